Source: an optimization exercise on an open RTL-to-GDS flow (aim: small area). Production flows keep margins and buffers that such runs may drop. Function was checked by simulation only, so behaviour that the tests miss may differ from the original. Order is by start time. A run may have started before the one above it ended, and the first run may already hold edits. The series may have gaps, and a smaller design here may also do less where the tests do not look. Power figures rest on the tool's default switching activity, not on a simulated workload.

File: flow/run.sh
#!/bin/bash
# synth_recipe.tcl (not shown) runs the flow's synth.tcl, then flattens the netlist and writes it again
# the make line also repeats each setting of config.mk as NAME=value (left out here)
make -C /OpenROAD-flow-scripts/flow DESIGN_CONFIG=/design/flow/config.mk WORK_HOME=/design/flow/orfs CLKGATE_MAP_FILE= SYNTH_SCRIPT=/design/flow/synth_recipe.tcl finish
File: flow/config.mk
export PLATFORM = sky130hd
export DESIGN_NAME = mips_regfile_wr_decode
export DESIGN_NICKNAME = mips_regfile_wr_decode
export VERILOG_FILES = /design/flow/design.v
export SDC_FILE = /design/flow/constraint.sdc
export NUM_CORES = 4
export LEC_CHECK = 0
export CAP_MARGIN = 20
export CORE_MARGIN = 2
export CORE_UTILIZATION = 35
export SLEW_MARGIN = 20
File: flow/design.v
`default_nettype none
module mips_regfile_wr_decode #(
   parameter int WIDTH  = 32,
   parameter int ADDR_W = 5
) (
   input  logic                   clk,
   input  logic                   rst_n,
   input  logic                   wr_en,
   input  logic [ADDR_W-1:0]      wr_addr,
   input  logic [WIDTH-1:0]       wr_data,
   input  logic [ADDR_W-1:0]      rd_addr1,
   input  logic [ADDR_W-1:0]      rd_addr2,
   output logic [WIDTH-1:0]       rd_data1,
   output logic [WIDTH-1:0]       rd_data2,
   input  logic                   claim_en,
   input  logic [ADDR_W-1:0]      claim_addr,
   output logic                   pend1,
   output logic                   pend2,
   output logic [(1<<ADDR_W)-1:0] wr_onehot
);
   localparam int DEPTH = 1 << ADDR_W;
   logic [WIDTH-1:0] r_regs [DEPTH];
   logic [DEPTH-1:0] r_pend;
   logic [DEPTH-1:0] r_wr_onehot;
   logic [DEPTH-1:0] w_dec;
   logic [DEPTH-1:0] w_claim;
   always_comb begin
      w_dec   = '0;
      w_claim = '0;
      if (wr_en)
         w_dec[wr_addr] = 1'b1;
      if (claim_en)
         w_claim[claim_addr] = 1'b1;
      w_dec[0]   = 1'b0;
      w_claim[0] = 1'b0;
   end
   always_ff @(posedge clk or negedge rst_n) begin
      if (!rst_n) begin
         for (int i = 0; i < DEPTH; i++)
            r_regs[i] <= '0;
      end else begin
         for (int i = 0; i < DEPTH; i++)
            if (w_dec[i])
               r_regs[i] <= wr_data;
      end
   end
   always_ff @(posedge clk or negedge rst_n) begin
      if (!rst_n) begin
         r_pend      <= '0;
         r_wr_onehot <= '0;
      end else begin
         r_pend      <= (r_pend & ~w_dec) | w_claim;
         r_wr_onehot <= w_dec;
      end
   end
   assign wr_onehot = r_wr_onehot;
   assign rd_data1 = r_regs[rd_addr1];
   assign rd_data2 = r_regs[rd_addr2];
   assign pend1    = r_pend[rd_addr1];
   assign pend2    = r_pend[rd_addr2];
endmodule
`default_nettype wire
File: flow/constraint.sdc
create_clock -name core_clock -period 8.0 [get_ports {clk}]
set_input_delay 1.6000 -clock core_clock [delete_from_list [all_inputs] [get_ports {clk}]]
set_output_delay 1.6000 -clock core_clock [all_outputs]
set_load 0.01 [all_outputs]
==> impl_metrics.csv, run 1 <==
group,metric,value,unit
run_status,status,"finished clean",
sta,fmax,0.129,GHz
sta,fin_ws,229,ps
final_layout,multi_input_area,25000,um2
worst_setup_path,crit_required,6400,ps
routing,ant_nets,0,
clocking,clock_sinks,1054,
sta,skew,0,ps
final_layout,finish.utilization,40.4,%
routing,wl_met2,103000,um
clocking,post_cts_buffers,0,
sta,relSlewSlack,13.9,%
synthesis,ys_top_cells_by_area,"dfrtp_1, mux2_2, a22oi_1",
final_layout,seq_area,26400,um2
sta,finalHoldViolations,0,
final_layout,fin_area,61300,um2
power,p_leak,27.3,nW
worst_setup_path,cp_data_arrival_time,6170,ps
synthesis,ys_warn_count,2,
sta,fin_tns_setup,0,ps
worst_setup_path,critPathCaptureType,"output port",
power,finalPower,16.2,mW
sta,setup_viol,0,
worst_setup_path,critPathMaxStageDelay,970,ps
clocking,htree_levels,3,
worst_setup_path,slowest_stage,"a2111oi_0",
power,irDropWorstVdd,0.200,mV
die,rows,143,
synthesis,synth.distinct_cells,63,
synthesis,ys_top_cells_by_count,"dfrtp_1, mux2_2, a22oi_1",
worst_setup_path,r2r_slack,7070,ps
synthesis,synth_most_common_cell,"dfrtp_1",
clocking,cts_buffers,114,
hold_path,whs_path_depth,1,
synthesis,synth.avg_cell_area,11.8,um2
clocking,cts_tree,"done",
sta,rsz0062_at_grt,"no",
final_layout,nets,4539,
synthesis,synth_flop_cell,"dfrtp_1",
routing,top_layer,"met5",
routing,viasPerCell,7.01,
die,fp.dieArea,156000,um2
sta,fin_crit_sh,97.1,%
synthesis,netlist_instances,4504,
worst_setup_path,worst-path-buf-inv,2,
synthesis,netlist_area,53400,um2
global_routing,grt_pass1_vias,44693,
worst_setup_path,cpLargestDelayFamily,"simple AND/OR/NAND/NOR gates",
synthesis,yosysTopAreaCellShare,49.4,%
worst_setup_path,crit_fanout,38,
placement,routabilityCongestion,0.965,
synthesis,yosysSeqAreaShare,49.4,%
synthesis,synth_edf_count,0,
global_routing,grt_pass1_wl,352000,um
routing,finalWirelength,254000,um
clocking,cts_root_buf,"clkbuf_16",
clocking,cts_buffer_depth,3,
synthesis,syn_nets,4566,
placement,dpl.hpwl,149000,um
clocking,ctsResizeCount,0,
worst_setup_path,r2r-start,"r_regs[18][8]",
clocking,ctsHoldBuffers,0,
routing,drt-wirelength-per-cell,38.3,um
flow_run,max_cap_violations,0,
final_layout,synthToLayoutAreaGrowth,14.8,%
synthesis,synthArstFlopShare,100,%
placement,dpl_cell_area,57300,um2
placement,io_buffers,152,
global_routing,antenna_found_initial,22,
final_layout,fillers,14594,
worst_setup_path,cpMostUsedCell,"clkdlybuf4s50_1",
die,pin_count,154,
sta,worst_pin_slew,1290,ps
die,start_util,35.2,%
worst_setup_path,path_class,"in2out",
worst_setup_path,cp_cell_sequence,"clkdlybuf4s50_1 > and2_4 > and2_2 > a2111oi_0 > nand3_1 > or4_1 > clkdlybuf4s50_1",
worst_setup_path,r2r_end,"r_regs[18][8]",
routing,routed-wl-met3,35900,um
routing,drt-met1-wl,93300,um
routing,first_pass_iters,9,
sta,fin_crit,7770,ps
synthesis,synth-seq-cells,1054,
die,fp.dieW,394,um
global_routing,grt.total_usage,31.6,%
hold_path,min_to,"r_pend[1]",
die,die_h,394,um
power,p_per_area,264,nW/um2
final_layout,fin_cells,6620,
global_routing,grt_max_degree,159,
routing,via_count,46397,
final_layout,drive_gt1_share,33.0,%
worst_setup_path,start_kind,"input port",
global_routing,overflow,0,
routing,drcViolationCount,0,
die,core_area,152000,um2
synthesis,yosys.area.top_type,"dfrtp_1",
clocking,insertion_delay,750,ps
placement,place_ws,691,ps
routing,dr.first_iter.drc_count,8201,
sta,hold_slack,516,ps
hold_path,hp-start,"r_pend[1]",
clocking,clkSlewWorstSetupHoldPaths,60,ps
worst_setup_path,r2r_cells,1,
hold_path,hold_path_class,"reg2reg",
sta,drv_slew,0,
placement,place_inst,6389,
cells in the final DEF, fill, tap and decap left out, drive strengths merged, types with 7 or more instances in the layout:
| master | instances |
|---|---|
| o21ai | 46 |
| diode | 17 |
| a222oi | 39 |
| a221oi | 27 |
| nand3 | 343 |
| a22oi | 470 |
| mux4 | 14 |
| and3 | 313 |
| nor3b | 8 |
| a22o | 27 |
| buf | 217 |
| mux2 | 1002 |
| clkinvlp | 7 |
| clkdlybuf4s50 | 141 |
| a2111oi | 98 |
| or2 | 13 |
| a32oi | 84 |
| clkinv | 28 |
| or4 | 50 |
| nor2 | 32 |
| mux2i | 12 |
| nand2b | 7 |
| nor2b | 11 |
| nor4 | 14 |
| clkbuf | 162 |
| bufinv | 11 |
| dfrtp | 1054 |
| and2 | 54 |
| nand4 | 143 |
| o2bb2ai | 13 |
| nor3 | 11 |
| nand2 | 53 |
| and3b | 7 |
| inv | 29 |
routing by layer:
metal	track usage, %	vias to the layer above
li1	-	17351
met1	40.0	23504
met2	44.4	4265
met3	11.6	1261
met4	21.8	16
met5	0.154	-
cell type report:
type	count	share of cell area [%]
repair buffers	358	5.43
inverters	25	0.153
multi-input cells	2924	40.7
clock inverters	50	0.978
flip-flops and latches	1054	43.1
clock buffers	162	5.43
well taps	2030	4.15
diodes	17	0.0694
how the worst max path moves through the flow:
stage	endpoint	slack [ps]	startpoint	cells past startpoint
floorplan	rd_data2[25]	3060	rd_addr2[1]	9
global placement	rd_data2[22]	680	rd_addr2[4]	8
detailed placement	rd_data2[22]	690	rd_addr2[4]	8
CTS	rd_data2[22]	680	rd_addr2[4]	8
global route	rd_data2[27]	530	rd_addr2[0]	7
finish	rd_data2[27]	230	rd_addr2[0]	7
state kept, by name (all words and copies together) (netlist names):
| signal | flops |
|---|---|
| r_wr_onehot | 31 |
| r_regs | 992 |
| r_pend | 31 |
power breakdown:
part / switching (mW) / internal, mW
clock: 2.38 / 3.24
sequential: 1.24 / 6.64
combinational: 1.26 / 1.41
logic make-up (layout without fill, tap and decap cells):
group	after synthesis	count (layout)	synth area share [%]
other	1	18	0.00703
and+or+nand+nor	1061	1061	11.6
DFF	1054	1054	49.4
adders and majority gates	6	6	0.141
AOI/OAI and AO/OA	823	823	12.5
xor gates and xnor gates	5	5	0.0821
buffers and inverters	526	595	4.33
muxes	1028	1028	22.0
==> run 2, diff against run 1 <==
==> flow/design.v (replaced) <==
`default_nettype none
module mips_regfile_wr_decode #(
   parameter int WIDTH  = 32,
   parameter int ADDR_W = 5
) (
   input  logic                   clk,
   input  logic                   rst_n,
   input  logic                   wr_en,
   input  logic [ADDR_W-1:0]      wr_addr,
   input  logic [WIDTH-1:0]       wr_data,
   input  logic [ADDR_W-1:0]      rd_addr1,
   input  logic [ADDR_W-1:0]      rd_addr2,
   output logic [WIDTH-1:0]       rd_data1,
   output logic [WIDTH-1:0]       rd_data2,
   input  logic                   claim_en,
   input  logic [ADDR_W-1:0]      claim_addr,
   output logic                   pend1,
   output logic                   pend2,
   output logic [(1<<ADDR_W)-1:0] wr_onehot
);
   localparam int DEPTH = 1 << ADDR_W;
   logic [WIDTH-1:0]  r_regs [1:DEPTH-1];
   logic [DEPTH-1:1]  r_valid;
   logic [DEPTH-1:1]  r_pend;
   logic [ADDR_W-1:0] r_wa;         
   logic [DEPTH-1:1]  w_dec;
   logic [DEPTH-1:1]  w_claim;
   logic [DEPTH-1:1]  s1, s2;       
   logic [DEPTH-1:1]  h1, h2;       
   always_comb begin
      for (int i = 1; i < DEPTH; i++) begin
         w_dec[i]   = wr_en    && (wr_addr    == ADDR_W'(i));
         w_claim[i] = claim_en && (claim_addr == ADDR_W'(i));
         h1[i]      = (rd_addr1 == ADDR_W'(i));
         h2[i]      = (rd_addr2 == ADDR_W'(i));
      end
      s1 = h1 & r_valid;
      s2 = h2 & r_valid;
   end
   for (genvar i = 1; i < DEPTH; i++) begin : g_reg
      always_ff @(posedge clk)
         if (w_dec[i])
            r_regs[i] <= wr_data;
   end
   always_ff @(posedge clk or negedge rst_n) begin
      if (!rst_n) begin
         r_valid <= '0;
         r_pend  <= '0;
         r_wa    <= '0;
      end else begin
         r_valid <= r_valid | w_dec;
         r_pend  <= (r_pend & ~w_dec) | w_claim;
         r_wa    <= (wr_en && wr_addr != '0) ? wr_addr : '0;
      end
   end
   always_comb begin
      for (int i = 0; i < DEPTH; i++)
         wr_onehot[i] = (i != 0) && (r_wa == ADDR_W'(i));
   end
   for (genvar b = 0; b < WIDTH; b++) begin : g_rd
      logic [10:0] n1, n2;
      for (genvar g = 0; g < 10; g++) begin : g_grp
         mips_regfile_aoi222 u1 (
            .a0(s1[3*g+1]), .b0(r_regs[3*g+1][b]),
            .a1(s1[3*g+2]), .b1(r_regs[3*g+2][b]),
            .a2(s1[3*g+3]), .b2(r_regs[3*g+3][b]),
            .y(n1[g]));
         mips_regfile_aoi222 u2 (
            .a0(s2[3*g+1]), .b0(r_regs[3*g+1][b]),
            .a1(s2[3*g+2]), .b1(r_regs[3*g+2][b]),
            .a2(s2[3*g+3]), .b2(r_regs[3*g+3][b]),
            .y(n2[g]));
      end
      assign n1[10] = ~(s1[31] & r_regs[31][b]);
      assign n2[10] = ~(s2[31] & r_regs[31][b]);
      assign rd_data1[b] = ~&n1;
      assign rd_data2[b] = ~&n2;
   end
   assign pend1 = |(h1 & r_pend);
   assign pend2 = |(h2 & r_pend);
endmodule
module mips_regfile_aoi222 (
   input  logic a0, b0, a1, b1, a2, b2,
   output logic y
);
   assign y = ~((a0 & b0) | (a1 & b1) | (a2 & b2));
endmodule
`default_nettype wire
--- a/flow/config.mk
+++ b/flow/config.mk
@@ -8,4 +8,5 @@
 export CAP_MARGIN = 20
 export CORE_MARGIN = 2
-export CORE_UTILIZATION = 35
+export CORE_UTILIZATION = 50
 export SLEW_MARGIN = 20
+export SYNTH_HIERARCHICAL = 1
==> run 2 against run 1 <==
  * Worst hold slack got worse by 30 ps
  * Non-clock buffer count decreased by 103
  * Core utilization increased by 19 points
  * Synthesized area decreased by 21%
  * Count of clock-buffer cells in the layout decreased by 32
  * Final area decreased by 19%
  * Combinational power decreased by 69%
  * Flip-flop and latch count increased by 5
  * Maximum frequency increased by 9.0%
  * Clock skew unchanged
  * Largest power group unchanged
  * Die area decreased by 44%
==> impl_metrics.csv, run 2 <==
group,metric,value,unit
hold_path,hp-start,"r_valid[11]",
synthesis,netlist_area,42200,um2
clocking,cts_buffer_depth,3,
synthesis,yosysSeqAreaShare,74.5,%
worst_setup_path,cp_data_arrival_time,5530,ps
placement,io_buffers,152,
clocking,cts_root_buf,"clkbuf_16",
sta,finalHoldViolations,0,
synthesis,synth.avg_cell_area,17.6,um2
synthesis,synth_flop_cell,"edfxtp_1",
worst_setup_path,start_kind,"input port",
clocking,cts_tree,"done",
sta,setup_viol,0,
worst_setup_path,crit_fanout,17,
die,rows,106,
die,fp.dieW,295,um
flow_run,max_cap_violations,0,
run_status,status,"finished clean",
sta,fin_crit,7130,ps
worst_setup_path,cp_cell_sequence,"clkdlybuf4s50_1 > nor3b_1 > and3_2 > buf_12 > a222oi_1 > nand4_1 > a2111o_1 > clkdlybuf4s50_1",
worst_setup_path,cpLargestDelayFamily,"simple AND/OR/NAND/NOR gates",
synthesis,yosysTopAreaCellShare,70.5,%
synthesis,ys_top_cells_by_area,"edfxtp_1, a222oi_1, dfrtp_1",
power,finalPower,12.3,mW
synthesis,synth_most_common_cell,"edfxtp_1",
clocking,post_cts_buffers,0,
worst_setup_path,r2r-start,"r_valid[13]",
synthesis,yosys.area.top_type,"edfxtp_1",
power,irDropWorstVdd,0.189,mV
routing,finalWirelength,162000,um
routing,drt-wirelength-per-cell,41.2,um
routing,drcViolationCount,0,
final_layout,nets,2777,
routing,viasPerCell,8.04,
worst_setup_path,critPathLaunch,"rd_addr2[1]",
synthesis,netlist_instances,2396,
final_layout,fin_cells,3947,
sta,drv_slew,0,
hold_path,hold_path_class,"reg2reg",
sta,skew,0,ps
routing,via_count,31731,
worst_setup_path,crit_required,6400,ps
synthesis,syn_nets,2452,
synthesis,synth.distinct_cells,51,
die,pin_count,154,
placement,dpl_cell_area,46100,um2
final_layout,final_cell_mix,"edfxtp_1, a222oi_1, clkdlybuf4s50_1, nand4_1, clkbuf_16",
clocking,clkSlewWorstSetupHoldPaths,60,ps
synthesis,synth_edf_count,992,
global_routing,antenna_found_initial,3,
placement,dpl.hpwl,95900,um
final_layout,fin_area,49600,um2
routing,first_pass_iters,12,
final_layout,largest_reg_flops,992,
final_layout,final_common_cell,"edfxtp_1",
sta,fin_tns_setup,0,ps
sta,relSlewSlack,19.4,%
clocking,ctsResizeCount,0,
global_routing,grt_pass1_wl,224000,um
global_routing,grt.total_usage,36.8,%
clocking,ctsHoldBuffers,0,
sta,rsz0062_at_grt,"no",
final_layout,top_regs,"r_regs: 992 flops, r_pend: 31 flops, r_valid: 31 flops",
clocking,insertion_delay,670,ps
die,start_util,50.5,%
global_routing,overflow,0,
clocking,htree_levels,3,
placement,place_inst,3747,
power,p_leak,16.3,nW
synthesis,ys_top_cells_by_count,"edfxtp_1, a222oi_1, nand4_1",
routing,ant_nets,0,
global_routing,grt_max_degree,68,
die,core_area,83700,um2
final_layout,finish.utilization,59.3,%
worst_setup_path,critPathMaxStageDelay,880,ps
sta,fin_crit_sh,89.2,%
worst_setup_path,cpMostUsedCell,"clkdlybuf4s50_1",
worst_setup_path,slowest_stage,"and3_2",
routing,dr.first_iter.drc_count,8135,
synthesis,ys_warn_count,9,
sta,worst_pin_slew,1210,ps
clocking,cts_buffers,106,
placement,routabilityCongestion,0.922,
synthesis,synth-seq-cells,1059,
sta,fmax,0.140,GHz
final_layout,top_register,"r_regs",
clocking,clock_sinks,1059,
final_layout,drive_gt1_share,14.1,%
synthesis,synthArstFlopShare,6.33,%
worst_setup_path,critPathCaptureType,"output port",
die,die_h,295,um
worst_setup_path,path_class,"in2out",
power,p_per_area,248,nW/um2
die,fp.dieArea,86800,um2
final_layout,synthToLayoutAreaGrowth,17.5,%
worst_setup_path,worst-path-buf-inv,3,
global_routing,grt_pass1_vias,30582,
run 2: cell types whose count changed in the layout (fill, tap and decap cells not counted), sizes merged, moves of 46 or more:
cell / change
mux2: -995
edfxtp: +992
dfrtp: -987
a222oi: +601
a22oi: -468
nand3: -327
and3: -246
buf: -101
a2111oi: -97
a32oi: -80
a2111o: +63
or4: -50
and2: -46
run 2: path summary, 6_finish.rpt:
path                            cells past startpoint           end  slack, ps
min in group asynchronous                           2     r_pend[3]       1140
worst min-delay path                                1   r_valid[11]        490
max in group asynchronous                           2   r_valid[29]       6280
worst max-delay path                                8  rd_data2[18]        870
worst min register to register                      1   r_valid[11]        490
worst max register to register                      1   r_valid[13]       7110
run 2: kinds of logic (layout without fill, tap and decap cells):
group	after synthesis	count (layout)	share of synthesized area, %
mux	10	10	0.258
simple gates	476	476	6.22
compound gates	789	789	18.2
flops	1059	1059	74.5
other cells	1	2	0.00888
buf+inv	61	477	0.761
run 2: area by class of cell:
type	instances	area [um2]
fillers	6186	34100
flip-flops and latches	1059	31500
multi-input cells	1276	10600
clock buffers	130	2840
repair buffers	255	2380
well taps	1134	1420
clock inverters	69	788
inverters	23	87.6
diodes	1	2.50
run 2: modules after synthesis, one instance, submodules excluded:
module	times used	flops+latches
mips_regfile_aoi222	640	0
mips_regfile_wr_decode	1	1059
run 2: through the flow:
| stage | hold slack, ps | worst slack (ps) |
|---|---|---|
| 3_3_place_gp | 463 | 1090 |
| 2_1_floorplan | 440 | 2910 |
| 5_1_grt | 493 | 825 |
| 3_5_place_dp | 464 | 1050 |
| 6_report | 487 | 868 |
| 4_1_cts | 482 | 1040 |
run 2: report_power, final:
group	leakage, nW	internal (mW)	switching, mW	total, mW
Sequential	9.73	6.20	0.123	6.32
Combinational	4.78	0.330	0.502	0.833
Clock	1.79	3.01	2.16	5.17
run 2: layer usage:
metal  vias up  track usage [%]  share of wire (%)
met5         -                0              0.025
met4         6             15.9                4.5
met3       481             11.1                 15
met2      2954             55.6                 45
met1     16014             49.6                 36
li1      12276                -                  -
==> run 3, diff against run 2 <==
==> flow/flow/run.sh (new file) <==
#!/bin/bash
# Own layout flow: the standard flow (standard.sh, unchanged synthesis,
# floorplan, power grid, placement, routing), with two settings changed:
#  * the port buffers are the smallest buffer cell (buf_1);
#  * clock tree synthesis uses clkbuf_4/clkbuf_8 with larger sink clusters
#    and no dummy loads.
# Each tool's full output goes to the ORFS logs under orfs/logs; the make
# output of each step goes to a log file in this folder.
set -euo pipefail
export BUFFER_PORTS_ARGS="-buffer_cell sky130_fd_sc_hd__buf_1"
export CTS_ARGS="-sink_clustering_enable -repair_clock_nets -dont_use_dummy_load -buf_list {sky130_fd_sc_hd__clkbuf_4 sky130_fd_sc_hd__clkbuf_8} -sink_clustering_size 18 -sink_clustering_max_diameter 60"
bash standard.sh finish > flow_make.log 2>&1
==> flow/standard.sh (new file) <==
#!/bin/bash
# synth_recipe.tcl (not shown) runs the flow's synth.tcl, then flattens the netlist and writes it again
# the make line also repeats each setting of config.mk as NAME=value (left out here)
make -C /OpenROAD-flow-scripts/flow DESIGN_CONFIG=/design/flow/config.mk WORK_HOME=/design/flow/orfs CLKGATE_MAP_FILE= SYNTH_SCRIPT=/design/flow/synth_recipe.tcl "${@:-finish}"
--- a/flow/config.mk
+++ b/flow/config.mk
@@ -8,5 +8,5 @@
 export CAP_MARGIN = 20
 export CORE_MARGIN = 2
-export CORE_UTILIZATION = 50
+export CORE_UTILIZATION = 60
 export SLEW_MARGIN = 20
 export SYNTH_HIERARCHICAL = 1
removed: flow/run.sh
==> run 3 against run 2 <==
  * Still clean
  * Clock skew stayed put
  * Via count is 0.85% lower
  * Power is 23% lower
  * Global-route usage is 4.7 points higher
  * Largest power group unchanged
==> impl_metrics.csv, run 3 <==
group,metric,value,unit
worst_setup_path,slowest_stage,"and3_2",
synthesis,synth-seq-cells,1059,
final_layout,final_cell_mix,"edfxtp_1, a222oi_1, nand4_1, buf_1, nand2_1",
worst_setup_path,cpMostUsedCell,"buf_1",
worst_setup_path,r2r_cells,1,
clocking,cts_buffers,74,
worst_setup_path,r2r_slack,7140,ps
synthesis,synth.distinct_cells,51,
clocking,post_cts_buffers,0,
power,p_leak,14.4,nW
hold_path,whs_path_depth,1,
final_layout,top_regs,"r_regs: 992 flops, r_pend: 31 flops, r_valid: 31 flops",
placement,io_buffers,152,
hold_path,min_to,"r_valid[17]",
final_layout,final_common_cell,"edfxtp_1",
sta,setup_viol,0,
clocking,ctsHoldBuffers,0,
die,fp.dieW,269,um
routing,first_pass_iters,14,
final_layout,seq_area,31500,um2
clocking,cts_buffer_depth,3,
worst_setup_path,path_class,"in2out",
synthesis,ys_top_cells_by_count,"edfxtp_1, a222oi_1, nand4_1",
synthesis,synthArstFlopShare,6.33,%
synthesis,yosys.area.top_type,"edfxtp_1",
die,core_area,69900,um2
routing,drt-wirelength-per-cell,43.3,um
global_routing,grt.total_usage,41.5,%
clocking,cts_tree,"done",
clocking,ctsResizeCount,0,
worst_setup_path,cp_cell_sequence,"buf_1 > inv_1 > and3_1 > and3_2 > buf_4 > a222oi_1 > nand2_1 > a2111o_1 > buf_1",
final_layout,multi_input_area,10700,um2
die,pin_count,154,
placement,routabilityCongestion,0.930,
die,rows,97,
global_routing,grt_pass1_wl,214000,um
final_layout,nets,2686,
routing,drcViolationCount,0,
worst_setup_path,critPathCaptureType,"output port",
sta,skew,0,ps
synthesis,yosysTopAreaCellShare,70.5,%
final_layout,fin_cells,3569,
synthesis,synth.avg_cell_area,17.6,um2
die,fp.dieArea,72500,um2
placement,dpl_cell_area,44300,um2
worst_setup_path,cp_data_arrival_time,4930,ps
clocking,cts_root_buf,"clkbuf_8",
worst_setup_path,crit_required,6400,ps
power,p_per_area,209,nW/um2
clocking,clock_sinks,1059,
final_layout,finish.utilization,64.9,%
final_layout,synthToLayoutAreaGrowth,7.44,%
routing,viasPerCell,8.82,
power,irDropWorstVdd,0.160,mV
sta,fin_crit,6530,ps
routing,dr.first_iter.drc_count,9083,
sta,fin_tns_setup,0,ps
worst_setup_path,critPathMaxStageDelay,600,ps
die,start_util,60.4,%
synthesis,syn_nets,2452,
routing,finalWirelength,154000,um
synthesis,yosysSeqAreaShare,74.5,%
synthesis,netlist_instances,2396,
synthesis,synth_flop_cell,"edfxtp_1",
routing,ant_nets,0,
worst_setup_path,r2r-start,"r_valid[23]",
worst_setup_path,worst-path-buf-inv,4,
hold_path,hp-start,"r_valid[17]",
final_layout,fin_area,45400,um2
hold_path,hold_path_class,"reg2reg",
sta,rsz0062_at_grt,"no",
placement,place_inst,3493,
global_routing,overflow,0,
worst_setup_path,r2r_end,"r_valid[23]",
synthesis,synth_edf_count,992,
worst_setup_path,start_kind,"input port",
sta,hold_slack,487,ps
clocking,htree_levels,3,
worst_setup_path,cpLargestDelayFamily,"buffers and inverters",
placement,dpl.hpwl,82400,um
clocking,insertion_delay,700,ps
sta,drv_slew,0,
clocking,clkSlewWorstSetupHoldPaths,70,ps
sta,worst_pin_slew,1300,ps
final_layout,largest_reg_flops,992,
synthesis,ys_top_cells_by_area,"edfxtp_1, a222oi_1, dfrtp_1",
sta,fin_crit_sh,81.6,%
routing,via_count,31462,
sta,relSlewSlack,13.4,%
die,die_h,269,um
sta,fmax,0.153,GHz
global_routing,grt_max_degree,68,
synthesis,synth_most_common_cell,"edfxtp_1",
run_status,status,"finished clean",
synthesis,ys_warn_count,9,
synthesis,netlist_area,42200,um2
global_routing,grt_pass1_vias,30674,
final_layout,fillers,4923,
worst_setup_path,crit_fanout,26,
final_layout,drive_gt1_share,10.0,%
final_layout,top_register,"r_regs",
sta,finalHoldViolations,0,
flow_run,max_cap_violations,0,
global_routing,antenna_found_initial,2,
[run 3: metrics by stage]
stage          worst slack (ps)  total power, mW
2_1_floorplan              2910             6.73
3_3_place_gp               1670             7.09
3_5_place_dp               1640             7.10
4_1_cts                    1640             9.44
5_1_grt                    1440             9.72
6_report                   1470             9.49
[run 3: modules after synthesis, one instance, submodules excluded]
module,times used,cells inside
mips_regfile_wr_decode,1,1756
mips_regfile_aoi222,640,1
[run 3: final cells by class]
| type | instances | share of cell area [%] |
|---|---|---|
| inverters | 23 | 0.201 |
| repair buffers | 196 | 2.10 |
| clock buffers | 74 | 2.24 |
| multi-input cells | 1276 | 23.5 |
| flip-flops and latches | 1059 | 69.3 |
| diodes | 1 | 0.00552 |
| well taps | 940 | 2.59 |
[run 3: where the power goes]
group          switching (mW)  total (mW)  internal, mW  leakage (nW)
sequential              0.112        6.30          6.19          9.73
combinational           0.489       0.718         0.229          4.12
clock                    1.64        2.47         0.835         0.532
total                    2.24        9.49          7.25          14.4
[run 3: worst max-delay path by stage]
stage / start / to / slack [ps] / depth (start not counted)
4_1_cts: rd_addr1[4] / rd_data1[5] / 1640 / 9
3_3_place_gp: rd_addr1[4] / rd_data1[5] / 1670 / 9
6_report: rd_addr1[4] / rd_data1[9] / 1470 / 9
3_5_place_dp: rd_addr1[4] / rd_data1[5] / 1640 / 9
5_1_grt: rd_addr1[4] / rd_data1[5] / 1440 / 9
2_1_floorplan: rd_addr2[2] / rd_data2[0] / 2910 / 7
[run 3: logic make-up after synthesis]
kind of cell / count (synthesis) / synth area share [%]
DFF: 1059 / 74.5
AOI/OAI and AO/OA: 789 / 18.2
and+or+nand+nor: 476 / 6.22
buffers and inverters: 61 / 0.761
muxes: 10 / 0.258
other: 1 / 0.00888
[run 3: routing by layer]
layer | up-vias | routed length [um] | GRT usage [%]
met5 | - | 50 | 0
met4 | 4 | 9310 | 22.7
met3 | 654 | 26400 | 13.8
met2 | 3376 | 68000 | 62.4
met1 | 15485 | 50600 | 53.9
li1 | 11943 | - | -
==> run 4, diff against run 3 <==
--- a/flow/design.v
+++ b/flow/design.v
@@ -38,8 +38,16 @@
       s2 = h2 & r_valid;
    end
+   logic [DEPTH-1:1] w_hold;
+   assign w_hold = ~w_dec;
    for (genvar i = 1; i < DEPTH; i++) begin : g_reg
+      logic [WIDTH-1:0] d;
+      for (genvar b = 0; b < WIDTH; b++) begin : g_bit
+         mips_regfile_ao22 u_nx (
+            .a1(r_regs[i][b]), .a2(w_hold[i]),
+            .b1(wr_data[b]),   .b2(w_dec[i]),
+            .y(d[b]));
+      end
       always_ff @(posedge clk)
-         if (w_dec[i])
-            r_regs[i] <= wr_data;
+         r_regs[i] <= d;
    end
    always_ff @(posedge clk or negedge rst_n) begin
@@ -80,4 +88,10 @@
    assign pend2 = |(h2 & r_pend);
 endmodule
+module mips_regfile_ao22 (
+   input  logic a1, a2, b1, b2,
+   output logic y
+);
+   assign y = (a1 & a2) | (b1 & b2);
+endmodule
 module mips_regfile_aoi222 (
    input  logic a0, b0, a1, b1, a2, b2,
==> run 4 against run 3 <==
  * Sequential power rose by 15%
  * Via count rose by 31%
  * Wire length rose by 16%
  * First-iteration DRC count rose by 10%
  * Core utilization rose by 1.3 points
  * Worst hold slack barely moved
  * Clock power rose by 2%
  * Final area fell by 1.4%
  * Critical path depth fell by 1
  * Largest cell class unchanged
  * Largest power group unchanged
==> impl_metrics.csv, run 4 <==
group,metric,value,unit
synthesis,yosys.area.top_type,"dfxtp_1",
routing,first_pass_iters,14,
worst_setup_path,slowest_stage,"and3_1",
die,rows,95,
synthesis,synth_comb_area_leader,"compound AO/OA/AOI/OAI gates",
final_layout,fillers,5254,
routing,drcViolationCount,0,
synthesis,synth_most_common_cell,"a22o_1",
clocking,cts_buffers,73,
synthesis,synth_flop_cell,"dfxtp_1",
synthesis,synthArstFlopShare,6.33,%
sta,finalHoldViolations,0,
final_layout,largest_reg_flops,992,
synthesis,synth.area.mux_share,0.308,%
worst_setup_path,start_kind,"input port",
worst_setup_path,critPathMaxStageDelay,970,ps
die,fp.dieArea,70600,um2
global_routing,met2_usage,69.9,%
clocking,post_cts_buffers,0,
routing,dr.first_iter.drc_count,10033,
synthesis,ys_warn_count,9,
worst_setup_path,cpMostUsedCell,"buf_1",
global_routing,grt-busiest-layer,"met2",
worst_setup_path,critPathCaptureType,"output port",
worst_setup_path,path_class,"in2out",
sta,fin_crit,6860,ps
worst_setup_path,r2r-start,"r_pend[28]",
final_layout,fin_cells,4630,
global_routing,grt_pass1_vias,39791,
sta,relSlewSlack,23.7,%
worst_setup_path,r2r_slack,7160,ps
clocking,ctsResizeCount,0,
clocking,htree_levels,3,
worst_setup_path,cp_cell_sequence,"buf_1 > nor2b_1 > and3_1 > buf_4 > a222oi_1 > nand4_1 > a2111o_1 > buf_1",
final_layout,final_common_cell,"a22o_1",
die,die_h,266,um
placement,routabilityCongestion,1.00,
routing,ant_nets,0,
global_routing,grt_use_met3,19.4,%
sta,drv_slew,0,
synthesis,synth_edf_count,0,
clocking,cts_buffer_depth,3,
flow_run,max_cap_violations,0,
synthesis,synth_xor_area_share,0,%
run_status,status,"finished clean",
placement,io_buffers,152,
worst_setup_path,crit_fanout,19,
hold_path,hold_path_class,"reg2reg",
worst_setup_path,critPathLaunch,"rd_addr1[3]",
final_layout,final_cell_mix,"a22o_1, dfxtp_1, a222oi_1, buf_4, buf_1",
routing,finalWirelength,179000,um
sta,fin_crit_sh,85.8,%
synthesis,yosys.area_share.adder,0,%
placement,dpl.hpwl,107000,um
sta,worst_pin_slew,1140,ps
global_routing,use_met1,61.1,%
clocking,ctsHoldBuffers,0,
routing,viasPerCell,8.93,
synthesis,yosysTopAreaCellShare,48.3,%
synthesis,synth.avg_cell_area,12.0,um2
worst_setup_path,crit_required,6400,ps
clocking,clock_sinks,1059,
power,p_leak,17.6,nW
synthesis,synth.distinct_cells,52,
sta,hold_slack,487,ps
hold_path,hp-start,"r_valid[19]",
sta,setup_viol,0,
routing,drt-wirelength-per-cell,38.7,um
placement,dpl_cell_area,43700,um2
die,core_area,67500,um2
sta,skew,0,ps
final_layout,top_regs,"r_regs: 992 flops, r_pend: 31 flops, r_valid: 31 flops",
synthesis,ys_top_cells_by_area,"dfxtp_1, a22o_1, a222oi_1",
power,finalPower,11.6,mW
placement,place_inst,4553,
synthesis,synthSimpleGateAreaFrac,6.54,%
synthesis,synth-seq-cells,1059,
synthesis,netlist_area,41100,um2
global_routing,grt.total_usage,48.4,%
worst_setup_path,cp_data_arrival_time,5260,ps
die,fp.dieW,266,um
power,irDropWorstVdd,0.188,mV
synthesis,yosysSeqAreaShare,52.4,%
final_layout,drive_gt1_share,6.98,%
die,start_util,60.8,%
sta,rsz0062_at_grt,"no",
sta,fin_tns_setup,0,ps
final_layout,synthToLayoutAreaGrowth,8.89,%
clocking,clkSlewWorstSetupHoldPaths,60,ps
routing,via_count,41357,
final_layout,nets,3811,
synthesis,netlist_instances,3409,
clocking,insertion_delay,650,ps
synthesis,synth-compound-area-share,39.7,%
die,pin_count,154,
global_routing,grt_max_degree,68,
final_layout,top_register,"r_regs",
global_routing,grt_pass1_wl,258000,um
global_routing,overflow,0,
power,p_per_area,258,nW/um2
clocking,cts_root_buf,"clkbuf_8",
sta,fmax,0.146,GHz
clocking,cts_tree,"done",
synthesis,ys_top_cells_by_count,"a22o_1, dfxtp_1, a222oi_1",
final_layout,fin_area,44700,um2
synthesis,syn_nets,3465,
global_routing,antenna_found_initial,8,
## run 4: logic make-up (layout without fill, tap and decap cells)
logic type | after synthesis | in the layout
AND/OR/NAND/NOR | 496 | 496
flip-flops | 1059 | 1059
AO/OA/AOI/OAI | 1763 | 1763
other | 1 | 5
buffers and inverters | 78 | 422
multiplexers | 12 | 12
## run 4: routing by layer
layer,up-vias,wire (um)
met5,-,49
met1,19838,61000
met4,8,13000
li1,16204,-
met2,4206,73300
met3,1101,31700
## run 4: worst max-delay path, delay by kind of cell
family / cells / cell delay (ps)
AO/OA/AOI/OAI: 2 / 420
buffers and inverters: 3 / 1260
AND/OR/NAND/NOR: 3 / 1940
## run 4: Yosys stat by module, one instance, submodules excluded
module | area, um2 | cells inside | flip-flops and latches | copies in the design
mips_regfile_ao22 | 8.76 | 1 | 0 | 992
mips_regfile_aoi222 | 10.0 | 1 | 0 | 640
mips_regfile_wr_decode | 26000 | 1777 | 1059 | 1
## run 4: metrics by stage
stage,setup slack (ps),util [%]
after floorplan,2860,-
after global placement,1510,64.7
after detailed placement,1460,64.7
after CTS,1450,66.2
after global routing,1200,66.2
final,1140,66.2
## run 4: path summary, 6_finish.rpt
path	endpoint	cells after the start
worst max-delay path	rd_data1[13]	8
worst min-delay path	r_valid[19]	1
worst max register to register	r_pend[28]	1
worst min register to register	r_valid[19]	1
max in group asynchronous	r_pend[30]	2
min in group asynchronous	r_pend[11]	2
## run 4: report_power, final
part | internal [mW] | switching, mW
clock | 0.825 | 1.68
combinational | 1.03 | 0.806
sequential | 6.33 | 0.883
## run 4: cell type report
type,count,area [um2],share of cell area (%)
antenna,4,10.0,0.0224
clock buffer,73,1000,2.25
inverter,39,146,0.327
multi-input combinational,2272,19200,42.9
sequential,1059,21500,48.1
tap,873,1090,2.44
timing repair buffer,310,1760,3.93
==> run 5, diff against run 4 <==
--- a/flow/design.v
+++ b/flow/design.v
@@ -28,16 +28,37 @@
    logic [DEPTH-1:1]  s1, s2;       
    logic [DEPTH-1:1]  h1, h2;       
-   always_comb begin
-      for (int i = 1; i < DEPTH; i++) begin
-         w_dec[i]   = wr_en    && (wr_addr    == ADDR_W'(i));
-         w_claim[i] = claim_en && (claim_addr == ADDR_W'(i));
-         h1[i]      = (rd_addr1 == ADDR_W'(i));
-         h2[i]      = (rd_addr2 == ADDR_W'(i));
-      end
-      s1 = h1 & r_valid;
-      s2 = h2 & r_valid;
+   logic [3:0] wlo, wlo_n, clo_n, r1lo_n, r2lo_n, olo_n;
+   logic [7:0] whi, whi_n, chi_n, r1hi_n, r2hi_n, ohi_n;
+   for (genvar j = 0; j < 4; j++) begin : g_lo
+      assign wlo[j]    =  (wr_addr[1:0]    == 2'(j));
+      assign wlo_n[j]  = ~(wr_addr[1:0]    == 2'(j));
+      assign clo_n[j]  = ~(claim_addr[1:0] == 2'(j));
+      assign r1lo_n[j] = ~(rd_addr1[1:0]   == 2'(j));
+      assign r2lo_n[j] = ~(rd_addr2[1:0]   == 2'(j));
+      assign olo_n[j]  = ~(r_wa[1:0]       == 2'(j));
    end
-   logic [DEPTH-1:1] w_hold;
-   assign w_hold = ~w_dec;
+   for (genvar j = 0; j < 8; j++) begin : g_hi
+      assign whi[j]    =  (wr_en    && (wr_addr[4:2]    == 3'(j)));
+      assign whi_n[j]  = ~(wr_en    && (wr_addr[4:2]    == 3'(j)));
+      assign chi_n[j]  = ~(claim_en && (claim_addr[4:2] == 3'(j)));
+      assign r1hi_n[j] = ~(rd_addr1[4:2] == 3'(j));
+      assign r2hi_n[j] = ~(rd_addr2[4:2] == 3'(j));
+      assign ohi_n[j]  = ~(r_wa[4:2]     == 3'(j));
+   end
+   logic [DEPTH-1:1] w_hold;        
+   logic [DEPTH-1:1] v_next, p_next;
+   for (genvar i = 1; i < DEPTH; i++) begin : g_line
+      mips_regfile_and2  u_wd (.a(wlo[i%4]),    .b(whi[i/4]),    .y(w_dec[i]));
+      mips_regfile_or2   u_wh (.a(wlo_n[i%4]),  .b(whi_n[i/4]),  .y(w_hold[i]));
+      mips_regfile_nor2  u_cl (.a(clo_n[i%4]),  .b(chi_n[i/4]),  .y(w_claim[i]));
+      mips_regfile_nor2  u_h1 (.a(r1lo_n[i%4]), .b(r1hi_n[i/4]), .y(h1[i]));
+      mips_regfile_nor2  u_h2 (.a(r2lo_n[i%4]), .b(r2hi_n[i/4]), .y(h2[i]));
+      mips_regfile_and2  u_s1 (.a(h1[i]), .b(r_valid[i]), .y(s1[i]));
+      mips_regfile_and2  u_s2 (.a(h2[i]), .b(r_valid[i]), .y(s2[i]));
+      mips_regfile_nor2  u_oh (.a(olo_n[i%4]),  .b(ohi_n[i/4]),  .y(wr_onehot[i]));
+      mips_regfile_or2   u_vn (.a(r_valid[i]), .b(w_dec[i]), .y(v_next[i]));
+      mips_regfile_ao21  u_pn (.a1(r_pend[i]), .a2(w_hold[i]), .b(w_claim[i]), .y(p_next[i]));
+   end
+   assign wr_onehot[0] = 1'b0;
    for (genvar i = 1; i < DEPTH; i++) begin : g_reg
       logic [WIDTH-1:0] d;
@@ -57,12 +78,8 @@
          r_wa    <= '0;
       end else begin
-         r_valid <= r_valid | w_dec;
-         r_pend  <= (r_pend & ~w_dec) | w_claim;
+         r_valid <= v_next;
+         r_pend  <= p_next;
          r_wa    <= (wr_en && wr_addr != '0) ? wr_addr : '0;
       end
-   end
-   always_comb begin
-      for (int i = 0; i < DEPTH; i++)
-         wr_onehot[i] = (i != 0) && (r_wa == ADDR_W'(i));
    end
    for (genvar b = 0; b < WIDTH; b++) begin : g_rd
@@ -85,6 +102,36 @@
       assign rd_data2[b] = ~&n2;
    end
-   assign pend1 = |(h1 & r_pend);
-   assign pend2 = |(h2 & r_pend);
+   logic [10:0] q1, q2;
+   for (genvar g = 0; g < 10; g++) begin : g_pgrp
+      mips_regfile_aoi222 u1 (
+         .a0(h1[3*g+1]), .b0(r_pend[3*g+1]),
+         .a1(h1[3*g+2]), .b1(r_pend[3*g+2]),
+         .a2(h1[3*g+3]), .b2(r_pend[3*g+3]),
+         .y(q1[g]));
+      mips_regfile_aoi222 u2 (
+         .a0(h2[3*g+1]), .b0(r_pend[3*g+1]),
+         .a1(h2[3*g+2]), .b1(r_pend[3*g+2]),
+         .a2(h2[3*g+3]), .b2(r_pend[3*g+3]),
+         .y(q2[g]));
+   end
+   assign q1[10] = ~(h1[31] & r_pend[31]);
+   assign q2[10] = ~(h2[31] & r_pend[31]);
+   assign pend1 = ~&q1;
+   assign pend2 = ~&q2;
+endmodule
+module mips_regfile_nor2 (input logic a, b, output logic y);
+   assign y = ~(a | b);
+endmodule
+module mips_regfile_nand2 (input logic a, b, output logic y);
+   assign y = ~(a & b);
+endmodule
+module mips_regfile_and2 (input logic a, b, output logic y);
+   assign y = a & b;
+endmodule
+module mips_regfile_or2 (input logic a, b, output logic y);
+   assign y = a | b;
+endmodule
+module mips_regfile_ao21 (input logic a1, a2, b, output logic y);
+   assign y = (a1 & a2) | b;
 endmodule
 module mips_regfile_ao22 (
--- a/flow/flow/run.sh
+++ b/flow/flow/run.sh
@@ -9,4 +9,4 @@
 set -euo pipefail
 export BUFFER_PORTS_ARGS="-buffer_cell sky130_fd_sc_hd__buf_1"
-export CTS_ARGS="-sink_clustering_enable -repair_clock_nets -dont_use_dummy_load -buf_list {sky130_fd_sc_hd__clkbuf_4 sky130_fd_sc_hd__clkbuf_8} -sink_clustering_size 18 -sink_clustering_max_diameter 60"
+export CTS_ARGS="-sink_clustering_enable -repair_clock_nets -dont_use_dummy_load -buf_list {sky130_fd_sc_hd__clkbuf_4 sky130_fd_sc_hd__clkbuf_8} -sink_clustering_size 16 -sink_clustering_max_diameter 60"
 bash standard.sh finish > flow_make.log 2>&1
==> run 5 against run 4 <==
  * Still clean
  * Die area decreased by 0.42%
  * Sequential share of layout area up 0.15 points
  * Worst hold slack worse by 7.2 ps
  * Critical path depth is 1 higher
  * Wire length grew 7.0%
  * Critical path type unchanged
  * Highest routed layer unchanged
==> impl_metrics.csv, run 5 <==
group,metric,value,unit
run_status,status,"finished clean",
clocking,cts_root_buf,"clkbuf_8",
final_layout,synthToLayoutAreaGrowth,9.03,%
global_routing,grt.total_usage,52.1,%
synthesis,netlist_area,40900,um2
routing,finalWirelength,192000,um
synthesis,netlist_instances,3389,
sta,drv_slew,0,
synthesis,yosys.area_share.adder,0,%
worst_setup_path,path_class,"in2out",
final_layout,top_regs,"r_regs: 992 flops, r_pend: 31 flops, r_valid: 31 flops",
global_routing,grt_pass1_vias,41001,
die,core_area,67300,um2
global_routing,antenna_found_initial,9,
routing,drcViolationCount,0,
die,die_h,265,um
sta,fin_crit_sh,84.4,%
worst_setup_path,crit_required,6400,ps
synthesis,yosysTopAreaCellShare,48.6,%
routing,drt-wirelength-per-cell,41.5,um
final_layout,drive_gt1_share,6.83,%
synthesis,yosys.area.top_type,"dfxtp_1",
synthesis,synth_xor_area_share,0,%
worst_setup_path,crit_fanout,22,
clocking,clkSlewWorstSetupHoldPaths,90,ps
clocking,cts_buffers,79,
clocking,post_cts_buffers,0,
synthesis,ys_top_cells_by_count,"a22o_1, dfxtp_1, a222oi_1",
power,finalPower,11.6,mW
sta,rsz0062_at_grt,"no",
synthesis,synthSimpleGateAreaFrac,7.32,%
final_layout,top_register,"r_regs",
routing,via_count,42115,
sta,setup_viol,0,
synthesis,synth.distinct_cells,24,
sta,finalHoldViolations,0,
clocking,cts_tree,"done",
placement,dpl.hpwl,107000,um
synthesis,synth_edf_count,0,
routing,first_pass_iters,13,
worst_setup_path,cp_data_arrival_time,5160,ps
global_routing,overflow,0,
worst_setup_path,start_kind,"input port",
routing,ant_nets,0,
sta,relSlewSlack,14.8,%
synthesis,synth-seq-cells,1059,
sta,fmax,0.148,GHz
synthesis,synth_comb_area_leader,"compound AO/OA/AOI/OAI gates",
die,fp.dieW,265,um
routing,viasPerCell,9.13,
sta,skew,0,ps
clocking,ctsResizeCount,0,
sta,fin_crit,6760,ps
sta,fin_tns_setup,0,ps
placement,io_buffers,152,
die,rows,95,
flow_run,max_cap_violations,0,
clocking,ctsHoldBuffers,0,
synthesis,ys_warn_count,9,
clocking,cts_buffer_depth,3,
synthesis,synth_flop_cell,"dfxtp_1",
final_layout,final_cell_mix,"a22o_1, dfxtp_1, a222oi_1, buf_1, nor2_1",
sta,worst_pin_slew,1280,ps
global_routing,grt_pass1_wl,272000,um
power,p_leak,17.2,nW
synthesis,synthArstFlopShare,6.33,%
clocking,insertion_delay,710,ps
die,start_util,60.8,%
synthesis,yosysSeqAreaShare,52.7,%
synthesis,synth-compound-area-share,39.8,%
synthesis,syn_nets,3445,
synthesis,synth.avg_cell_area,12.1,um2
die,fp.dieArea,70300,um2
synthesis,ys_top_cells_by_area,"dfxtp_1, a22o_1, a222oi_1",
placement,routabilityCongestion,0.984,
clocking,clock_sinks,1059,
clocking,htree_levels,3,
final_layout,nets,3793,
power,irDropWorstVdd,0.183,mV
power,p_per_area,260,nW/um2
die,pin_count,154,
worst_setup_path,critPathCaptureType,"output port",
hold_path,hold_path_class,"reg2reg",
routing,dr.first_iter.drc_count,11168,
final_layout,largest_reg_flops,992,
global_routing,grt_max_degree,68,
synthesis,synth.area.mux_share,0,%
-- run 5: per-module statistics from Yosys (local to each module, per instance) --
| module | copies in the design | flip-flops and latches | area, um2 | cells inside |
|---|---|---|---|---|
| mips_regfile_nor2 | 124 | 0 | 3.75 | 1 |
| mips_regfile_or2 | 62 | 0 | 6.26 | 1 |
| mips_regfile_aoi222 | 660 | 0 | 10.0 | 1 |
| mips_regfile_and2 | 93 | 0 | 6.26 | 1 |
| mips_regfile_ao22 | 992 | 0 | 8.76 | 1 |
| mips_regfile_ao21 | 31 | 0 | 7.51 | 1 |
| mips_regfile_wr_decode | 1 | 1059 | 23900 | 1427 |
-- run 5: routing by layer --
layer	track usage, %	share of wire, %
met1	62.2	32
met2	73.2	39
met3	24.7	19
met4	38.0	9.5
met5	0.208	0.086
-- run 5: cell families (layout without fill, tap and decap cells) --
group	Yosys count	after routing
buffers and inverters	16	362
DFF	1059	1059
other	1	5
AOI/OAI and AO/OA	1749	1749
and+or+nand+nor	564	564
-- run 5: worst paths after layout --
| check | startpoint | endpoint | slack (ps) | depth (start not counted) |
|---|---|---|---|---|
| min in group asynchronous | rst_n | r_pend[19] | 1090 | 2 |
| max in group asynchronous | rst_n | r_pend[4] | 6280 | 2 |
| worst max register to register | r_valid[17] | r_valid[17] | 7230 | 1 |
| worst max-delay path | rd_addr1[4] | rd_data1[3] | 1240 | 9 |
| worst min register to register | r_valid[18] | r_valid[18] | 480 | 1 |
| worst min-delay path | r_valid[18] | r_valid[18] | 480 | 1 |
-- run 5: per-stage QoR --
step	cells	hold WS, ps	util [%]	cell area (um2)	worst slack, ps
final	4612	480	66.3	44600	1240
after detailed placement	4528	459	64.6	43500	1820
after global routing	4610	498	66.3	44600	1460
after floorplan	3389	437	-	40900	3070
after global placement	4528	451	64.6	43500	1830
after CTS	4607	482	66.2	44600	1800
-- run 5: final cells by class --
cell class	instances	area, um2
Fill cell	5217	22700
Sequential cell	1059	21500
Multi-Input combinational cell	2314	19300
Timing Repair Buffer	277	1530
Tap cell	873	1090
Clock buffer	79	1090
Inverter	6	22.5
Antenna cell	4	10.0
-- run 5: report_power, final --
| part | total (mW) | switching [mW] | internal [mW] |
|---|---|---|---|
| Clock | 2.61 | 1.72 | 0.888 |
| Sequential | 7.19 | 0.860 | 6.33 |
| Combinational | 1.81 | 0.791 | 1.01 |
-- run 5: critical path, cell delays in order --
cell	delay [ps]
buf_1	220
or3b_2	530
nor2_1	290
and2_1	890
buf_4	520
a222oi_1	200
nand4_1	530
a2111o_1	190
buf_1	170
==> run 6, diff against run 5 <==
==> flow/flow/run.sh (replaced) <==
#!/bin/bash
# Own layout flow: the standard flow (standard.sh: the standard synthesis,
# floorplan, power grid, placement, CTS, routing), with these changes:
#  * the port buffers are the smallest buffer cell (buf_1);
#  * before global placement, upsize.tcl raises the drive strength of the
#    drivers of high-fanout nets (decoded register lines) to size 2, so
#    repair_design needs fewer buffers;
#  * clock tree synthesis uses clkbuf_4/clkbuf_8 with larger sink clusters
#    and no dummy loads.
# Each tool's full output goes to the ORFS logs under orfs/logs; make's own
# output goes to flow_make.log in this folder.
set -euo pipefail
export BUFFER_PORTS_ARGS="-buffer_cell sky130_fd_sc_hd__buf_1"
export PRE_GLOBAL_PLACE_TCL="$PWD/flow/upsize.tcl"
export UP_SIZE=2
export UP_MIN_FANOUT=16
export CTS_ARGS="-sink_clustering_enable -repair_clock_nets -dont_use_dummy_load -buf_list {sky130_fd_sc_hd__clkbuf_4 sky130_fd_sc_hd__clkbuf_8} -sink_clustering_size 16 -sink_clustering_max_diameter 60"
bash standard.sh finish > flow_make.log 2>&1
==> flow/flow/upsize.tcl (new file) <==
# Upsize the drivers of high-fanout signal nets before global placement,
# so that repair_design needs fewer buffers. Drive strength only; the
# function and the cell family stay the same.
set up_min_fanout [expr {[info exists ::env(UP_MIN_FANOUT)] ? $::env(UP_MIN_FANOUT) : 16}]
set up_size [expr {[info exists ::env(UP_SIZE)] ? $::env(UP_SIZE) : 4}]
set n_up 0
foreach net [[ord::get_db_block] getNets] {
  if {[$net getSigType] ne "SIGNAL"} continue
  set its [$net getITerms]
  if {[llength $its] < $up_min_fanout + 1} continue
  foreach it $its {
    if {[$it isOutputSignal]} {
      set inst [$it getInst]
      set m [[$inst getMaster] getName]
      if {[regexp {^(sky130_fd_sc_hd__[a-z0-9]+)_(\d+)$} $m -> base sz]} {
        if {[string match "*df*" $base]} continue
        set target "${base}_$up_size"
        if {$sz < $up_size && [[ord::get_db] findMaster $target] ne "NULL"} {
          replace_cell [$inst getName] $target
          incr n_up
        }
      }
    }
  }
}
puts "upsize: replaced $n_up drivers of nets with fanout >= $up_min_fanout by size $up_size"
==> run 6 against run 5 <==
  * Cell count down 1.4%
  * Non-clock buffer count down 73
  * Core utilization shrank 0.67 points
  * Global-route usage up 0.44 points
  * Wire length grew 1.7%
  * Count of clock-buffer cells in the layout unchanged
  * Clock skew unchanged
  * Still clean on timing, DRC and antenna
  * Critical path type unchanged
  * Sequential power hardly changed
  * Register-to-register slack about the same
==> impl_metrics.csv, run 6 <==
group,metric,value,unit
worst_setup_path,r2r_slack,7230,ps
synthesis,yosysTopAreaCellShare,48.6,%
clocking,insertion_delay,710,ps
worst_setup_path,critPathCaptureType,"output port",
die,fp.dieArea,70300,um2
final_layout,nets,3720,
worst_setup_path,critPathLaunch,"rd_addr2[1]",
global_routing,grt.total_usage,52.6,%
synthesis,synth.avg_cell_area,12.1,um2
worst_setup_path,start_kind,"input port",
synthesis,synth-seq-cells,1059,
die,pin_count,154,
final_layout,finish.utilization,65.6,%
sta,fin_tns_setup,0,ps
placement,dpl_cell_area,43000,um2
final_layout,top_register,"r_regs",
final_layout,largest_reg_flops,992,
final_layout,synthToLayoutAreaGrowth,7.92,%
hold_path,whs_path_depth,1,
synthesis,synthArstFlopShare,6.33,%
final_layout,fin_cells,4546,
sta,fin_crit,6560,ps
die,rows,95,
synthesis,synth_edf_count,0,
clocking,cts_buffer_depth,3,
final_layout,final_cell_mix,"a22o_1, dfxtp_1, a222oi_1, buf_1, nor2_1",
final_layout,fillers,5255,
placement,place_inst,4455,
clocking,clock_sinks,1059,
synthesis,ys_warn_count,9,
final_layout,seq_area,21500,um2
sta,fin_crit_sh,82.0,%
sta,relSlewSlack,11.8,%
final_layout,drive_gt1_share,7.40,%
placement,place_ws,1950,ps
final_layout,multi_input_area,19400,um2
run_status,status,"finished clean",
routing,viasPerCell,9.30,
worst_setup_path,crit_required,6400,ps
global_routing,grt_max_degree,68,
final_layout,top_regs,"r_regs: 992 flops, r_pend: 31 flops, r_valid: 31 flops",
synthesis,netlist_area,40900,um2
synthesis,yosysSeqAreaShare,52.7,%
final_layout,fin_area,44100,um2
clocking,cts_buffers,79,
sta,fmax,0.153,GHz
clocking,clkSlewWorstSetupHoldPaths,70,ps
placement,dpl.hpwl,104000,um
worst_setup_path,path_class,"in2out",
clocking,ctsHoldBuffers,0,
sta,setup_viol,0,
clocking,cts_tree,"done",
die,die_h,265,um
clocking,cts_root_buf,"clkbuf_8",
power,p_per_area,264,nW/um2
synthesis,synth_flop_cell,"dfxtp_1",
synthesis,ys_top_cells_by_count,"a22o_1, dfxtp_1, a222oi_1",
global_routing,antenna_found_initial,17,
worst_setup_path,r2r_cells,1,
worst_setup_path,crit_fanout,32,
routing,first_pass_iters,16,
clocking,ctsResizeCount,0,
routing,dr.first_iter.drc_count,12411,
worst_setup_path,cp_data_arrival_time,4960,ps
sta,fin_ws,1440,ps
placement,io_buffers,152,
routing,ant_nets,0,
sta,worst_pin_slew,1320,ps
routing,via_count,42274,
synthesis,ys_top_cells_by_area,"dfxtp_1, a22o_1, a222oi_1",
global_routing,grt_pass1_wl,273000,um
placement,routabilityCongestion,1.01,
die,start_util,60.8,%
die,fp.dieW,265,um
synthesis,netlist_instances,3389,
power,finalPower,11.7,mW
power,irDropWorstVdd,0.192,mV
clocking,htree_levels,3,
global_routing,overflow,0,
synthesis,syn_nets,3445,
power,p_leak,16.9,nW
sta,drv_slew,0,
routing,drt-wirelength-per-cell,42.9,um
worst_setup_path,r2r-start,"r_valid[21]",
sta,skew,0,ps
sta,finalHoldViolations,0,
routing,drcViolationCount,0,
clocking,post_cts_buffers,0,
die,core_area,67300,um2
sta,rsz0062_at_grt,"no",
synthesis,synth.distinct_cells,24,
synthesis,yosys.area.top_type,"dfxtp_1",
flow_run,max_cap_violations,0,
global_routing,grt_pass1_vias,40828,
sta,hold_slack,477,ps
worst_setup_path,critPathCapture,"rd_data2[21]",
routing,finalWirelength,195000,um
worst_setup_path,r2r_end,"r_valid[21]",
hold_path,hold_path_class,"reg2reg",
[run 6: cell types whose count changed in the layout (fill, tap and decap cells not counted)]
cell     previous run  this run
and2_1             68         4
and2_2             28        89
and2_4              1         4
buf_4             124        51
diode_2             4        11
or2_1              56        31
or2_2               7        34
or2_4               3         1
[run 6: modules after synthesis (local to each module, per instance)]
module	copies in the design	flip-flops and latches
mips_regfile_and2	93	0
mips_regfile_nor2	124	0
mips_regfile_ao22	992	0
mips_regfile_aoi222	660	0
mips_regfile_or2	62	0
mips_regfile_wr_decode	1	1059
mips_regfile_ao21	31	0
[run 6: power by group]
part	internal [mW]	total, mW	switching [mW]	leakage (nW)
Clock	0.889	2.62	1.73	0.568
Combinational	1.01	1.83	0.819	7.26
Sequential	6.33	7.20	0.869	9.05
Total	8.23	11.7	3.42	16.9
[run 6: layout make-up]
class                           count  share of cell area (%)
Timing Repair Buffer              204                    2.22
Clock buffer                       79                    2.46
Multi-Input combinational cell   2314                    43.9
Antenna cell                       11                  0.0624
Inverter                            6                  0.0510
Sequential cell                  1059                    48.8
Tap cell                          873                    2.47
[run 6: how the worst min path moves through the flow]
stage	start	endpoint	slack [ps]
5_1_grt	r_valid[12]	r_valid[12]	500
3_3_place_gp	r_valid[31]	r_valid[31]	450
4_1_cts	r_valid[3]	r_valid[3]	480
3_5_place_dp	r_valid[3]	r_valid[3]	460
6_report	r_valid[3]	r_valid[3]	480
2_1_floorplan	r_valid[10]	r_valid[10]	440
[run 6: critical path, stage by stage]
cell and delay (ps):
buf_1 140, nand2b_1 480, nor2_1 110, and2_2 560
a222oi_1 540, nand4_1 640, a2111o_1 670, buf_1 190
[run 6: metal layers]
metal  GRT usage [%]  routed length [um]  up-vias
li1                -                   -    15951
met1            63.1               64000    20140
met2            72.2               76800     4748
met3            26.5               36700     1403
met4            36.6               16600       32
met5            6.65                 799        -
[run 6: cell families (layout without fill, tap and decap cells)]
group / count (synthesis) / count (layout) / synth area share, %
flops: 1059 / 1059 / 52.7
compound gates: 1749 / 1749 / 39.8
simple gates: 564 / 564 / 7.32
other cells: 1 / 12 / 0.00917
buf+inv: 16 / 289 / 0.229
==> run 7, diff against run 6 <==
--- a/flow/flow/run.sh
+++ b/flow/flow/run.sh
@@ -6,4 +6,7 @@
 #    drivers of high-fanout nets (decoded register lines) to size 2, so
 #    repair_design needs fewer buffers;
+#  * before repair_design, portfix.tcl removes the second buffer that global
+#    placement put behind some input port buffers and resizes the port buffer
+#    (buf_1 to buf_2) instead;
 #  * clock tree synthesis uses clkbuf_4/clkbuf_8 with larger sink clusters
 #    and no dummy loads.
@@ -15,4 +18,6 @@
 export UP_SIZE=2
 export UP_MIN_FANOUT=16
+export PRE_RESIZE_TCL="$PWD/flow/portfix.tcl"
+export PF_CELL=sky130_fd_sc_hd__buf_2
 export CTS_ARGS="-sink_clustering_enable -repair_clock_nets -dont_use_dummy_load -buf_list {sky130_fd_sc_hd__clkbuf_4 sky130_fd_sc_hd__clkbuf_8} -sink_clustering_size 16 -sink_clustering_max_diameter 60"
 bash standard.sh finish > flow_make.log 2>&1
==> flow/flow/portfix.tcl (new file) <==
# Input ports whose buffer (buf_1) only drives a second buffer: remove the
# second buffer and give the port buffer a stronger size instead.
set pf_size [expr {[info exists ::env(PF_CELL)] ? $::env(PF_CELL) : "sky130_fd_sc_hd__buf_2"}]
set block [ord::get_db_block]
set victims {}
set ports {}
foreach bt [$block getBTerms] {
  if {[$bt getIoType] ne "INPUT"} continue
  set net [$bt getNet]
  foreach it [$net getITerms] {
    if {![$it isInputSignal]} continue
    set pb [$it getInst]
    if {![string match "sky130_fd_sc_hd__buf_*" [[$pb getMaster] getName]]} continue
    foreach o [$pb getITerms] {
      if {![$o isOutputSignal]} continue
      set loads {}
      foreach l [[$o getNet] getITerms] { if {[$l isInputSignal]} { lappend loads $l } }
      if {[llength $loads] == 1} {
        set b2 [[lindex $loads 0] getInst]
        if {[string match "sky130_fd_sc_hd__buf_*" [[$b2 getMaster] getName]]} {
          lappend victims [$b2 getName]
          lappend ports [$pb getName]
        }
      }
    }
  }
}
if {[llength $victims] > 0} { remove_buffers {*}$victims }
foreach p $ports { replace_cell $p $pf_size }
puts "portfix: removed [llength $victims] second buffers, resized [llength $ports] port buffers to $pf_size"
==> run 7 against run 6 <==
  * Critical path depth unchanged
  * Flip-flop and latch count unchanged
  * Sequential power about the same
  * Combinational power about the same
  * Largest power group unchanged
==> impl_metrics.csv, run 7 <==
group,metric,value,unit
die,start_util,60.8,%
sta,skew,0,ps
power,seq_power_share,61.9,%
routing,finalWirelength,195000,um
hold_path,hp-start,"r_valid[3]",
routing,viasPerCell,9.45,
final_layout,final_cell_mix,"a22o_1, dfxtp_1, a222oi_1, nor2_1, nand4_1",
synthesis,synth.distinct_cells,24,
routing,ant_nets,0,
worst_setup_path,critPathCaptureType,"output port",
worst_setup_path,crit_required,6400,ps
sta,fin_tns_setup,0,ps
synthesis,yosysSeqAreaShare,52.7,%
placement,routabilityCongestion,1.01,
global_routing,overflow,0,
synthesis,ys_top_cells_by_count,"a22o_1, dfxtp_1, a222oi_1",
placement,io_buffers,152,
die,fp.dieW,265,um
synthesis,ys_top_cells_by_area,"dfxtp_1, a22o_1, a222oi_1",
routing,first_pass_iters,17,
clocking,cts_buffers,79,
global_routing,grt.total_usage,52.7,%
synthesis,synth.avg_cell_area,12.1,um2
synthesis,yosys.area.top_type,"dfxtp_1",
worst_setup_path,r2r_cells,1,
worst_setup_path,r2r-start,"r_regs[4][21]",
die,die_h,265,um
global_routing,grt_pass1_vias,40623,
die,fp.dieArea,70300,um2
power,clockPowerShare,22.5,%
routing,drcViolationCount,0,
synthesis,yosysTopAreaCellShare,48.6,%
clocking,ctsHoldBuffers,0,
sta,finalHoldViolations,0,
run_status,status,"finished clean",
power,finalPower,11.6,mW
synthesis,netlist_area,40900,um2
synthesis,synth-seq-cells,1059,
power,p_per_area,265,nW/um2
placement,dpl.hpwl,104000,um
clocking,cts_root_buf,"clkbuf_8",
hold_path,min_to,"r_valid[3]",
sta,relSlewSlack,10.3,%
worst_setup_path,r2r_slack,7230,ps
clocking,cts_tree,"done",
routing,via_count,42707,
clocking,cts_buffer_depth,3,
sta,fin_crit,6550,ps
flow_run,max_cap_violations,0,
sta,fmax,0.153,GHz
power,irDropWorstVdd,0.172,mV
clocking,htree_levels,3,
hold_path,hold_path_class,"reg2reg",
global_routing,grt_pass1_wl,274000,um
synthesis,netlist_instances,3389,
final_layout,drive_gt1_share,7.43,%
worst_setup_path,start_kind,"input port",
global_routing,antenna_found_initial,15,
final_layout,largest_reg_flops,992,
power,intPower,8.23,mW
hold_path,whs_path_depth,1,
sta,fin_crit_sh,81.8,%
worst_setup_path,r2r_end,"r_regs[4][21]",
synthesis,syn_nets,3445,
worst_setup_path,crit_fanout,32,
final_layout,fillers,5262,
synthesis,synth_flop_cell,"dfxtp_1",
die,rows,95,
clocking,insertion_delay,720,ps
routing,dr.first_iter.drc_count,12178,
routing,drt-wirelength-per-cell,43.2,um
final_layout,synthToLayoutAreaGrowth,7.53,%
clocking,clkSlewWorstSetupHoldPaths,80,ps
worst_setup_path,path_class,"in2out",
die,pin_count,154,
sta,rsz0062_at_grt,"no",
worst_setup_path,cp_data_arrival_time,4950,ps
final_layout,top_register,"r_regs",
global_routing,grt_max_degree,39,
synthesis,synthArstFlopShare,6.33,%
clocking,ctsResizeCount,0,
final_layout,top_regs,"r_regs: 992 flops, r_pend: 31 flops, r_valid: 31 flops",
placement,place_ws,1950,ps
sta,fin_ws,1450,ps
final_layout,nets,3692,
final_layout,finish.utilization,65.4,%
synthesis,ys_warn_count,9,
power,p_sw_share,29.3,%
die,core_area,67300,um2
sta,setup_viol,0,
sta,drv_slew,0,
power,power.switching,3.41,mW
power,power_frac_comb,15.6,%
power,p_leak,16.8,nW
clocking,post_cts_buffers,0,
clocking,clock_sinks,1059,
synthesis,synth_edf_count,0,
sta,worst_pin_slew,1350,ps
[run 7: cell counts after synthesis]
No cell type changed its count.
[run 7: worst max path at each step]
stage	endpoint	slack (ps)	startpoint	cells past startpoint
after floorplan	rd_data1[0]	3070	rd_addr1[2]	6
after global placement	rd_data1[21]	1980	rd_addr1[2]	8
after detailed placement	rd_data1[20]	1950	rd_addr1[1]	8
after CTS	rd_data1[20]	1950	rd_addr1[1]	8
after global routing	rd_data2[21]	1620	rd_addr2[2]	8
final	rd_data1[19]	1450	rd_addr1[0]	8
[run 7: worst max-delay path: stages]
cell and delay (ps):
buf_1 120, nand2b_1 510, nor2_1 110, and2_2 580, a222oi_1 630, nand4_1 580
a2111o_1 500, buf_1 290
[run 7: kinds of logic (layout without fill, tap and decap cells)]
logic type | count (synthesis) | after routing | share of synthesized area (%)
flops | 1059 | 1059 | 52.7
other cells | 1 | 15 | 0.00917
compound gates | 1749 | 1749 | 39.8
simple gates | 564 | 564 | 7.32
buf+inv | 16 | 261 | 0.229
[run 7: cell type report]
type / count / area, um2 / area share [%]
Timing Repair Buffer: 176 / 807 / 1.84
Inverter: 6 / 22.5 / 0.0512
Multi-Input combinational cell: 2314 / 19400 / 44.1
Antenna cell: 14 / 35.0 / 0.0797
Clock buffer: 79 / 1090 / 2.47
Sequential cell: 1059 / 21500 / 49.0
Tap cell: 873 / 1090 / 2.48
[run 7: metrics by stage]
step	instance area (um2)	cells	hold slack, ps
final	44000	4521	481
after floorplan	40900	3389	437
after CTS	43900	4507	481
after detailed placement	42800	4428	456
after global placement	43000	4455	451
after global routing	44000	4511	498
[run 7: routing by layer]
layer / GRT usage (%) / wire [um] / vias to the layer above
met5: 1.66 / 229 / -
met4: 35.7 / 17500 / 18
met3: 26.6 / 37200 / 1472
met2: 72.4 / 76000 / 4932
met1: 63.9 / 64600 / 20388
li1: - / - / 15897
[run 7: per-module statistics from Yosys, one instance, submodules excluded]
module / area, um2 / cells inside
mips_regfile_nor2: 3.75 / 1
mips_regfile_ao22: 8.76 / 1
mips_regfile_or2: 6.26 / 1
mips_regfile_ao21: 7.51 / 1
mips_regfile_aoi222: 10.0 / 1
mips_regfile_and2: 6.26 / 1
mips_regfile_wr_decode: 23900 / 1427
[run 7: power groups by stage]
stage / Combinational [mW] / Sequential, mW / Clock [mW]
floorplan: 1.24 / 7.01 / 0
global placement: 1.66 / 7.15 / 0
detailed placement: 1.72 / 7.24 / 0
CTS: 1.72 / 7.13 / 2.57
global route: 1.87 / 7.29 / 2.77
finish: 1.81 / 7.21 / 2.61
==> run 8, diff against run 7 <==
--- a/flow/config.mk
+++ b/flow/config.mk
@@ -8,5 +8,5 @@
 export CAP_MARGIN = 20
 export CORE_MARGIN = 2
-export CORE_UTILIZATION = 60
+export CORE_UTILIZATION = 65
 export SLEW_MARGIN = 20
 export SYNTH_HIERARCHICAL = 1
==> run 8 against run 7 <==
  * Flip-flop and latch count is the same
  * Final area shrank 0.41%
  * Synthesized cell count is the same
  * Still clean on timing, DRC and antenna
  * Sequential share of layout area grew 0.20 points
  * Die area shrank 7.6%
  * Global-route usage grew 4.1 points
  * Critical path type unchanged
  * Clock skew is the same
==> impl_metrics.csv, run 8 <==
group,metric,value,unit
synthesis,ys_top_cells_by_area,"dfxtp_1, a22o_1, a222oi_1",
clocking,cts_root_buf,"clkbuf_8",
sta,skew,0,ps
hold_path,hp-start,"r_valid[18]",
routing,via_count,42763,
clocking,clock_sinks,1059,
clocking,cts_tree,"done",
synthesis,synthSimpleGateAreaFrac,7.32,%
synthesis,synthArstFlopShare,6.33,%
placement,routabilityCongestion,0.982,
worst_setup_path,cpMostUsedCell,"buf_1",
routing,first_pass_iters,23,
synthesis,synth.distinct_cells,24,
worst_setup_path,crit_fanout,32,
power,p_per_area,265,nW/um2
die,start_util,66.0,%
flow_run,max_cap_violations,0,
final_layout,largest_reg_flops,992,
clocking,insertion_delay,750,ps
die,die_h,255,um
placement,place_inst,4370,
clocking,ctsResizeCount,0,
synthesis,synth_xor_area_share,0,%
worst_setup_path,r2r-start,"r_valid[30]",
placement,io_buffers,152,
sta,worst_pin_slew,1360,ps
worst_setup_path,start_kind,"input port",
worst_setup_path,critPathCaptureType,"output port",
clocking,ctsHoldBuffers,0,
sta,fmax,0.149,GHz
die,rows,91,
synthesis,synth.avg_cell_area,12.1,um2
final_layout,top_regs,"r_regs: 992 flops, r_pend: 31 flops, r_valid: 31 flops",
routing,ant_nets,0,
clocking,clkSlewWorstSetupHoldPaths,100,ps
placement,dpl.hpwl,101000,um
routing,viasPerCell,9.59,
final_layout,drive_gt1_share,6.84,%
synthesis,yosys.area_share.adder,0,%
synthesis,syn_nets,3445,
final_layout,final_cell_mix,"a22o_1, dfxtp_1, a222oi_1, nor2_1, nand4_1",
synthesis,netlist_area,40900,um2
die,fp.dieArea,64900,um2
final_layout,nets,3669,
synthesis,yosysTopAreaCellShare,48.6,%
synthesis,synth-compound-area-share,39.8,%
clocking,post_cts_buffers,0,
run_status,status,"finished clean",
clocking,cts_buffers,76,
routing,drcViolationCount,0,
worst_setup_path,r2r_cells,1,
die,core_area,61900,um2
worst_setup_path,crit_required,6400,ps
die,pin_count,154,
worst_setup_path,slowest_stage,"a222oi_1",
synthesis,netlist_instances,3389,
global_routing,overflow,0,
hold_path,whs_path_depth,1,
hold_path,min_to,"r_valid[18]",
synthesis,ys_warn_count,9,
power,irDropWorstVdd,0.182,mV
global_routing,grt_pass1_wl,270000,um
sta,finalHoldViolations,0,
final_layout,synthToLayoutAreaGrowth,7.09,%
synthesis,yosys.area.top_type,"dfxtp_1",
die,fp.dieW,255,um
final_layout,fin_cells,4458,
hold_path,hold_path_class,"reg2reg",
global_routing,grt_max_degree,61,
worst_setup_path,critPathMaxStageDelay,750,ps
sta,rsz0062_at_grt,"no",
synthesis,synth-seq-cells,1059,
synthesis,synth_flop_cell,"dfxtp_1",
synthesis,yosysSeqAreaShare,52.7,%
worst_setup_path,cp_cell_sequence,"buf_1 > nand2b_1 > nor2_1 > and2_2 > a222oi_1 > nand4_1 > a2111o_1 > buf_1",
routing,dr.first_iter.drc_count,14499,
worst_setup_path,path_class,"in2out",
sta,relSlewSlack,9.27,%
worst_setup_path,r2r_end,"r_valid[30]",
worst_setup_path,r2r_slack,7250,ps
synthesis,ys_top_cells_by_count,"a22o_1, dfxtp_1, a222oi_1",
routing,finalWirelength,192000,um
placement,place_ws,1920,ps
final_layout,top_register,"r_regs",
sta,fin_crit,6690,ps
power,p_leak,16.7,nW
global_routing,grt.total_usage,56.8,%
global_routing,antenna_found_initial,11,
sta,setup_viol,0,
clocking,cts_buffer_depth,3,
clocking,htree_levels,3,
synthesis,synth_comb_area_leader,"compound AO/OA/AOI/OAI gates",
routing,drt-wirelength-per-cell,43.0,um
final_layout,fillers,4598,
synthesis,synth.area.mux_share,0,%
sta,fin_tns_setup,0,ps
global_routing,grt_pass1_vias,41264,
synthesis,synth_edf_count,0,
sta,fin_crit_sh,83.6,%
sta,fin_ws,1310,ps
worst_setup_path,cp_data_arrival_time,5090,ps
sta,drv_slew,0,
## run 8: per-layer routing
layer / part of all wire, % / global-route usage (%) / vias up
li1: - / - / 15840
met1: 31 / 66.7 / 20096
met2: 38 / 75.5 / 5135
met3: 21 / 34.0 / 1666
met4: 9.2 / 39.1 / 26
met5: 0.45 / 10.1 / -
## run 8: kinds of logic (layout without fill, tap and decap cells)
logic type,after synthesis,count (layout)
DFF,1059,1059
AOI/OAI and AO/OA,1749,1749
other,1,11
and+or+nand+nor,564,564
buffers and inverters,16,238
## run 8: area by class of cell
cell class              count  area (um2)  area share, %
inverters                   6        22.5         0.0514
flip-flops and latches   1059       21500           49.2
multi-input cells        2314       19400           44.4
clock buffers              76        1050           2.39
well taps                 837        1050           2.39
repair buffers            156         689           1.57
diodes                     10        25.0         0.0571
## run 8: per-stage QoR
stage	total power, mW	utilization, %	hold slack, ps	area [um2]
floorplan	8.25	-	437	40900
global placement	8.79	69.1	452	42800
detailed placement	8.96	68.8	455	42600
CTS	11.4	70.5	483	43700
global route	11.9	70.7	510	43800
finish	11.6	70.7	486	43800
## run 8: how the worst max path moves through the flow
stage / slack (ps) / startpoint / to / depth (start not counted)
after detailed placement: 1920 / rd_addr2[0] / rd_data2[20] / 8
after floorplan: 3070 / rd_addr1[2] / rd_data1[0] / 6
final: 1310 / rd_addr2[1] / rd_data2[19] / 8
after global placement: 2010 / rd_addr2[0] / rd_data2[14] / 8
after global routing: 1610 / rd_addr2[0] / rd_data2[19] / 8
after CTS: 1920 / rd_addr2[0] / rd_data2[20] / 8
## run 8: modules after synthesis, one instance, submodules excluded
module	cell area, um2	cells inside	copies in the design
mips_regfile_or2	6.26	1	62
mips_regfile_nor2	3.75	1	124
mips_regfile_aoi222	10.0	1	660
mips_regfile_ao22	8.76	1	992
mips_regfile_and2	6.26	1	93
mips_regfile_wr_decode	23900	1427	1
mips_regfile_ao21	7.51	1	31
## run 8: worst max-delay path: cells and delay by family
kind	cells	cell delay, ps
AO/OA/AOI/OAI	2	1390
AND/OR/NAND/NOR	4	1760
buffers and inverters	2	320
## run 8: where the power goes
part	total, mW	switching, mW	internal, mW
sequential	7.22	0.882	6.33
clock	2.58	1.72	0.857
combinational	1.83	0.822	1.01

-- separate check: timing with driven ports --
Ports are ideal in the flow. The routed layouts listed here were re-timed in OpenROAD.
Step 1 (the two cells are an assumption about what drives the block):
set clk [get_ports {clk}]
set_driving_cell -lib_cell sky130_fd_sc_hd__clkbuf_16 $clk
set_driving_cell -lib_cell sky130_fd_sc_hd__buf_2 [delete_from_list [all_inputs] $clk]
Step 2 times the ports against the registers' clock, not the clock port: input delays grow and output delays shrink by t, the midpoint of the rising clock arrivals with the driver on.
a / b / c = no drivers / after step 1 / after step 2; a / b = the first two.
run | shift t [ns] | setup slack, ns | worst data-port slew with drivers (ns) | cell pins on the clock port's net
run 1 | 0.835 | 0.229 / 0.146 / 0.146 | 0.15 | 1
run 2 | 0.744 | 0.868 / 0.845 / 0.845 | 0.15 | 1
run 3 | 0.764 | 1.470 / 1.441 / 1.441 | 0.14 | 1
run 4 | 0.755 | 1.137 / 1.109 / 1.109 | 0.04 | 1
run 5 | 0.785 | 1.245 / 1.217 / 1.217 | 0.08 | 1
run 6 | 0.778 | 1.443 / 1.415 / 1.415 | 0.14 | 1
run 7 | 0.793 | 1.453 / 1.420 / 1.420 | 0.16 | 1
run 8 | 0.788 | 1.308 / 1.281 / 1.281 | 0.20 | 1
After both steps setup and hold are still met in every run listed. For run 1, which loses most, drivers alone change the setup slack by -0.083 ns; drivers and shift together by -0.083 ns.
